From an optimization exercise on the open Yosys and OpenROAD flow, aimed at small area; shortcuts taken in it are not production practice. Only simulation tests tie the RTL to the original design; equivalence was not proved. The runs stand in the order in which they began. Some may have run side by side, so a run need not build on the results above it, and the first need not be the original design. Not every run is shown, and edits may drop behaviour that the tests do not exercise. No activity file was given, so power comes from the tool's default toggle rates.

==> design/flow/design.v <==
module regfile #(
  parameter int DATA_W = 32,
  parameter int ADDR_W = 5,
  parameter int DEPTH  = 32
) (
  input  logic              clk,
  input  logic              rst,
  input  logic              we,
  input  logic [ADDR_W-1:0] waddr,
  input  logic [DATA_W-1:0] wdata,
  input  logic              re1,
  input  logic [ADDR_W-1:0] raddr1,
  output logic [DATA_W-1:0] rdata1,
  input  logic              re2,
  input  logic [ADDR_W-1:0] raddr2,
  output logic [DATA_W-1:0] rdata2
);
  logic [DEPTH-1:0][DATA_W-1:0] regs;
  logic wr_ok;
  logic hit1;
  logic hit2;
  assign wr_ok = we && (waddr != '0);
  assign hit1  = wr_ok && (waddr == raddr1);
  assign hit2  = wr_ok && (waddr == raddr2);
  always_ff @(posedge clk) begin
    if (rst) begin
      for (int i = 0; i < DEPTH; i++) begin
        regs[i] <= '0;
      end
    end else if (wr_ok) begin
      regs[waddr] <= wdata;
    end
  end
  always_comb begin
    rdata1 = '0;
    if (rst) begin
      rdata1 = '0;
    end else if (!re1) begin
      rdata1 = '0;
    end else if (raddr1 == '0) begin
      rdata1 = '0;
    end else if (hit1) begin
      rdata1 = wdata;
    end else begin
      rdata1 = regs[raddr1];
    end
  end
  always_comb begin
    rdata2 = '0;
    if (rst) begin
      rdata2 = '0;
    end else if (!re2) begin
      rdata2 = '0;
    end else if (raddr2 == '0) begin
      rdata2 = '0;
    end else if (hit2) begin
      rdata2 = wdata;
    end else begin
      rdata2 = regs[raddr2];
    end
  end
endmodule
==> design/flow/run.sh <==
#!/bin/bash
# synth_recipe.tcl (not shown) runs the flow's synth.tcl, then flattens the netlist and writes it again
# the make line also repeats each setting of config.mk as NAME=value (left out here)
make -C /OpenROAD-flow-scripts/flow DESIGN_CONFIG=/design/flow/config.mk WORK_HOME=/design/flow/orfs CLKGATE_MAP_FILE= SYNTH_SCRIPT=/design/flow/synth_recipe.tcl finish
==> design/flow/config.mk <==
export PLATFORM = sky130hd
export DESIGN_NAME = regfile
export DESIGN_NICKNAME = regfile
export VERILOG_FILES = /design/flow/design.v
export SDC_FILE = /design/flow/constraint.sdc
export NUM_CORES = 4
export LEC_CHECK = 0
export CAP_MARGIN = 20
export CORE_MARGIN = 2
export CORE_UTILIZATION = 40
export SLEW_MARGIN = 20
==> design/flow/constraint.sdc <==
create_clock -name core_clock -period 6.0 [get_ports {clk}]
set_input_delay 1.2000 -clock core_clock [delete_from_list [all_inputs] [get_ports {clk}]]
set_output_delay 1.2000 -clock core_clock [all_outputs]
set_load 0.01 [all_outputs]
==> results of run 1 <==
synth_stat cells, types with 3 or more instances:
| master | count | area, µm² |
|---|---|---|
| mux2_2 | 256 | 2880 |
| o21ai_0 | 97 | 485 |
| nor3_2 | 11 | 110 |
| buf_6 | 14 | 158 |
| nand3_1 | 48 | 240 |
| buf_2 | 92 | 460 |
| nand2b_1 | 8 | 50.1 |
| nor2_1 | 271 | 1020 |
| dfxtp_1 | 1024 | 20500 |
| xor2_1 | 3 | 26.3 |
| a211oi_1 | 96 | 721 |
| mux4_2 | 384 | 8650 |
| clkbuf_1 | 428 | 1610 |
| mux2i_1 | 416 | 4160 |
| o22ai_1 | 64 | 400 |
| inv_1 | 4 | 15.0 |
| buf_1 | 100 | 375 |
| nor3_1 | 74 | 370 |
| xnor2_1 | 8 | 70.1 |
| o211ai_1 | 64 | 480 |
| a21oi_1 | 770 | 3850 |
| nand2_1 | 1579 | 5930 |
| nor2b_1 | 98 | 613 |
| nor3_4 | 4 | 65.1 |
area by class of cell:
cell class              instances  area (µm²)
inverters                       4        15.0
well taps                    1768        2210
diodes                          4        10.0
clock inverters                44         531
repair buffers                329        3350
flip-flops and latches       1024       20500
clock buffers                 153        3110
multi-input cells            4281       30700
fillers                     12700       72600
repair_timing:
action	CTS	global route
endpoints found under the setup margin	0	4
endpoints found under the hold margin	0	0
resized for setup	0	1
worst paths after layout:
kind / to / cells after the start
min reg2reg: regs[625] / 2
min: regs[625] / 2
max reg2reg: regs[411] / 2
max: rdata2[20] / 12
per-layer routing:
metal,GRT usage [%],vias up,part of all wire [%]
met5,0,-,0.012
li1,-,20400,-
met3,5.55,433,11
met1,39.7,22800,41
met4,11.6,4,4.2
met2,43.1,2428,44
critical path, cell delays in order:
cell,delay [ns]
clkdlybuf4s50_1,0.43
inv_1,0.07
ha_1,0.20
nand2b_1,0.15
nor2_1,0.12
ha_1,0.27
nand2b_1,0.28
o311a_2,0.78
buf_4,0.33
o211ai_1,0.11
nand3_1,0.09
clkdlybuf4s50_1,0.54
power groups by stage:
stage               clock network [W]  registers (W)  logic [W]
floorplan                           0        0.00704   0.000882
global placement                    0        0.00705    0.00141
CTS                           0.00705        0.00690    0.00141
global route                  0.00733        0.00690    0.00150
finish                        0.00700        0.00690    0.00144
detailed placement                  0        0.00705    0.00141
cell families after synthesis:
kind of cell | after synthesis
AOI/OAI and AO/OA | 1101
xor gates and xnor gates | 12
adders and majority gates | 2
buffers and inverters | 639
DFF | 1024
muxes | 1056
and+or+nand+nor | 2110
metrics by stage:
| stage | hold WS (ns) | cell area (µm²) |
|---|---|---|
| finish | 0.464 | 60500 |
| global route | 0.482 | 60500 |
| CTS | 0.465 | 60500 |
| detailed placement | 0.457 | 56800 |
| global placement | 0.449 | 56800 |
| floorplan | 0.443 | 53500 |
cells in the final DEF, fill, tap and decap left out, types with 20 or more instances in the layout:
cell	netlist	final
buf_4	1	168
buf_12	0	46
nand2_1	1579	1570
clkbuf_8	0	26
a211oi_1	96	96
mux2_2	256	256
nor2_1	271	262
nor2b_1	98	97
clkinv_2	0	21
clkbuf_16	0	107
dfxtp_1	1024	1024
nor3_1	74	66
o21ai_0	97	96
a21oi_1	770	770
mux4_2	384	384
o211ai_1	64	64
clkdlybuf4s50_1	0	105
nand3_1	48	33
o22ai_1	64	64
clkbuf_1	428	20
mux2i_1	416	416
==> metrics.md, run 1 <==
| Metric | Value |
|---|---|
| Total Neg Setup Slack | `0 ns` |
| Vias in the first global route | `about 43k` |
| Simple-gate area share of the yosys netlist | `between 10% and 20%` |
| Logic gate share of total power | `under 10%` |
| Max Root-Sink Buffers | `3` |
| Std cell rows | `~130` |
| Critical path origin | `waddr[0]` |
| Asr flop ratio synth | `0%` |
| Final antenna-violating net count | `0` |
| CTS hold repair buffers | `0` |
| Critical path endpoint category | `output pin` |
| Dpl cells | `roughly 7.4k` |
| Sequential power share | `between 40 and 50%` |
| Reg-to-Reg Start | `regs[411]` |
| Critical path fanouts, max | `26` |
| Internal power | `0.0114 W` |
| Slew HR | `25.4%` |
| Hold Crit Class | `flop to flop` |
| Fraction of layout cells with a size suffix above 1 | `between 10% and 20%` |
| Synthesized cell area | `53500 µm²` |
| First-pass DRT Iterations | `8` |
| Clock skew | `0 ns` |
| Die Span Y | `around 370 µm` |
| Post-synthesis compound-gate area fraction | `a little under an eighth` |
| Ports | `116` |
| Post-synthesis mux area share | `roughly 29%` |
| Final worst path period share | `a little under 100%` |
| Xor/xnor share of the synthesized area | `less than 1%` |
| Clock slew at reported path FFs | `about 0.060 ns` |
| Seq/Total Area, Yosys | `between 30% and 40%` |
| Adder-Cell Fraction of Synth Area | `less than 1%` |
| Pwr Density | `254 nW/µm²` |
| Largest family of logic cells by synthesized area | `multiplexers` |
| Top reg by flops | `regs` |
| Via count | `between 40k and 50k` |
| Core ar. | `between 100000 and 150000 µm²` |
| Net Sw Frac | `approximately a quarter` |
| Yosys warning count | `1` |
| Status | `finished clean` |
| Die Wd | `between 300 and 400 µm` |
| CTS Buf Count | `around 110` |
| Antenna violations before repair | `4` |
| Global-route wire length before repair | `slightly below 300000 µm` |
| WL final | `200000 µm` |
| Post-synth cell types | `51` |
| Iteration-0 DRC Markers | `just under 6k` |
| Clock network fraction of total power | `a little under half` |
| #FFs+latches synth | `roughly 1.0k` |
| Final Critical Period | `a little under 6 ns` |
| Reg2Reg Setup Slack | `around 5.3 ns` |
| Cells after synthesis | `approximately 6k` |
| Pin count of the biggest net entering global routing | `216` |
| Initial Utilization | `between 40% and 50%` |
| # port buffers | `115` |
| Area Growth Syn to Fin | `13.0%` |
| Postcts setup bufs | `0` |
| Worst setup margin | `slightly above 0.2 ns` |
| Fin cells | `about 7.6k` |
| Clock root buffer | `clkbuf_16` |
| Final Setup Violations | `0` |
| Post-Syn Area per Cell | `around 9 µm²` |
| Max-Cap Viols | `0` |
| Max FFs per register | `a little over 1k` |
| CTS tree | `done` |
| Primary FF master, synth | `dfxtp_1` |
| Worst-Skew Late Latency | `~0.7 ns` |
| Final slew viol count | `0` |
| Worst EP arrival | `approximately 4.6 ns` |
| Max frequency | `0.173 GHz` |
| Total power | `~0.015 W` |
| Half-perimeter wire length after placement | `121000 µm` |
| Biggest regs | `regs (1024)` |
| Number of remaining DRC errors | `0` |
| Die footprint | `between 100000 and 150000 µm²` |
| Kind of critical path | `input pin to output pin` |
| CP startpoint kind | `input pin` |
| EDFF count, synth | `0` |
| Post-layout util | `a little under half` |
| Post-Syn Nets | `5998` |
| Placement Setup Slack | `roughly 0.21 ns` |
| Worst slew pin tran | `1.12 ns` |
| CTS Sinks | `around 1.0k` |
| Worst vdd ir | `about 0.22 mV` |
| Min-Delay Startpoint | `regs[625]` |
| Sw power | `0.00397 W` |
| Net count, final | `~5.8k` |
| Grt ovf | `0` |
| Avg WL per Cell | `roughly 26 µm` |
| RD Place Congestion | `slightly below 0.9` |
| Via/cell ratio | `around 6.1` |
| Lkg Pwr | `slightly above 20 nW` |
| Worst Path Required | `about 4.8 ns` |
| Fin. Hold Viols | `0` |
| Gr usage total | `roughly 28%` |
| CTS HTree Levels | `3` |
==> run 2, diff against run 1 <==
==> design/flow/design.v (replaced) <==
module rf_inv (input logic a, output logic y);
  assign y = ~a;
endmodule
module rf_nand3 (input logic a, b, c, output logic y);
  assign y = ~(a & b & c);
endmodule
module rf_nor2 (input logic a, b, output logic y);
  assign y = ~(a | b);
endmodule
module rf_nor3 (input logic a, b, c, output logic y);
  assign y = ~(a | b | c);
endmodule
module rf_o21ai (input logic a1, a2, b1, output logic y);
  assign y = ~((a1 | a2) & b1);
endmodule
module rf_aoi222 (input logic a0, b0, a1, b1, a2, b2, output logic y);
  assign y = ~((a0 & b0) | (a1 & b1) | (a2 & b2));
endmodule
module rf_nand2 (input logic a, b, output logic y);
  assign y = ~(a & b);
endmodule
module rf_nand4 (input logic a, b, c, d, output logic y);
  assign y = ~(a & b & c & d);
endmodule
module rf_a2111o (input logic a1, a2, b1, c1, d1, output logic y);
  assign y = (a1 & a2) | b1 | c1 | d1;
endmodule
module rf_rbit (input logic [31:0] s, input logic [31:0] d, output logic y);
  logic [10:0] x;
  logic [2:0]  p;
  for (genvar g = 0; g < 10; g++) begin : g_aoi
    rf_aoi222 u (.a0(s[3*g]), .b0(d[3*g]), .a1(s[3*g+1]), .b1(d[3*g+1]),
                 .a2(s[3*g+2]), .b2(d[3*g+2]), .y(x[g]));
  end
  rf_nand2  u_t30 (.a(s[30]), .b(d[30]), .y(x[10]));
  rf_nand4  u_p0  (.a(x[0]), .b(x[1]), .c(x[2]), .d(x[3]), .y(p[0]));
  rf_nand4  u_p1  (.a(x[4]), .b(x[5]), .c(x[6]), .d(x[7]), .y(p[1]));
  rf_nand3  u_p2  (.a(x[8]), .b(x[9]), .c(x[10]), .y(p[2]));
  rf_a2111o u_y   (.a1(s[31]), .a2(d[31]), .b1(p[0]), .c1(p[1]), .d1(p[2]),
                   .y(y));
endmodule
module rf_predec (
  input  logic [4:0] a,
  input  logic       en,
  output logic [3:0] lo_n,
  output logic [7:0] hi_n
);
  logic [4:0] an;
  for (genvar i = 0; i < 5; i++) begin : g_inv
    rf_inv u (.a(a[i]), .y(an[i]));
  end
  for (genvar k = 0; k < 4; k++) begin : g_lo
    rf_nand3 u (.a(en), .b(k[0] ? a[0] : an[0]), .c(k[1] ? a[1] : an[1]),
                .y(lo_n[k]));
  end
  for (genvar j = 0; j < 8; j++) begin : g_hi
    rf_nand3 u (.a(j[0] ? a[2] : an[2]), .b(j[1] ? a[3] : an[3]),
                .c(j[2] ? a[4] : an[4]), .y(hi_n[j]));
  end
endmodule
module regfile #(
  parameter int DATA_W = 32,
  parameter int ADDR_W = 5,
  parameter int DEPTH  = 32
) (
  input  logic              clk,
  input  logic              rst,
  input  logic              we,
  input  logic [ADDR_W-1:0] waddr,
  input  logic [DATA_W-1:0] wdata,
  input  logic              re1,
  input  logic [ADDR_W-1:0] raddr1,
  output logic [DATA_W-1:0] rdata1,
  input  logic              re2,
  input  logic [ADDR_W-1:0] raddr2,
  output logic [DATA_W-1:0] rdata2
);
  logic [DEPTH-1:1][DATA_W-1:0] regs;
  logic [DEPTH-1:1] wen;
  logic [DATA_W-1:0] wd;
  logic wr_ok, hit1, hit2, en1, en2, rst_n;
  assign wr_ok = we && (waddr != '0);
  assign hit1  = wr_ok && (waddr == raddr1);
  assign hit2  = wr_ok && (waddr == raddr2);
  assign en1   = !rst && re1;
  assign en2   = !rst && re2;
  assign rst_n = !rst;
  logic [3:0] wlo_n;
  logic [7:0] whi_n;
  rf_predec u_wdec (.a(waddr), .en(we), .lo_n(wlo_n), .hi_n(whi_n));
  assign wd = rst ? '0 : wdata;
  logic [DEPTH-1:1] wdec;
  for (genvar r = 1; r < DEPTH; r++) begin : g_row
    rf_nor2 u_wdec (.a(whi_n[r / 4]), .b(wlo_n[r % 4]), .y(wdec[r]));
    rf_o21ai u_wen (.a1(whi_n[r / 4]), .a2(wlo_n[r % 4]), .b1(rst_n),
                    .y(wen[r]));
    always_ff @(posedge clk) begin
      if (wen[r]) regs[r] <= wd;
    end
  end
  logic [3:0] lo1_n, lo2_n;
  logic [7:0] hi1_n, hi2_n;
  logic [31:0] sel1, sel2;
  rf_predec u_rdec1 (.a(raddr1), .en(en1), .lo_n(lo1_n), .hi_n(hi1_n));
  rf_predec u_rdec2 (.a(raddr2), .en(en2), .lo_n(lo2_n), .hi_n(hi2_n));
  assign sel1[0] = !rst && re1 && hit1;
  assign sel2[0] = !rst && re2 && hit2;
  for (genvar r = 1; r < DEPTH; r++) begin : g_sel
    rf_nor3 u1 (.a(hi1_n[r / 4]), .b(lo1_n[r % 4]), .c(wdec[r]), .y(sel1[r]));
    rf_nor3 u2 (.a(hi2_n[r / 4]), .b(lo2_n[r % 4]), .c(wdec[r]), .y(sel2[r]));
  end
  for (genvar b = 0; b < DATA_W; b++) begin : g_bit
    logic [31:0] col;
    assign col[0] = wdata[b];
    for (genvar r = 1; r < DEPTH; r++) begin : g_c
      assign col[r] = regs[r][b];
    end
    rf_rbit u1 (.s(sel1), .d(col), .y(rdata1[b]));
    rf_rbit u2 (.s(sel2), .d(col), .y(rdata2[b]));
  end
endmodule
==> design/flow/flow/run.sh (new file) <==
#!/bin/bash
# Standard ORFS layout (standard.sh, unchanged synthesis) with:
#  - small port buffers (buf_1) instead of the default clkdlybuf4s50_1,
#  - CTS with clkbuf_4/clkbuf_8 and no dummy loads,
#  - downsizing of non-critical cells after global routing.
# All tool output goes to flow_standard.log; ORFS keeps its per-step logs
# under orfs/logs.
set -euo pipefail
export BUFFER_PORTS_ARGS="-buffer_cell sky130_fd_sc_hd__buf_1"
export CTS_ARGS="-sink_clustering_enable -repair_clock_nets -dont_use_dummy_load -buf_list {sky130_fd_sc_hd__clkbuf_4 sky130_fd_sc_hd__clkbuf_8}"
export RECOVER_POWER=100
bash standard.sh > flow_standard.log 2>&1
==> design/flow/standard.sh (new file) <==
#!/bin/bash
# synth_recipe.tcl (not shown) runs the flow's synth.tcl, then flattens the netlist and writes it again
# the make line also repeats each setting of config.mk as NAME=value (left out here)
make -C /OpenROAD-flow-scripts/flow DESIGN_CONFIG=/design/flow/config.mk WORK_HOME=/design/flow/orfs CLKGATE_MAP_FILE= SYNTH_SCRIPT=/design/flow/synth_recipe.tcl "${@:-finish}"
--- a/design/flow/config.mk
+++ b/design/flow/config.mk
@@ -7,5 +7,7 @@
 export LEC_CHECK = 0
-export CAP_MARGIN = 20
+export CAP_MARGIN = 5
+export CELL_PAD_IN_SITES_DETAIL_PLACEMENT = 1
 export CORE_MARGIN = 2
-export CORE_UTILIZATION = 40
-export SLEW_MARGIN = 20
+export CORE_UTILIZATION = 55
+export SLEW_MARGIN = 5
+export SYNTH_HIERARCHICAL = 1
removed: design/flow/run.sh
==> metrics.md, run 2 <==
| Metric | Value |
|---|---|
| Via count | `31.0k (was 46.0k)` |
| Std cell rows | `98 (was 134)` |
| Final Critical Period | `6.02 ns (was 5.79 ns)` |
| WL final | `162000 µm (was 200000 µm)` |
| Die Span Y | `273 µm (was 370 µm)` |
| Top reg by flops | `regs (unchanged)` |
| Area Growth Syn to Fin | `14.5% (was 13.0%)` |
| RD Place Congestion | `0.959 (was 0.883)` |
| Post-synth top area share | `74.9% (was 38.3%)` |
| Most frequent cell after synthesis | `edfxtp_1 (was nand2_1)` |
| Avg WL per Cell | `45.1 µm (was 26.3 µm)` |
| Post-Syn Nets | `2235 (was 5998)` |
| Commonest non-fill, non-tap cell in the layout | `edfxtp_1 (was nand2_1)` |
| Dominant cell type by area after synthesis | `edfxtp_1 (was dfxtp_1)` |
| Min-Delay Startpoint | `wdata[17] (was regs[625])` |
| Ports | `116 (unchanged)` |
| Fraction of layout cells with a size suffix above 1 | `15.6% (was 19.1%)` |
| RSZ-0062 raised after global routing | `no` |
| FF+latch area | `29800 µm² (was 20500 µm²)` |
| Number of remaining DRC errors | `0 (unchanged)` |
| Pin count of the biggest net entering global routing | `33 (was 216)` |
| Multi-input logic area | `10500 µm² (was 30700 µm²)` |
| Primary FF master, synth | `edfxtp_1 (was dfxtp_1)` |
| Max FFs per register | `992 (was 1024)` |
| Worst Path Required | `6.36 ns (was 4.80 ns)` |
| Clock root buffer | `clkbuf_8 (was clkbuf_16)` |
| Pwr Density | `311 nW/µm² (was 254 nW/µm²)` |
| Iteration-0 DRC Markers | `7903 (was 5925)` |
| Final antenna-violating net count | `0 (unchanged)` |
| CP top delay family | `buffers and inverters (unchanged)` |
| Worst path depth | `6 (was 12)` |
| First-pass DRT Iterations | `11 (was 8)` |
| Termination of the worst setup path | `regs[984] (was rdata2[20])` |
| CTS HTree Levels | `4 (was 3)` |
| Max-Cap Viols | `27 (was 0)` |
| Final slew viol count | `806 (was 0)` |
| Seq/Total Area, Yosys | `74.9% (was 38.3%)` |
| Final Setup Violations | `9 (was 0)` |
| Status | `finished with violations (was finished clean)` |
| CTS Sinks | `992 (was 1024)` |
| Critical path endpoint category | `flop (was output pin)` |
| Core ar. | `71500 µm² (was 133000 µm²)` |
| Gr usage total | `43.0% (was 28.5%)` |
| Yosys warning count | `7 (was 1)` |
| Worst setup margin | `-0.0159 ns (was 0.208 ns)` |
| Die Wd | `273 µm (was 370 µm)` |
| Final hold slack | `0.928 ns (was 0.464 ns)` |
| Worst path max stage delay | `1.70 ns (was 0.78 ns)` |
| Clock slew at reported path FFs | `0.06 ns (about the same)` |
| Asr flop ratio synth | `0% (unchanged)` |
| Half-perimeter wire length after placement | `98300 µm (was 121000 µm)` |
| EDFF count, synth | `992 (was 0)` |
| Vias in the first global route | `31.2k (was 43.2k)` |
| Synth cell count leaders | `edfxtp_1, a222oi_1, nand4_1, nand3_1, nand2_1 (was nand2_1, dfxtp_1, a21oi_1, clkbuf_1, mux2i_1)` |
| CP startpoint kind | `input pin (unchanged)` |
| Biggest regs | `regs (992) (was regs (1024))` |
| DP Area | `43700 µm² (was 56800 µm²)` |
| Post_cts resized | `0 (unchanged)` |
| Synth area leaders | `edfxtp_1, a222oi_1, nand4_1 (was dfxtp_1, mux4_2, nand2_1)` |
| CTS Buf Count | `157 (was 107)` |
| # port buffers | `115 (unchanged)` |
| Post-Syn Area per Cell | `18.2 µm² (was 9.01 µm²)` |
| Net count, final | `2694 (was 5801)` |
| Worst EP arrival | `6.38 ns (was 4.59 ns)` |
| Fin. Hold Viols | `0 (unchanged)` |
| Most frequent CP cell | `clkbuf_1` |
| Final Cell Area | `45500 µm² (was 60500 µm²)` |
| Violated checks | `capacitance limit, slew limit, setup timing` |
| Postcts setup bufs | `0 (unchanged)` |
| Critical path origin | `rst (was waddr[0])` |
| Max Root-Sink Buffers | `3 (unchanged)` |
| Slew HR | `-115% (was 25.4%)` |
| WP buf/inv | `5 (was 4)` |
| Grt ovf | `0 (unchanged)` |
| Final worst path period share | `100% (was 96.5%)` |
| Global-route wire length before repair | `225000 µm (was 293000 µm)` |
| Initial Utilization | `55.6% (was 40.2%)` |
| Slowest-stage cell, CP | `clkbuf_1 (was o311a_2)` |
| Lkg Pwr | `14.9 nW (was 20.2 nW)` |
| Antenna violations before repair | `12 (was 4)` |
| Worst slew pin tran | `3.19 ns (was 1.12 ns)` |
| Hold Crit Class | `input pin to flop (was flop to flop)` |
| CTS hold repair buffers | `0 (unchanged)` |
| Kind of critical path | `input pin to flop (was input pin to output pin)` |
| Max frequency | `0.166 GHz (was 0.173 GHz)` |
| Crit path cell chain | `clkbuf_1, clkbuf_1, inv_1, clkbuf_1, o21ai_4, clkbuf_2 (was clkdlybuf4s50_1, inv_1, ha_1, nand2b_1, nor2_1, ha_1, nand2b_1, o311a_2, buf_4, o211ai_1, nand3_1, clkdlybuf4s50_1)` |
| Cells after synthesis | `2183 (was 5944)` |
| Die footprint | `74500 µm² (was 137000 µm²)` |
| Commonest cells after routing, fill and taps aside | `edfxtp_1, a222oi_1, clkbuf_8 (was nand2_1, dfxtp_1, a21oi_1)` |
| CTS tree | `done (unchanged)` |
| Post-synth cell types | `16 (was 51)` |
| Worst vdd ir | `0.199 mV (was 0.223 mV)` |
| Critical path fanouts, max | `27 (was 26)` |
| Via/cell ratio | `8.64 (was 6.05)` |
| Fillers | `6209 (was 12.7k)` |
| Synthesized cell area | `39800 µm² (was 53500 µm²)` |
| #FFs+latches synth | `992 (was 1024)` |
-- run 2: cells by family after synthesis --
family	Yosys count	synth area share [%]
DFF	992	74.9
AOI/OAI and AO/OA	736	18.3
buffers and inverters	19	0.179
and+or+nand+nor	426	6.37
xor gates and xnor gates	10	0.220
-- run 2: layer usage --
metal  up-vias  wire (µm)  GRT usage (%)  part of all wire, %
met1     15600      54400           56.7                   34
met5         -        116              0                0.072
met4        16       8250           20.2                  5.1
li1      11700          -              -                    -
met3       566      25500           12.7                   16
met2      3110      73800           66.3                   46
-- run 2: how the worst min path moves through the flow --
| stage | to | slack, ns | depth (start not counted) |
|---|---|---|---|
| after floorplan | regs[125] | 1.64 | 1 |
| after global placement | regs[17] | 1.67 | 2 |
| after detailed placement | regs[17] | 1.70 | 2 |
| after CTS | regs[49] | 0.85 | 2 |
| after global routing | regs[49] | 0.89 | 2 |
| final | regs[49] | 0.93 | 2 |
-- run 2: stage by stage --
| stage | worst slack (ns) | TNS [ns] | utilization (%) | std cells | total power, W |
|---|---|---|---|---|---|
| 6_report | -0.0159 | -0.101 | 63.7 | 3595 | 0.0142 |
| 5_1_grt | 0.0759 | 0 | 63.7 | 3592 | 0.0145 |
| 4_1_cts | 0.248 | 0 | 64.2 | 3586 | 0.0142 |
| 3_5_place_dp | 0.256 | 0 | 61.2 | 3429 | 0.00956 |
| 3_3_place_gp | 0.364 | 0 | 61.2 | 3429 | 0.00947 |
| 2_1_floorplan | 1.07 | 0 | - | 2183 | 0.00900 |
-- run 2: cell type report --
cell class                      count  share of cell area, %
Timing Repair Buffer              303                   3.98
Inverter                           16                  0.132
Multi-Input combinational cell   1172                   23.1
Clock buffer                      157                   4.75
Sequential cell                   992                   65.4
Tap cell                          950                   2.61
Antenna cell                        5                 0.0275
-- run 2: per-module statistics from Yosys, one instance, submodules excluded, excerpt --
module	flops+latches	times used	cell area, µm²
rf_inv	0	15	3.75
rf_nor2	0	31	3.75
rf_nand2	0	64	3.75
regfile	992	1	30200
rf_nor3	0	62	10.0
rf_a2111o	0	64	11.3
rf_aoi222	0	640	10.0
rf_o21ai	0	31	5.00
rf_nand3	0	100	5.00
rf_nand4	0	128	6.26
-- run 2: power by group --
group | switching [W] | internal, W | leakage, nW | total [W]
Sequential | 0.000322 | 0.00833 | 9.59 | 0.00865
Clock | 0.00241 | 0.00230 | 1.13 | 0.00471
Combinational | 0.000647 | 0.000168 | 4.15 | 0.000816
Total | 0.00338 | 0.0108 | 14.9 | 0.0142
==> run 3, diff against run 2 <==
--- a/design/flow/design.v
+++ b/design/flow/design.v
@@ -2,2 +2,5 @@
   assign y = ~a;
+endmodule
+module rf_nand2 (input logic a, b, output logic y);
+  assign y = ~(a & b);
 endmodule
@@ -6,7 +9,4 @@
 endmodule
-module rf_nor2 (input logic a, b, output logic y);
-  assign y = ~(a | b);
-endmodule
-module rf_nor3 (input logic a, b, c, output logic y);
-  assign y = ~(a | b | c);
+module rf_and3 (input logic a, b, c, output logic y);
+  assign y = a & b & c;
 endmodule
@@ -15,7 +15,7 @@
 endmodule
+module rf_ao22 (input logic a0, b0, a1, b1, output logic y);
+  assign y = (a0 & b0) | (a1 & b1);
+endmodule
 module rf_aoi222 (input logic a0, b0, a1, b1, a2, b2, output logic y);
   assign y = ~((a0 & b0) | (a1 & b1) | (a2 & b2));
-endmodule
-module rf_nand2 (input logic a, b, output logic y);
-  assign y = ~(a & b);
 endmodule
@@ -42,2 +42,21 @@
 module rf_predec (
+  input  logic [4:0] a,
+  input  logic       en,
+  output logic [3:0] lo,
+  output logic [7:0] hi
+);
+  logic [4:0] an;
+  for (genvar i = 0; i < 5; i++) begin : g_inv
+    rf_inv u (.a(a[i]), .y(an[i]));
+  end
+  for (genvar k = 0; k < 4; k++) begin : g_lo
+    rf_and3 u (.a(en), .b(k[0] ? a[0] : an[0]), .c(k[1] ? a[1] : an[1]),
+               .y(lo[k]));
+  end
+  for (genvar j = 0; j < 8; j++) begin : g_hi
+    rf_and3 u (.a(j[0] ? a[2] : an[2]), .b(j[1] ? a[3] : an[3]),
+               .c(j[2] ? a[4] : an[4]), .y(hi[j]));
+  end
+endmodule
+module rf_predec_n (
   input  logic [4:0] a,
@@ -78,4 +97,2 @@
   logic [DEPTH-1:1][DATA_W-1:0] regs;
-  logic [DEPTH-1:1] wen;
-  logic [DATA_W-1:0] wd;
   logic wr_ok, hit1, hit2, en1, en2, rst_n;
@@ -89,23 +106,50 @@
   logic [7:0] whi_n;
-  rf_predec u_wdec (.a(waddr), .en(we), .lo_n(wlo_n), .hi_n(whi_n));
-  assign wd = rst ? '0 : wdata;
-  logic [DEPTH-1:1] wdec;
+  rf_predec_n u_wdec (.a(waddr), .en(we), .lo_n(wlo_n), .hi_n(whi_n));
+  logic [DATA_W-1:0] wd_a, wd_b;
+  for (genvar b = 0; b < DATA_W; b++) begin : g_wd
+    logic wd_n;
+    rf_nand2 u_n (.a(wdata[b]), .b(rst_n), .y(wd_n));
+    rf_inv   u_a (.a(wd_n), .y(wd_a[b]));
+    rf_inv   u_b (.a(wd_n), .y(wd_b[b]));
+  end
+  logic [DEPTH-1:1][1:0] wen_h, wen_n_h;
   for (genvar r = 1; r < DEPTH; r++) begin : g_row
-    rf_nor2 u_wdec (.a(whi_n[r / 4]), .b(wlo_n[r % 4]), .y(wdec[r]));
+    logic wen;
     rf_o21ai u_wen (.a1(whi_n[r / 4]), .a2(wlo_n[r % 4]), .b1(rst_n),
-                    .y(wen[r]));
+                    .y(wen));
+    logic [DATA_W-1:0] nxt, wdr;
+    logic [1:0] wh, wnh;
+    for (genvar h = 0; h < 2; h++) begin : g_h
+      rf_inv u_wn (.a(wen), .y(wnh[h]));
+      rf_inv u_w  (.a(wnh[h]), .y(wh[h]));
+    end
+    assign wen_h[r]   = wh;
+    assign wen_n_h[r] = wnh;
+    assign wdr = (r < 16) ? wd_a : wd_b;
+    for (genvar b = 0; b < DATA_W; b++) begin : g_d
+      rf_ao22 u_d (.a0(wh[b / 16]), .b0(wdr[b]), .a1(wnh[b / 16]),
+                   .b1(regs[r][b]), .y(nxt[b]));
+    end
     always_ff @(posedge clk) begin
-      if (wen[r]) regs[r] <= wd;
+      regs[r] <= nxt;
     end
   end
-  logic [3:0] lo1_n, lo2_n;
-  logic [7:0] hi1_n, hi2_n;
-  logic [31:0] sel1, sel2;
-  rf_predec u_rdec1 (.a(raddr1), .en(en1), .lo_n(lo1_n), .hi_n(hi1_n));
-  rf_predec u_rdec2 (.a(raddr2), .en(en2), .lo_n(lo2_n), .hi_n(hi2_n));
-  assign sel1[0] = !rst && re1 && hit1;
-  assign sel2[0] = !rst && re2 && hit2;
+  logic [3:0] lo1, lo2;
+  logic [7:0] hi1, hi2;
+  logic [1:0][31:0] sel1_h, sel2_h;
+  rf_predec u_rdec1 (.a(raddr1), .en(en1), .lo(lo1), .hi(hi1));
+  rf_predec u_rdec2 (.a(raddr2), .en(en2), .lo(lo2), .hi(hi2));
+  for (genvar h = 0; h < 2; h++) begin : g_byp
+    assign sel1_h[h][0] = !rst && re1 && hit1;
+    assign sel2_h[h][0] = !rst && re2 && hit2;
+  end
   for (genvar r = 1; r < DEPTH; r++) begin : g_sel
-    rf_nor3 u1 (.a(hi1_n[r / 4]), .b(lo1_n[r % 4]), .c(wdec[r]), .y(sel1[r]));
-    rf_nor3 u2 (.a(hi2_n[r / 4]), .b(lo2_n[r % 4]), .c(wdec[r]), .y(sel2[r]));
+    logic s1_n, s2_n, wmask;
+    assign wmask = wen_n_h[r][0];
+    rf_nand3 u1n (.a(hi1[r / 4]), .b(lo1[r % 4]), .c(wmask), .y(s1_n));
+    rf_nand3 u2n (.a(hi2[r / 4]), .b(lo2[r % 4]), .c(wmask), .y(s2_n));
+    for (genvar h = 0; h < 2; h++) begin : g_h
+      rf_inv u1 (.a(s1_n), .y(sel1_h[h][r]));
+      rf_inv u2 (.a(s2_n), .y(sel2_h[h][r]));
+    end
   end
@@ -117,4 +161,4 @@
     end
-    rf_rbit u1 (.s(sel1), .d(col), .y(rdata1[b]));
-    rf_rbit u2 (.s(sel2), .d(col), .y(rdata2[b]));
+    rf_rbit u1 (.s(sel1_h[b / 16]), .d(col), .y(rdata1[b]));
+    rf_rbit u2 (.s(sel2_h[b / 16]), .d(col), .y(rdata2[b]));
   end
==> design/flow/flow/run.sh (replaced) <==
#!/bin/bash
# Standard ORFS layout (standard.sh, unchanged synthesis) with:
#  - small port buffers (buf_1) instead of the default clkdlybuf4s50_1,
#  - CTS with clkbuf_4/clkbuf_8, larger sink clusters and no dummy loads,
# All tool output goes to flow_standard.log; ORFS keeps its per-step logs
# under orfs/logs.
set -euo pipefail
export BUFFER_PORTS_ARGS="-buffer_cell sky130_fd_sc_hd__buf_1"
export CTS_ARGS="-sink_clustering_enable -sink_clustering_size 14 -sink_clustering_max_diameter 70 -repair_clock_nets -dont_use_dummy_load -buf_list {sky130_fd_sc_hd__clkbuf_4 sky130_fd_sc_hd__clkbuf_8}"
bash standard.sh > flow_standard.log 2>&1
--- a/design/flow/config.mk
+++ b/design/flow/config.mk
@@ -8,5 +8,4 @@
 export CAP_MARGIN = 5
-export CELL_PAD_IN_SITES_DETAIL_PLACEMENT = 1
 export CORE_MARGIN = 2
-export CORE_UTILIZATION = 55
+export CORE_UTILIZATION = 50
 export SLEW_MARGIN = 5
==> metrics.md, run 3 <==
| Metric | Value |
|---|---|
| CTS Sinks | `992 (unchanged)` |
| Final worst path period share | `98.7% (was 100%)` |
| Biggest regs | `regs (992) (unchanged)` |
| Asr flop ratio synth | `0% (unchanged)` |
| Commonest cells after routing, fill and taps aside | `a22o_1, dfxtp_1, a222oi_1 (was edfxtp_1, a222oi_1, clkbuf_8)` |
| Final Setup Violations | `0 (was 9)` |
| Clock network fraction of total power | `27.8% (was 33.2%)` |
| CTS Buf Count | `81 (was 157)` |
| CTS HTree Levels | `3 (was 4)` |
| Most Used Layer, Global Route | `met2 (unchanged)` |
| Worst path max stage delay | `0.66 ns (was 1.70 ns)` |
| Pwr Density | `287 nW/µm² (was 311 nW/µm²)` |
| Worst Path Required | `4.80 ns (was 6.36 ns)` |
| CP top delay family | `compound AO/OA/AOI/OAI gates (was buffers and inverters)` |
| Core ar. | `77600 µm² (was 71500 µm²)` |
| Post-Syn Area per Cell | `11.4 µm² (was 18.2 µm²)` |
| Die Span Y | `284 µm (was 273 µm)` |
| Final antenna-violating net count | `0 (unchanged)` |
| Iteration-0 DRC Markers | `8867 (was 7903)` |
| Std cell rows | `102 (was 98)` |
| Clock skew | `0 ns` |
| WP buf/inv | `4 (was 5)` |
| Post_cts resized | `0 (unchanged)` |
| Max Root-Sink Buffers | `3 (unchanged)` |
| Worst vdd ir | `0.179 mV (was 0.199 mV)` |
| Worst EP arrival | `4.72 ns (was 6.38 ns)` |
| Primary FF master, synth | `dfxtp_1 (was edfxtp_1)` |
| Global-route wire length before repair | `253000 µm (was 225000 µm)` |
| Hold Crit Class | `flop to flop (was input pin to flop)` |
| CP startpoint kind | `input pin (unchanged)` |
| GRT met3 Usage | `8.55% (was 12.7%)` |
| Pin count of the biggest net entering global routing | `46 (was 33)` |
| Initial Utilization | `50.5% (was 55.6%)` |
| Seq/Total Area, Yosys | `50.6% (was 74.9%)` |
| RSZ-0062 raised after global routing | `no (unchanged)` |
| Cells after synthesis | `3453 (was 2183)` |
| Max-Cap Viols | `0 (was 27)` |
| Slew HR | `31.6% (was -115%)` |
| Ports | `116 (unchanged)` |
| Antenna violations before repair | `9 (was 12)` |
| CTS hold repair buffers | `0 (unchanged)` |
| Clock slew at reported path FFs | `0.08 ns (was 0.06 ns)` |
| Status | `finished clean (was finished with violations)` |
| Half-perimeter wire length after placement | `119000 µm (was 98300 µm)` |
| Max FFs per register | `992 (unchanged)` |
| Area Growth Syn to Fin | `9.33% (was 14.5%)` |
| Via count | `39.4k (was 31.0k)` |
| Internal power | `0.00884 W (was 0.0108 W)` |
| Fraction of layout cells with a size suffix above 1 | `5.04% (was 15.6%)` |
| Post-Syn Nets | `3505 (was 2235)` |
| Vias in the first global route | `36.9k (was 31.2k)` |
| # port buffers | `115 (unchanged)` |
| Net Sw Frac | `28.1% (was 23.8%)` |
| Worst slew pin tran | `1.02 ns (was 3.19 ns)` |
| M2 GR Usage | `64.6% (was 66.3%)` |
| EDFF count, synth | `0 (was 992)` |
| Net count, final | `3807 (was 2694)` |
| Kind of critical path | `input pin to output pin (was input pin to flop)` |
| Die Wd | `284 µm (was 273 µm)` |
| Logic gate share of total power | `10.1% (was 5.8%)` |
| Post-synth cell types | `15 (was 16)` |
| Grt ovf | `0 (unchanged)` |
| Worst-Skew Late Latency | `0.74 ns` |
| Number of remaining DRC errors | `0 (unchanged)` |
| Final Critical Period | `5.92 ns (was 6.02 ns)` |
| Via/cell ratio | `8.20 (was 8.64)` |
| WL final | `176000 µm (was 162000 µm)` |
| #FFs+latches synth | `992 (unchanged)` |
| Critical path endpoint category | `output pin (was flop)` |
| Critical path fanouts, max | `16 (was 27)` |
| CTS tree | `done (unchanged)` |
| Synth cell count leaders | `a22o_1, dfxtp_1, a222oi_1, inv_1, nand3_1 (was edfxtp_1, a222oi_1, nand4_1, nand3_1, nand2_1)` |
| Dominant cell type by area after synthesis | `dfxtp_1 (was edfxtp_1)` |
| Top reg by flops | `regs (unchanged)` |
| Total Neg Setup Slack | `0 ns (was -0.101 ns)` |
| Final hold slack | `0.503 ns (was 0.928 ns)` |
| Synth area leaders | `dfxtp_1, a22o_1, a222oi_1 (was edfxtp_1, a222oi_1, nand4_1)` |
| Final slew viol count | `0 (was 806)` |
| Lkg Pwr | `18.3 nW (was 14.9 nW)` |
| First-pass DRT Iterations | `13 (was 11)` |
| Met1 Use GR | `51.1% (was 56.7%)` |
| Most frequent CP cell | `nand3_1 (was clkbuf_1)` |
| Clock root buffer | `clkbuf_8 (unchanged)` |
| Gr usage total | `41.2% (was 43.0%)` |
| Post-synth top area share | `50.6% (was 74.9%)` |
| Sequential power share | `62.1% (was 61.0%)` |
| RD Place Congestion | `1.04 (was 0.959)` |
| Max frequency | `0.169 GHz (was 0.166 GHz)` |
| Slowest-stage cell, CP | `a222oi_1 (was clkbuf_1)` |
| Fin. Hold Viols | `0 (unchanged)` |
| Avg WL per Cell | `36.8 µm (was 45.1 µm)` |
| Die footprint | `80700 µm² (was 74500 µm²)` |
| Synthesized cell area | `39200 µm² (was 39800 µm²)` |
| Crit path cell chain | `buf_1, nand3_1, o21ai_1, inv_1, nand3_1, inv_1, a222oi_1, nand3_1, a2111o_1, buf_1 (was clkbuf_1, clkbuf_1, inv_1, clkbuf_1, o21ai_4, clkbuf_2)` |
| Sw power | `0.00346 W (was 0.00338 W)` |
| Postcts setup bufs | `0 (unchanged)` |
| Yosys warning count | `7 (unchanged)` |
==> run 3: logic make-up (layout without fill, tap and decap cells) <==
logic type / Yosys count / count (layout) / share of synthesized area, %
and+or+nand+nor: 395 / 395 / 5.23
other: 0 / 8 / 0
DFF: 992 / 992 / 50.6
AOI/OAI and AO/OA: 1728 / 1728 / 40.8
buffers and inverters: 328 / 628 / 3.14
xor gates and xnor gates: 10 / 10 / 0.223
==> run 3: modules after synthesis (local to each module, per instance), a selection <==
module     cells inside  cell area [µm²]  flops+latches  copies in the design
rf_nand4              1             6.26              0                   128
rf_inv                1             3.75              0                   327
rf_nand3              1             5.00              0                   138
rf_a2111o             1             11.3              0                    64
rf_nand2              1             3.75              0                    96
rf_aoi222             1             10.0              0                   640
==> run 3: final timing paths <==
path | from | endpoint | slack [ns] | cells after the start
setup / recovery | waddr[2] | rdata2[13] | 0.08 | 10
hold / removal | regs[411] | regs[411] | 0.50 | 1
setup reg to reg | regs[958] | regs[958] | 5.32 | 1
hold reg to reg | regs[411] | regs[411] | 0.50 | 1
==> run 3: power groups by stage <==
stage / Sequential [W] / Clock [W] / Combinational [W]
after floorplan: 0.00760 / 0 / 0.000784
after global placement: 0.00771 / 0 / 0.00116
after detailed placement: 0.00775 / 0 / 0.00119
after CTS: 0.00760 / 0.00343 / 0.00119
after global routing: 0.00769 / 0.00369 / 0.00129
final: 0.00763 / 0.00342 / 0.00125
==> run 3: cell type report <==
cell class / instances / area [µm²]
fillers: 6865 / 34700
well taps: 1040 / 1300
inverters: 328 / 1230
flip-flops and latches: 992 / 19900
clock buffers: 81 / 1110
repair buffers: 219 / 1210
diodes: 8 / 20.0
multi-input cells: 2133 / 18100
==> run 3: stage by stage <==
stage / std cells / util (%) / total power (W) / setup WS, ns / instance area [µm²]
3_3_place_gp: 4712 / 53.8 / 0.00887 / 0.384 / 41700
4_1_cts: 4793 / 55.2 / 0.0122 / 0.363 / 42800
5_1_grt: 4794 / 55.2 / 0.0127 / 0.0838 / 42800
2_1_floorplan: 3453 / - / 0.00839 / 1.11 / 39200
3_5_place_dp: 4712 / 53.8 / 0.00894 / 0.384 / 41700
6_report: 4801 / 55.2 / 0.0123 / 0.0769 / 42900
==> run 3: layer usage <==
metal  wire length [µm]  vias to the layer above
li1                   -                    15900
met5                 28                        -
met4              14700                        4
met2              78900                     3427
met3              20700                      681
met1              62100                    19300
==> run 4, diff against run 3 <==
==> design/flow/run.sh (new file) <==
#!/bin/bash
# synth_recipe.tcl (not shown) runs the flow's synth.tcl, then flattens the netlist and writes it again
# the make line also repeats each setting of config.mk as NAME=value (left out here)
make -C /OpenROAD-flow-scripts/flow DESIGN_CONFIG=/design/flow/config.mk WORK_HOME=/design/flow/orfs CLKGATE_MAP_FILE= SYNTH_SCRIPT=/design/flow/synth_recipe.tcl finish
--- a/design/flow/config.mk
+++ b/design/flow/config.mk
@@ -7,6 +7,9 @@
 export LEC_CHECK = 0
-export CAP_MARGIN = 5
+export CAP_MARGIN = 10
 export CORE_MARGIN = 2
 export CORE_UTILIZATION = 50
-export SLEW_MARGIN = 5
+export CTS_BUF_LIST = sky130_fd_sc_hd__clkbuf_4 sky130_fd_sc_hd__clkbuf_8
+export CTS_CLUSTER_DIAMETER = 70
+export CTS_CLUSTER_SIZE = 14
+export SLEW_MARGIN = 10
 export SYNTH_HIERARCHICAL = 1
removed: design/flow/flow/run.sh
removed: design/flow/standard.sh
==> metrics.md, run 4 <==
| Metric | Value |
|---|---|
| Clock skew | `0 ns (unchanged)` |
| Worst vdd ir | `0.214 mV (was 0.179 mV)` |
| Routed wl met2 | `74700 µm (was 78900 µm)` |
| Post-synth top area share | `50.6% (unchanged)` |
| First-pass DRT Iterations | `14 (was 13)` |
| Internal power | `0.00893 W (was 0.00884 W)` |
| Final Critical Period | `6.08 ns (was 5.92 ns)` |
| Pin count of the biggest net entering global routing | `33 (was 46)` |
| Avg WL per Cell | `34.7 µm (was 36.8 µm)` |
| Iteration-0 DRC Markers | `9095 (was 8867)` |
| Max FFs per register | `992 (unchanged)` |
| WP buf/inv | `6 (was 4)` |
| CTS hold repair buffers | `0 (unchanged)` |
| Post-layout util | `59.1% (was 55.2%)` |
| Die Span Y | `284 µm (unchanged)` |
| Pwr Density | `270 nW/µm² (was 287 nW/µm²)` |
| Vias in the first global route | `37.0k (was 36.9k)` |
| Sequential power share | `61.5% (was 62.1%)` |
| Post-Syn Area per Cell | `11.4 µm² (unchanged)` |
| Ports | `116 (unchanged)` |
| Biggest regs | `regs (992) (unchanged)` |
| Kind of critical path | `input pin to output pin (unchanged)` |
| Critical path endpoint category | `output pin (unchanged)` |
| Fin. Hold Viols | `0 (unchanged)` |
| WL met1 | `62600 µm (was 62100 µm)` |
| Grt ovf | `0 (unchanged)` |
| Final antenna-violating net count | `0 (unchanged)` |
| CTS Sinks | `992 (unchanged)` |
| Final worst path period share | `101% (was 98.7%)` |
| Synthesized cell area | `39200 µm² (unchanged)` |
| CP top delay family | `buffers and inverters (was compound AO/OA/AOI/OAI gates)` |
| Final slew viol count | `0 (unchanged)` |
| Final Cell Area | `45900 µm² (was 42900 µm²)` |
| Area Growth Syn to Fin | `17.0% (was 9.33%)` |
| Hold Crit Class | `flop to flop (unchanged)` |
| Seq/Total Area, Yosys | `50.6% (unchanged)` |
| Slowest-stage cell, CP | `a222oi_1 (unchanged)` |
| Status | `finished with violations (was finished clean)` |
| #FFs+latches synth | `992 (unchanged)` |
| Metal3 WL | `20900 µm (was 20700 µm)` |
| Violated checks | `setup timing` |
| Top reg by flops | `regs (unchanged)` |
| Global-route wire length before repair | `250000 µm (was 253000 µm)` |
| Cells after synthesis | `3453 (unchanged)` |
| Worst-Skew Late Latency | `0.72 ns (was 0.74 ns)` |
| Crit path cell chain | `clkdlybuf4s50_1, nand3_1, buf_4, o21ai_4, inv_1, nand3_1, inv_1, buf_12, a222oi_1, nand4_1, a2111o_1, clkdlybuf4s50_1 (was buf_1, nand3_1, o21ai_1, inv_1, nand3_1, inv_1, a222oi_1, nand3_1, a2111o_1, buf_1)` |
| Worst Path Required | `4.80 ns (about the same)` |
| Yosys warning count | `7 (unchanged)` |
| Net count, final | `3979 (was 3807)` |
| CP startpoint kind | `input pin (unchanged)` |
| Slew HR | `39.2% (was 31.6%)` |
| Clock root buffer | `clkbuf_8 (unchanged)` |
| Post-Syn Nets | `3505 (unchanged)` |
| Max-Cap Viols | `0 (unchanged)` |
| CTS Buf Count | `80 (was 81)` |
| Dominant cell type by area after synthesis | `dfxtp_1 (unchanged)` |
| Total Neg Setup Slack | `-0.190 ns (was 0 ns)` |
| Final Setup Violations | `8 (was 0)` |
| Number of remaining DRC errors | `0 (unchanged)` |
| Sw power | `0.00346 W (about the same)` |
| Half-perimeter wire length after placement | `118000 µm (was 119000 µm)` |
| RSZ-0062 raised after global routing | `yes (was no)` |
| CTS HTree Levels | `3 (unchanged)` |
| Fraction of layout cells with a size suffix above 1 | `10.9% (was 5.04%)` |
| Synth cell count leaders | `a22o_1, dfxtp_1, a222oi_1, inv_1, nand3_1 (unchanged)` |
| Via/cell ratio | `7.98 (was 8.20)` |
| Top Metal Used | `met4 (was met5)` |
| Max frequency | `0.165 GHz (was 0.169 GHz)` |
| Die Wd | `284 µm (unchanged)` |
| Asr flop ratio synth | `0% (unchanged)` |
| Clock network fraction of total power | `27.9% (was 27.8%)` |
| Worst EP arrival | `4.88 ns (was 4.72 ns)` |
| Initial Utilization | `50.5% (unchanged)` |
| CTS tree | `done (unchanged)` |
| Gr usage total | `40.4% (was 41.2%)` |
| WL final | `173000 µm (was 176000 µm)` |
| Clock slew at reported path FFs | `0.09 ns (was 0.08 ns)` |
| Synth area leaders | `dfxtp_1, a22o_1, a222oi_1 (unchanged)` |
| Final hold slack | `0.505 ns (was 0.503 ns)` |
| DP Area | `43700 µm² (was 41700 µm²)` |
| Worst slew pin tran | `0.911 ns (was 1.02 ns)` |
| Lkg Pwr | `19.5 nW (was 18.3 nW)` |
| Max Root-Sink Buffers | `3 (unchanged)` |
| Logic gate share of total power | `10.6% (was 10.1%)` |
| Std cell rows | `102 (unchanged)` |
| Worst path max stage delay | `0.66 ns (about the same)` |
| Primary FF master, synth | `dfxtp_1 (unchanged)` |
| Core ar. | `77600 µm² (unchanged)` |
| Antenna violations before repair | `7 (was 9)` |
| RD Place Congestion | `1.04 (about the same)` |
| Critical path fanouts, max | `12 (was 16)` |
| Die footprint | `80700 µm² (unchanged)` |
| EDFF count, synth | `0 (unchanged)` |
| Post-synth cell types | `15 (unchanged)` |
| Via count | `39.7k (was 39.4k)` |
| Worst setup margin | `-0.0763 ns (was 0.0769 ns)` |
| # port buffers | `115 (unchanged)` |
| Commonest cells after routing, fill and taps aside | `a22o_1, dfxtp_1, a222oi_1 (unchanged)` |
| Net Sw Frac | `27.9% (was 28.1%)` |
==> run 4: cell counts after synthesis <==
No cell type changed its count.
==> run 4: routing by layer <==
layer | global-route usage (%) | vias to the layer above
met5 | 0 | -
met4 | 27.4 | 0
met3 | 8.04 | 641
met2 | 61.6 | 3478
met1 | 51.8 | 19400
li1 | - | 16300
==> run 4: power groups by stage <==
stage	clock network, W	registers [W]	logic [W]
floorplan	0	0.00760	0.000784
global placement	0	0.00770	0.00121
detailed placement	0	0.00773	0.00124
CTS	0.00347	0.00759	0.00125
global route	0.00372	0.00767	0.00137
finish	0.00346	0.00762	0.00131
==> run 4: Yosys stat by module (local to each module, per instance), a selection <==
module | cell area, µm² | flip-flops and latches | cells | times used
regfile | 20000 | 992 | 1013 | 1
rf_a2111o | 11.3 | 0 | 1 | 64
rf_aoi222 | 10.0 | 0 | 1 | 640
rf_ao22 | 8.76 | 0 | 1 | 992
rf_nand4 | 6.26 | 0 | 1 | 128
rf_o21ai | 5.00 | 0 | 1 | 31
rf_nand3 | 5.00 | 0 | 1 | 138
rf_inv | 3.75 | 0 | 1 | 327
rf_nand2 | 3.75 | 0 | 1 | 96
==> run 4: cell type report <==
type                       count  area (µm²)
multi-input combinational   2133       18300
clock buffer                  84        1140
fill                        6627       31700
antenna                        7        17.5
clock inverter                 3        23.8
inverter                     328        1340
timing repair buffer         392        3840
sequential                   992       19900
tap                         1040        1300
==> run 4: worst paths after layout <==
kind	startpoint	endpoint	slack (ns)	cells past startpoint
setup / recovery	we	rdata1[30]	-0.08	12
hold reg to reg	regs[780]	regs[780]	0.51	1
setup reg to reg	regs[982]	regs[982]	5.34	1
hold / removal	regs[780]	regs[780]	0.51	1
==> run 4: cells by family (layout without fill, tap and decap cells) <==
family,Yosys count,after routing,share of synthesized area [%]
AOI/OAI and AO/OA,1728,1728,40.8
xor gates and xnor gates,10,10,0.223
buffers and inverters,328,807,3.14
DFF,992,992,50.6
other,0,7,0
and+or+nand+nor,395,395,5.23
==> run 4: through the flow <==
step	setup slack, ns	std cells	total power [W]
after floorplan	1.11	3453	0.00839
after global placement	-0.296	4834	0.00891
after detailed placement	-0.329	4834	0.00898
after CTS	0.00298	4927	0.0123
after global routing	-0.0880	4973	0.0128
final	-0.0763	4979	0.0124
==> run 4: repair_timing <==
action | 4_1_cts | 5_1_grt
endpoints found under the setup margin | 62 | 64
gates resized for setup | 22 | 60
setup buffers | 6 | 45
pin swaps | 8 | 43
==> run 5, diff against run 4 <==
--- a/design/flow/design.v
+++ b/design/flow/design.v
@@ -27,5 +27,5 @@
 endmodule
-module rf_rbit (input logic [31:0] s, input logic [31:0] d, output logic y);
-  logic [10:0] x;
-  logic [2:0]  p;
+module rf_rbit (input logic [30:0] s, input logic [30:0] d, output logic y);
+  logic [9:0] x;
+  logic [2:0] p;
   for (genvar g = 0; g < 10; g++) begin : g_aoi
@@ -34,8 +34,7 @@
   end
-  rf_nand2  u_t30 (.a(s[30]), .b(d[30]), .y(x[10]));
-  rf_nand4  u_p0  (.a(x[0]), .b(x[1]), .c(x[2]), .d(x[3]), .y(p[0]));
-  rf_nand4  u_p1  (.a(x[4]), .b(x[5]), .c(x[6]), .d(x[7]), .y(p[1]));
-  rf_nand3  u_p2  (.a(x[8]), .b(x[9]), .c(x[10]), .y(p[2]));
-  rf_a2111o u_y   (.a1(s[31]), .a2(d[31]), .b1(p[0]), .c1(p[1]), .d1(p[2]),
-                   .y(y));
+  rf_nand4  u_p0 (.a(x[0]), .b(x[1]), .c(x[2]), .d(x[3]), .y(p[0]));
+  rf_nand4  u_p1 (.a(x[4]), .b(x[5]), .c(x[6]), .d(x[7]), .y(p[1]));
+  rf_nand2  u_p2 (.a(x[8]), .b(x[9]), .y(p[2]));
+  rf_a2111o u_y  (.a1(s[30]), .a2(d[30]), .b1(p[0]), .c1(p[1]), .d1(p[2]),
+                  .y(y));
 endmodule
@@ -97,6 +96,3 @@
   logic [DEPTH-1:1][DATA_W-1:0] regs;
-  logic wr_ok, hit1, hit2, en1, en2, rst_n;
-  assign wr_ok = we && (waddr != '0);
-  assign hit1  = wr_ok && (waddr == raddr1);
-  assign hit2  = wr_ok && (waddr == raddr2);
+  logic en1, en2, rst_n;
   assign en1   = !rst && re1;
@@ -114,3 +110,3 @@
   end
-  logic [DEPTH-1:1][1:0] wen_h, wen_n_h;
+  logic [DATA_W-1:0] nxt [DEPTH];
   for (genvar r = 1; r < DEPTH; r++) begin : g_row
@@ -119,3 +115,3 @@
                     .y(wen));
-    logic [DATA_W-1:0] nxt, wdr;
+    logic [DATA_W-1:0] wdr;
     logic [1:0] wh, wnh;
@@ -125,4 +121,3 @@
     end
-    assign wen_h[r]   = wh;
-    assign wen_n_h[r] = wnh;
+    logic [DATA_W-1:0] d;
     assign wdr = (r < 16) ? wd_a : wd_b;
@@ -130,6 +125,7 @@
       rf_ao22 u_d (.a0(wh[b / 16]), .b0(wdr[b]), .a1(wnh[b / 16]),
-                   .b1(regs[r][b]), .y(nxt[b]));
+                   .b1(regs[r][b]), .y(d[b]));
     end
+    assign nxt[r] = d;
     always_ff @(posedge clk) begin
-      regs[r] <= nxt;
+      regs[r] <= d;
     end
@@ -138,17 +134,12 @@
   logic [7:0] hi1, hi2;
-  logic [1:0][31:0] sel1_h, sel2_h;
+  logic [1:0][30:0] sel1_h, sel2_h;
   rf_predec u_rdec1 (.a(raddr1), .en(en1), .lo(lo1), .hi(hi1));
   rf_predec u_rdec2 (.a(raddr2), .en(en2), .lo(lo2), .hi(hi2));
-  for (genvar h = 0; h < 2; h++) begin : g_byp
-    assign sel1_h[h][0] = !rst && re1 && hit1;
-    assign sel2_h[h][0] = !rst && re2 && hit2;
-  end
   for (genvar r = 1; r < DEPTH; r++) begin : g_sel
-    logic s1_n, s2_n, wmask;
-    assign wmask = wen_n_h[r][0];
-    rf_nand3 u1n (.a(hi1[r / 4]), .b(lo1[r % 4]), .c(wmask), .y(s1_n));
-    rf_nand3 u2n (.a(hi2[r / 4]), .b(lo2[r % 4]), .c(wmask), .y(s2_n));
+    logic s1_n, s2_n;
+    rf_nand2 u1n (.a(hi1[r / 4]), .b(lo1[r % 4]), .y(s1_n));
+    rf_nand2 u2n (.a(hi2[r / 4]), .b(lo2[r % 4]), .y(s2_n));
     for (genvar h = 0; h < 2; h++) begin : g_h
-      rf_inv u1 (.a(s1_n), .y(sel1_h[h][r]));
-      rf_inv u2 (.a(s2_n), .y(sel2_h[h][r]));
+      rf_inv u1 (.a(s1_n), .y(sel1_h[h][r-1]));
+      rf_inv u2 (.a(s2_n), .y(sel2_h[h][r-1]));
     end
@@ -156,6 +147,5 @@
   for (genvar b = 0; b < DATA_W; b++) begin : g_bit
-    logic [31:0] col;
-    assign col[0] = wdata[b];
+    logic [30:0] col;
     for (genvar r = 1; r < DEPTH; r++) begin : g_c
-      assign col[r] = regs[r][b];
+      assign col[r-1] = nxt[r][b];
     end
==> design/flow/flow/run.sh (new file) <==
#!/bin/bash
# Standard ORFS layout (standard.sh, unchanged synthesis) with:
#  - small port buffers (buf_1) instead of the default clkdlybuf4s50_1,
#  - CTS with clkbuf_4/clkbuf_8, larger sink clusters and no dummy loads,
# All tool output goes to flow_standard.log; ORFS keeps its per-step logs
# under orfs/logs.
set -euo pipefail
export BUFFER_PORTS_ARGS="-buffer_cell sky130_fd_sc_hd__buf_1"
export CTS_ARGS="-sink_clustering_enable -sink_clustering_size 14 -sink_clustering_max_diameter 70 -repair_clock_nets -dont_use_dummy_load -buf_list {sky130_fd_sc_hd__clkbuf_4 sky130_fd_sc_hd__clkbuf_8}"
bash standard.sh > flow_standard.log 2>&1
==> design/flow/standard.sh (new file) <==
#!/bin/bash
# synth_recipe.tcl (not shown) runs the flow's synth.tcl, then flattens the netlist and writes it again
# the make line also repeats each setting of config.mk as NAME=value (left out here)
make -C /OpenROAD-flow-scripts/flow DESIGN_CONFIG=/design/flow/config.mk WORK_HOME=/design/flow/orfs CLKGATE_MAP_FILE= SYNTH_SCRIPT=/design/flow/synth_recipe.tcl "${@:-finish}"
==> design/flow/config.mk (replaced) <==
export PLATFORM = sky130hd
export DESIGN_NAME = regfile
export DESIGN_NICKNAME = regfile
export VERILOG_FILES = /design/flow/design.v
export SDC_FILE = /design/flow/constraint.sdc
export NUM_CORES = 4
export LEC_CHECK = 0
export CAP_MARGIN = 5
export CORE_MARGIN = 2
export CORE_UTILIZATION = 50
export GPL_TIMING_DRIVEN = 0
export SLEW_MARGIN = 5
export SYNTH_HIERARCHICAL = 1
removed: design/flow/run.sh
==> metrics.md, run 5 <==
| Metric | Value |
|---|---|
| Slew HR | `42.2% (was 39.2%)` |
| Net Sw Frac | `27.8% (was 27.9%)` |
| Primary FF master, synth | `dfxtp_1 (unchanged)` |
| Max frequency | `0.165 GHz (about the same)` |
| Final worst path period share | `101% (about the same)` |
| Grt ovf | `0 (unchanged)` |
| Crit path cell chain | `buf_1, nand3_1, o21ai_1, clkinvlp_4, inv_1, a22o_1, a222oi_1, nand2_1, a2111o_1, buf_1 (was clkdlybuf4s50_1, nand3_1, buf_4, o21ai_4, inv_1, nand3_1, inv_1, buf_12, a222oi_1, nand4_1, a2111o_1, clkdlybuf4s50_1)` |
| Worst EP arrival | `4.87 ns (was 4.88 ns)` |
| CTS Buf Count | `80 (unchanged)` |
| Dominant cell type by area after synthesis | `dfxtp_1 (unchanged)` |
| Status | `finished with violations (unchanged)` |
| #FFs+latches synth | `992 (unchanged)` |
| Avg WL per Cell | `33.7 µm (was 34.7 µm)` |
| Worst path max stage delay | `0.73 ns (was 0.66 ns)` |
| EDFF count, synth | `0 (unchanged)` |
| First-pass DRT Iterations | `15 (was 14)` |
| Critical path fanouts, max | `17 (was 12)` |
| Final antenna-violating net count | `0 (unchanged)` |
| Post-synth cell types | `11 (was 15)` |
| Initial Utilization | `50.8% (was 50.5%)` |
| Post-layout util | `55.5% (was 59.1%)` |
| Violated checks | `setup timing (unchanged)` |
| Kind of critical path | `input pin to output pin (unchanged)` |
| Via count | `37.1k (was 39.7k)` |
| Hold Crit Class | `flop to flop (unchanged)` |
| Worst slew pin tran | `0.866 ns (was 0.911 ns)` |
| Reg-to-Reg Start | `regs[490] (was regs[982])` |
| Synth cell count leaders | `a22o_1, dfxtp_1, a222oi_1, inv_1, nand2_1 (was a22o_1, dfxtp_1, a222oi_1, inv_1, nand3_1)` |
| Synthesized cell area | `38700 µm² (was 39200 µm²)` |
| Final hold slack | `0.501 ns (was 0.505 ns)` |
| CTS HTree Levels | `3 (unchanged)` |
| WL final | `156000 µm (was 173000 µm)` |
| # port buffers | `115 (unchanged)` |
| Internal power | `0.00887 W (was 0.00893 W)` |
| Final Setup Violations | `7 (was 8)` |
| Max Root-Sink Buffers | `3 (unchanged)` |
| Asr flop ratio synth | `0% (unchanged)` |
| Fin cells | `4641 (was 4979)` |
| Pin count of the biggest net entering global routing | `52 (was 33)` |
| Worst setup margin | `-0.0715 ns (was -0.0763 ns)` |
| Clock skew | `0 ns (unchanged)` |
| Vias in the first global route | `34.2k (was 37.0k)` |
| Min-Delay Startpoint | `regs[439] (was regs[780])` |
| Fillers | `6544 (was 6627)` |
| Max-Cap Viols | `0 (unchanged)` |
| Cells after synthesis | `3371 (was 3453)` |
| Critical path origin | `waddr[4] (was we)` |
| Logic gate share of total power | `13.0% (was 10.6%)` |
| Fraction of layout cells with a size suffix above 1 | `5.65% (was 10.9%)` |
| Biggest regs | `regs (992) (unchanged)` |
| Post-synth top area share | `51.3% (was 50.6%)` |
| Post-Syn Area per Cell | `11.5 µm² (was 11.4 µm²)` |
| Top reg by flops | `regs (unchanged)` |
| Synth area leaders | `dfxtp_1, a22o_1, a222oi_1 (unchanged)` |
| Ports | `116 (unchanged)` |
| Sw power | `0.00342 W (was 0.00346 W)` |
| Lkg Pwr | `17.7 nW (was 19.5 nW)` |
| Final Critical Period | `6.07 ns (was 6.08 ns)` |
| Sequential power share | `59.3% (was 61.5%)` |
| Clock root buffer | `clkbuf_8 (unchanged)` |
| Most frequent CP cell | `buf_1` |
| Area Growth Syn to Fin | `9.25% (was 17.0%)` |
| Die Wd | `282 µm (was 284 µm)` |
| Iteration-0 DRC Markers | `8400 (was 9095)` |
| Gr usage total | `37.2% (was 40.4%)` |
| Commonest cells after routing, fill and taps aside | `a22o_1, dfxtp_1, a222oi_1 (unchanged)` |
| Half-perimeter wire length after placement | `107000 µm (was 118000 µm)` |
| Clock slew at reported path FFs | `0.10 ns (was 0.09 ns)` |
| RD Place Congestion | `1.06 (was 1.04)` |
| CP startpoint kind | `input pin (unchanged)` |
| Die footprint | `79600 µm² (was 80700 µm²)` |
| Worst-Skew Late Latency | `0.70 ns (was 0.72 ns)` |
| Pwr Density | `291 nW/µm² (was 270 nW/µm²)` |
| Number of remaining DRC errors | `0 (unchanged)` |
| Seq/Total Area, Yosys | `51.3% (was 50.6%)` |
| Fin. Hold Viols | `0 (unchanged)` |
| Critical path endpoint category | `output pin (unchanged)` |
| Net count, final | `3662 (was 3979)` |
| Global-route wire length before repair | `227000 µm (was 250000 µm)` |
| Worst Path Required | `4.80 ns (about the same)` |
| Dpl cells | `4517 (was 4834)` |
| CTS Sinks | `992 (unchanged)` |
| Post-Syn Nets | `3423 (was 3505)` |
| Max FFs per register | `992 (unchanged)` |
| Yosys warning count | `8 (was 7)` |
| Clock network fraction of total power | `27.7% (was 27.9%)` |
| Die Span Y | `282 µm (was 284 µm)` |
| Final slew viol count | `0 (unchanged)` |
| CTS tree | `done (unchanged)` |
| Core ar. | `76200 µm² (was 77600 µm²)` |
| Worst vdd ir | `0.203 mV (was 0.214 mV)` |
| Via/cell ratio | `7.99 (was 7.98)` |
| Slowest-stage cell, CP | `inv_1 (was a222oi_1)` |
| Total Neg Setup Slack | `-0.271 ns (was -0.190 ns)` |
| Antenna violations before repair | `7 (unchanged)` |
| Std cell rows | `101 (was 102)` |
run 5: changes by cell type after synthesis:
cell / change
nand2_1: +60
nand3_1: -126
nand4_1: -2
nor3_1: -2
o21ai_2: -1
or4_1: -1
xnor2_1: -10
run 5: cell type report:
type                       count  area [µm²]  share of cell area (%)
timing repair buffer         157         885                    2.09
inverter                     328        1480                    3.50
antenna                        3        7.51                  0.0178
multi-input combinational   2051       17600                    41.7
sequential                   992       19900                    47.0
clock buffer                  80        1100                    2.61
tap                         1030        1290                    3.05
run 5: path summary, 6_finish.rpt:
| path | to | slack [ns] | depth (start not counted) |
|---|---|---|---|
| max | rdata2[19] | -0.07 | 10 |
| min | regs[439] | 0.50 | 1 |
| max reg2reg | regs[490] | 5.34 | 1 |
| min reg2reg | regs[439] | 0.50 | 1 |
run 5: power by group through the flow:
stage | clock network (W) | registers (W) | logic (W)
5_1_grt | 0.00366 | 0.00733 | 0.00167
2_1_floorplan | 0 | 0.00739 | 0.00103
4_1_cts | 0.00342 | 0.00728 | 0.00148
3_3_place_gp | 0 | 0.00742 | 0.00139
6_report | 0.00340 | 0.00729 | 0.00160
3_5_place_dp | 0 | 0.00743 | 0.00147
run 5: what timing repair did:
action	4_1_cts	5_1_grt
setup buffers	0	41
pin swaps	0	5
endpoints found under the setup margin	24	64
gates resized for setup	17	64
hold buffers	0	0
run 5: cell families (layout without fill, tap and decap cells):
logic type | count (synthesis) | in the layout | share of synthesized area, %
simple gates | 324 | 324 | 4.18
flops | 992 | 992 | 51.3
buf+inv | 328 | 565 | 3.18
compound gates | 1727 | 1727 | 41.3
other cells | 0 | 3 | 0
run 5: worst max-delay path, delay by kind of cell:
kind	cells	cell delay, ns
AO/OA/AOI/OAI	4	1.20
buffers and inverters	4	1.75
AND/OR/NAND/NOR	2	0.69
run 5: Yosys stat by module (local to each module, per instance), a selection:
module	times used	flip-flops and latches	cells	cell area [µm²]
regfile	1	992	995	19900
rf_a2111o	64	0	1	11.3
rf_and3	24	0	1	6.26
rf_ao22	992	0	1	8.76
rf_aoi222	640	0	1	10.0
rf_inv	327	0	1	3.75
rf_nand2	158	0	1	3.75
rf_nand3	12	0	1	5.00
rf_nand4	128	0	1	6.26
rf_o21ai	31	0	1	5.00
run 5: metrics by stage:
stage               total power, W  setup WS [ns]  area [µm²]
finish                      0.0123        -0.0715       42300
global route                0.0127        -0.0215       42300
global placement           0.00881          -1.23       40400
CTS                         0.0122        0.00170       41600
floorplan                  0.00841          0.870       38700
detailed placement         0.00890         -0.127       40400
run 5: metal layers:
layer | vias to the layer above | GRT usage, % | routed length [µm]
met5 | - | 1.22 | 180
met4 | 8 | 7.57 | 3870
met3 | 278 | 11.9 | 22700
met2 | 2830 | 53.7 | 64600
met1 | 18500 | 54.1 | 65000
li1 | 15400 | - | -
==> run 6, diff against run 5 <==
==> design/flow/design.v: back to that of run 3 <==
--- a/design/flow/config.mk
+++ b/design/flow/config.mk
@@ -11,2 +11,3 @@
 export GPL_TIMING_DRIVEN = 0
+export SETUP_SLACK_MARGIN = 0.1
 export SLEW_MARGIN = 5
==> metrics.md, run 6 <==
| Metric | Value |
|---|---|
| # port buffers | `115 (unchanged)` |
| Core ar. | `77600 µm² (was 76200 µm²)` |
| Antenna violations before repair | `7 (unchanged)` |
| Die Span Y | `284 µm (was 282 µm)` |
| Max FFs per register | `992 (unchanged)` |
| Synthesized cell area | `39200 µm² (was 38700 µm²)` |
| Primary FF master, synth | `dfxtp_1 (unchanged)` |
| Ports | `116 (unchanged)` |
| Dpl cells | `4613 (was 4517)` |
| CTS tree | `done (unchanged)` |
| Half-perimeter wire length after placement | `111000 µm (was 107000 µm)` |
| Cells after synthesis | `3453 (was 3371)` |
| Lkg Pwr | `17.9 nW (was 17.7 nW)` |
| Vias in the first global route | `35.9k (was 34.2k)` |
| RD Place Congestion | `1.00 (was 1.06)` |
| Final antenna-violating net count | `0 (unchanged)` |
| Crit path cell chain | `buf_1, nand3_1, o21ai_1, inv_1, nand3_1, inv_1, nand2_1, nand3_1, a2111o_1, buf_1 (was buf_1, nand3_1, o21ai_1, clkinvlp_4, inv_1, a22o_1, a222oi_1, nand2_1, a2111o_1, buf_1)` |
| Dominant cell type by area after synthesis | `dfxtp_1 (unchanged)` |
| Max frequency | `0.170 GHz (was 0.165 GHz)` |
| RSZ-0062 raised after global routing | `yes` |
| Worst EP arrival | `4.69 ns (was 4.87 ns)` |
| Placement Setup Slack | `-0.0920 ns (was -0.127 ns)` |
| EDFF count, synth | `0 (unchanged)` |
| Initial Utilization | `50.5% (was 50.8%)` |
| Worst Path Required | `4.80 ns (about the same)` |
| Pwr Density | `287 nW/µm² (was 291 nW/µm²)` |
| CTS hold repair buffers | `0 (unchanged)` |
| Area Growth Syn to Fin | `8.27% (was 9.25%)` |
| CTS HTree Levels | `3 (unchanged)` |
| Yosys warning count | `7 (was 8)` |
| FF+latch area | `19900 µm² (unchanged)` |
| Worst-Skew Late Latency | `0.71 ns (was 0.70 ns)` |
| Die Wd | `284 µm (was 282 µm)` |
| Iteration-0 DRC Markers | `8393 (was 8400)` |
| Post-synth cell types | `15 (was 11)` |
| Critical path endpoint category | `output pin (unchanged)` |
| Multi-input logic area | `18100 µm² (was 17600 µm²)` |
| Final Setup Violations | `0 (was 7)` |
| Worst slew pin tran | `1.05 ns (was 0.866 ns)` |
| Global-route wire length before repair | `242000 µm (was 227000 µm)` |
| Fillers | `6798 (was 6544)` |
| Final Critical Period | `5.89 ns (was 6.07 ns)` |
| Final slew viol count | `0 (unchanged)` |
| Most frequent CP cell | `nand3_1 (was buf_1)` |
| Worst setup margin | `0.109 ns (was -0.0715 ns)` |
| Seq/Total Area, Yosys | `50.6% (was 51.3%)` |
| Commonest cells after routing, fill and taps aside | `a22o_1, dfxtp_1, a222oi_1 (unchanged)` |
| Asr flop ratio synth | `0% (unchanged)` |
| Slew HR | `29.6% (was 42.2%)` |
| Max Root-Sink Buffers | `3 (unchanged)` |
| CP startpoint kind | `input pin (unchanged)` |
| Die footprint | `80700 µm² (was 79600 µm²)` |
| CTS Sinks | `992 (unchanged)` |
| WL final | `167000 µm (was 156000 µm)` |
| Clock slew at reported path FFs | `0.09 ns (was 0.10 ns)` |
| Synth area leaders | `dfxtp_1, a22o_1, a222oi_1 (unchanged)` |
| Hold Crit Class | `flop to flop (unchanged)` |
| Critical path fanouts, max | `19 (was 17)` |
| Final worst path period share | `98.2% (was 101%)` |
| Avg WL per Cell | `35.3 µm (was 33.7 µm)` |
| Post-Syn Nets | `3505 (was 3423)` |
| Worst path max stage delay | `0.56 ns (was 0.73 ns)` |
| Via count | `38.5k (was 37.1k)` |
| Clock root buffer | `clkbuf_8 (unchanged)` |
| Reg2Reg Setup Slack | `5.34 ns (about the same)` |
| Worst vdd ir | `0.194 mV (was 0.203 mV)` |
| Total power | `0.0122 W (was 0.0123 W)` |
| Fin cells | `4727 (was 4641)` |
| CTS Buf Count | `81 (was 80)` |
| First-pass DRT Iterations | `13 (was 15)` |
| Pin count of the biggest net entering global routing | `56 (was 52)` |
| Max-Cap Viols | `0 (unchanged)` |
| Post-synth top area share | `50.6% (was 51.3%)` |
| Via/cell ratio | `8.14 (was 7.99)` |
| Clock skew | `0 ns (unchanged)` |
| Fraction of layout cells with a size suffix above 1 | `3.99% (was 5.65%)` |
| Synth cell count leaders | `a22o_1, dfxtp_1, a222oi_1, inv_1, nand3_1 (was a22o_1, dfxtp_1, a222oi_1, inv_1, nand2_1)` |
| Status | `finished clean (was finished with violations)` |
| Post-Syn Area per Cell | `11.4 µm² (was 11.5 µm²)` |
| Kind of critical path | `input pin to output pin (unchanged)` |
| Grt ovf | `0 (unchanged)` |
| Net count, final | `3736 (was 3662)` |
| Slowest-stage cell, CP | `a2111o_1 (was inv_1)` |
| Gr usage total | `39.0% (was 37.2%)` |
| Top reg by flops | `regs (unchanged)` |
| Number of remaining DRC errors | `0 (unchanged)` |
| #FFs+latches synth | `992 (unchanged)` |
| Fin. Hold Viols | `0 (unchanged)` |
| Std cell rows | `102 (was 101)` |
| Biggest regs | `regs (992) (unchanged)` |
run 6: changes by cell type in the layout (fill, tap and decap cells not counted), sizes merged:
cell and change:
buf -10, clkbuf +2, clkinvlp -42, diode +2, inv +42, nand2 -60
nand3 +126, nand4 +2, nor3 +2, o21ai +1, or4 +1, xnor2 +10
run 6: critical path: cells and delay by family:
family	cells	cell delay (ns)
compound gates	2	0.88
buf+inv	4	1.40
simple gates	4	1.19
run 6: metal layers:
| metal | up-vias | track usage [%] | routed length [µm] |
|---|---|---|---|
| met3 | 537 | 5.56 | 18800 |
| met1 | 19000 | 50.3 | 60000 |
| met4 | 0 | 25.6 | 13300 |
| li1 | 15800 | - | - |
| met2 | 3208 | 61.3 | 74900 |
| met5 | - | 0 | 0 |
run 6: through the flow:
| step | instance area [µm²] | utilization [%] | hold WS [ns] | TNS [ns] |
|---|---|---|---|---|
| after detailed placement | 41000 | 52.8 | 0.475 | -0.440 |
| after global routing | 42400 | 54.7 | 0.518 | 0 |
| after CTS | 42200 | 54.3 | 0.502 | 0 |
| after floorplan | 39200 | - | 0.460 | 0 |
| after global placement | 40900 | 52.8 | 0.472 | -128.13 |
| final | 42500 | 54.7 | 0.502 | 0 |
run 6: area by class of cell:
cell class / count / area share [%]
Tap cell: 1040 / 3.07
Sequential cell: 992 / 46.8
Antenna cell: 5 / 0.0295
Multi-Input combinational cell: 2133 / 42.8
Clock buffer: 81 / 2.63
Timing Repair Buffer: 148 / 1.63
Inverter: 328 / 3.11
run 6: timing repair:
action	in CTS	in global routing
resized for setup	6	23
endpoints found under the setup margin	57	62
setup buffers	2	26
pin swaps	2	6
run 6: worst paths after layout:
| check | startpoint | to | depth (start not counted) |
|---|---|---|---|
| setup / recovery | waddr[4] | rdata1[17] | 10 |
| hold / removal | regs[951] | regs[951] | 1 |
| setup reg to reg | regs[453] | regs[453] | 1 |
| hold reg to reg | regs[951] | regs[951] | 1 |
run 6: Yosys stat by module, one instance, submodules excluded, a selection:
| module | cells inside | flops+latches |
|---|---|---|
| regfile | 1013 | 992 |
| rf_o21ai | 1 | 0 |
| rf_nand3 | 1 | 0 |
| rf_nand2 | 1 | 0 |
| rf_inv | 1 | 0 |
| rf_aoi222 | 1 | 0 |
| rf_ao22 | 1 | 0 |
| rf_nand4 | 1 | 0 |
| rf_and3 | 1 | 0 |
| rf_a2111o | 1 | 0 |
run 6: power by group:
group / switching, W / leakage [nW] / internal [W] / total [W]
Sequential: 0.000455 / 8.25 / 0.00715 / 0.00760
Combinational: 0.000745 / 9.03 / 0.000480 / 0.00123
Clock: 0.00217 / 0.582 / 0.00121 / 0.00338
Total: 0.00337 / 17.9 / 0.00884 / 0.0122
run 6: cell families after synthesis:
kind of cell | count (synthesis) | share of synthesized area [%]
and+or+nand+nor | 395 | 5.23
AOI/OAI and AO/OA | 1728 | 40.8
DFF | 992 | 50.6
xor gates and xnor gates | 10 | 0.223
buffers and inverters | 328 | 3.14
==> run 7, diff against run 6 <==
--- a/design/flow/config.mk
+++ b/design/flow/config.mk
@@ -9,3 +9,3 @@
 export CORE_MARGIN = 2
-export CORE_UTILIZATION = 50
+export CORE_UTILIZATION = 58
 export GPL_TIMING_DRIVEN = 0
==> metrics.md, run 7 <==
| Metric | Value |
|---|---|
| Status | `finished clean (unchanged)` |
| Clock skew | `0 ns (unchanged)` |
| EDFF count, synth | `0 (unchanged)` |
| Post-synthesis compound-gate area fraction | `40.8% (unchanged)` |
| Adder-Cell Fraction of Synth Area | `0% (unchanged)` |
| Seq/Total Area, Yosys | `50.6% (unchanged)` |
| Area Growth Syn to Fin | `7.64% (was 8.27%)` |
| Core ar. | `67000 µm² (was 77600 µm²)` |
| Kind of critical path | `input pin to output pin (unchanged)` |
| #FFs+latches synth | `992 (unchanged)` |
| Cells after synthesis | `3453 (unchanged)` |
| Worst path max stage delay | `0.70 ns (was 0.56 ns)` |
| Yosys warning count | `7 (unchanged)` |
| Synth area leaders | `dfxtp_1, a22o_1, a222oi_1 (unchanged)` |
| Max frequency | `0.170 GHz (about the same)` |
| Gr usage total | `43.0% (was 39.0%)` |
| Iteration-0 DRC Markers | `9121 (was 8393)` |
| Global-route wire length before repair | `232000 µm (was 242000 µm)` |
| WL final | `159000 µm (was 167000 µm)` |
| Std cell rows | `95 (was 102)` |
| Commonest cells after routing, fill and taps aside | `a22o_1, dfxtp_1, a222oi_1 (unchanged)` |
| Fin. Hold Viols | `0 (unchanged)` |
| CTS HTree Levels | `3 (unchanged)` |
| CTS hold repair buffers | `0 (unchanged)` |
| Vias in the first global route | `35.6k (was 35.9k)` |
| Xor/xnor share of the synthesized area | `0.223% (unchanged)` |
| Worst-Skew Late Latency | `0.72 ns (was 0.71 ns)` |
| Primary FF master, synth | `dfxtp_1 (unchanged)` |
| Worst Path Required | `4.80 ns (about the same)` |
| RD Place Congestion | `1.08 (was 1.00)` |
| Hold Crit Class | `flop to flop (unchanged)` |
| Final Cell Area | `42200 µm² (was 42500 µm²)` |
| CP startpoint kind | `input pin (unchanged)` |
| Via/cell ratio | `8.49 (was 8.14)` |
| Asr flop ratio synth | `0% (unchanged)` |
| DP Area | `40800 µm² (was 41000 µm²)` |
| Number of remaining DRC errors | `0 (unchanged)` |
| Slew HR | `28.7% (was 29.6%)` |
| RSZ-0062 raised after global routing | `yes (unchanged)` |
| Final Critical Period | `5.89 ns (about the same)` |
| CTS tree | `done (unchanged)` |
| Max-Cap Viols | `0 (unchanged)` |
| Synthesized cell area | `39200 µm² (unchanged)` |
| Lkg Pwr | `17.9 nW (about the same)` |
| Net count, final | `3734 (was 3736)` |
| Grt ovf | `0 (unchanged)` |
| Biggest regs | `regs (992) (unchanged)` |
| Top reg by flops | `regs (unchanged)` |
| Via count | `38.6k (was 38.5k)` |
| Max FFs per register | `992 (unchanged)` |
| Post-Syn Nets | `3505 (unchanged)` |
| Simple-gate area share of the yosys netlist | `5.23% (unchanged)` |
| Clock root buffer | `clkbuf_8 (unchanged)` |
| Largest family of logic cells by synthesized area | `compound AO/OA/AOI/OAI gates (unchanged)` |
| First-pass DRT Iterations | `13 (unchanged)` |
| Worst slew pin tran | `1.06 ns (was 1.05 ns)` |
| Final antenna-violating net count | `0 (unchanged)` |
| Crit path cell chain | `buf_1, nand3_2, o21ai_1, inv_1, nand3_1, inv_1, a222oi_1, nand4_1, a2111o_1, buf_1 (was buf_1, nand3_1, o21ai_1, inv_1, nand3_1, inv_1, nand2_1, nand3_1, a2111o_1, buf_1)` |
| Worst vdd ir | `0.221 mV (was 0.194 mV)` |
| Die footprint | `69700 µm² (was 80700 µm²)` |
| Die Span Y | `264 µm (was 284 µm)` |
| Antenna violations before repair | `1 (was 7)` |
| Die Wd | `264 µm (was 284 µm)` |
| Slowest-stage cell, CP | `a222oi_1 (was a2111o_1)` |
| Post-layout util | `63.0% (was 54.7%)` |
| Clock slew at reported path FFs | `0.04 ns (was 0.09 ns)` |
| Max Root-Sink Buffers | `3 (unchanged)` |
| Pwr Density | `288 nW/µm² (was 287 nW/µm²)` |
| WP buf/inv | `4 (unchanged)` |
| Post-synth cell types | `15 (unchanged)` |
| Final worst path period share | `98.1% (was 98.2%)` |
| Ports | `116 (unchanged)` |
| Post-synthesis mux area share | `0% (unchanged)` |
| Half-perimeter wire length after placement | `106000 µm (was 111000 µm)` |
| CTS Sinks | `992 (unchanged)` |
| CTS Buf Count | `81 (unchanged)` |
| Worst EP arrival | `4.69 ns (about the same)` |
| Pin count of the biggest net entering global routing | `58 (was 56)` |
| Dominant cell type by area after synthesis | `dfxtp_1 (unchanged)` |
| Avg WL per Cell | `34.9 µm (was 35.3 µm)` |
| # port buffers | `115 (unchanged)` |
| Final Setup Violations | `0 (unchanged)` |
| Post-synth top area share | `50.6% (unchanged)` |
| Initial Utilization | `58.5% (was 50.5%)` |
| Critical path fanouts, max | `19 (unchanged)` |
| Fraction of layout cells with a size suffix above 1 | `3.86% (was 3.99%)` |
| Critical path endpoint category | `output pin (unchanged)` |
| Synth cell count leaders | `a22o_1, dfxtp_1, a222oi_1, inv_1, nand3_1 (unchanged)` |
| Final slew viol count | `0 (unchanged)` |
| Post-Syn Area per Cell | `11.4 µm² (unchanged)` |
| CP top delay family | `compound AO/OA/AOI/OAI gates (was buffers and inverters)` |
-- run 7: cell counts after synthesis --
No cell type changed its count.
-- run 7: final cells by class --
class	instances	area, µm²
Antenna cell	1	2.50
Clock buffer	81	1110
Inverter	328	1310
Timing Repair Buffer	146	678
Sequential cell	992	19900
Tap cell	873	1090
Multi-Input combinational cell	2133	18100
Fill cell	5366	24800
-- run 7: repair_timing --
| item | CTS | global route |
|---|---|---|
| pin swaps | 1 | 3 |
| resized for setup | 2 | 24 |
| setup buffers | 0 | 26 |
| endpoints found under the setup margin | 7 | 64 |
| endpoints found under the hold margin | 0 | 0 |
-- run 7: kinds of logic after synthesis --
kind of cell | after synthesis
compound gates | 1728
flops | 992
simple gates | 395
buf+inv | 328
xor+xnor | 10
-- run 7: where the power goes --
group	leakage, nW	internal [W]	switching [W]
registers	8.25	0.00715	0.000456
clock network	0.582	0.00121	0.00215
logic	9.04	0.000479	0.000735
-- run 7: Yosys stat by module, one instance, submodules excluded, a selection --
module	cells	area [µm²]	times used
rf_and3	1	6.26	24
rf_o21ai	1	5.00	31
rf_ao22	1	8.76	992
rf_nand3	1	5.00	138
rf_a2111o	1	11.3	64
rf_inv	1	3.75	327
rf_aoi222	1	10.0	640
regfile	1013	20000	1
-- run 7: final timing paths --
check | start | endpoint | slack, ns | depth (start not counted)
min reg2reg | regs[348] | regs[348] | 0.51 | 1
max | waddr[1] | rdata1[16] | 0.11 | 10
max reg2reg | regs[851] | regs[851] | 5.34 | 1
min | regs[348] | regs[348] | 0.51 | 1
-- run 7: layer usage --
layer | share of wire [%] | track usage (%) | up-vias
met5 | 0.072 | 0.208 | -
met4 | 8.6 | 31.0 | 4
met3 | 12 | 6.81 | 673
met2 | 44 | 66.2 | 3462
met1 | 35 | 55.2 | 18700
li1 | - | - | 15800
-- run 7: per-stage QoR --
step | std cells | power (W) | worst slack, ns | hold WS (ns) | TNS (ns)
after floorplan | 3453 | 0.00839 | 1.11 | 0.460 | 0
final | 4554 | 0.0122 | 0.113 | 0.505 | 0
after CTS | 4527 | 0.0121 | 0.123 | 0.500 | 0
after detailed placement | 4446 | 0.00885 | 0.0708 | 0.476 | 0
after global routing | 4553 | 0.0125 | 0.0369 | 0.518 | 0
after global placement | 4441 | 0.00875 | -1.75 | 0.472 | -98.01
==> run 8, diff against run 7 <==
--- a/design/flow/flow/run.sh
+++ b/design/flow/flow/run.sh
@@ -8,3 +8,3 @@
 export BUFFER_PORTS_ARGS="-buffer_cell sky130_fd_sc_hd__buf_1"
-export CTS_ARGS="-sink_clustering_enable -sink_clustering_size 14 -sink_clustering_max_diameter 70 -repair_clock_nets -dont_use_dummy_load -buf_list {sky130_fd_sc_hd__clkbuf_4 sky130_fd_sc_hd__clkbuf_8}"
+export CTS_ARGS="-sink_clustering_enable -sink_clustering_size 16 -sink_clustering_max_diameter 80 -repair_clock_nets -dont_use_dummy_load -buf_list {sky130_fd_sc_hd__clkbuf_4 sky130_fd_sc_hd__clkbuf_8}"
 bash standard.sh > flow_standard.log 2>&1
--- a/design/flow/config.mk
+++ b/design/flow/config.mk
@@ -9,3 +9,3 @@
 export CORE_MARGIN = 2
-export CORE_UTILIZATION = 58
+export CORE_UTILIZATION = 50
 export GPL_TIMING_DRIVEN = 0
==> metrics.md, run 8 <==
| Metric | Value |
|---|---|
| Status | `finished clean (unchanged)` |
| Initial Utilization | `50.5% (was 58.5%)` |
| Clock skew | `0 ns (unchanged)` |
| Slowest-stage cell, CP | `a222oi_1 (unchanged)` |
| Final Critical Period | `5.86 ns (was 5.89 ns)` |
| Final worst path period share | `97.7% (was 98.1%)` |
| WL final | `167000 µm (was 159000 µm)` |
| Max-Cap Viols | `0 (unchanged)` |
| Final antenna-violating net count | `0 (unchanged)` |
| Final slew viol count | `0 (unchanged)` |
| CP top delay family | `compound AO/OA/AOI/OAI gates (unchanged)` |
| Max frequency | `0.171 GHz (was 0.170 GHz)` |
| Post-synth top area share | `50.6% (unchanged)` |
| Half-perimeter wire length after placement | `111000 µm (was 106000 µm)` |
| Via count | `38.4k (was 38.6k)` |
| Placement Setup Slack | `-0.0920 ns (was 0.0708 ns)` |
| Crit path cell chain | `buf_1, nand3_2, o21ai_1, clkinvlp_4, nand3_1, inv_1, a222oi_1, nand4_1, a2111o_1, buf_1 (was buf_1, nand3_2, o21ai_1, inv_1, nand3_1, inv_1, a222oi_1, nand4_1, a2111o_1, buf_1)` |
| Slew HR | `24.2% (was 28.7%)` |
| Clock root buffer | `clkbuf_8 (unchanged)` |
| Final Setup Violations | `0 (unchanged)` |
| Synth cell count leaders | `a22o_1, dfxtp_1, a222oi_1, inv_1, nand3_1 (unchanged)` |
| Pwr Density | `284 nW/µm² (was 288 nW/µm²)` |
| Die Wd | `284 µm (was 264 µm)` |
| Top reg by flops | `regs (unchanged)` |
| Fraction of layout cells with a size suffix above 1 | `4.08% (was 3.86%)` |
| CP startpoint kind | `input pin (unchanged)` |
| Seq/Total Area, Yosys | `50.6% (unchanged)` |
| Critical path endpoint category | `output pin (unchanged)` |
| Worst Path Required | `4.80 ns (about the same)` |
| CTS hold repair buffers | `0 (unchanged)` |
| Post-synth cell types | `15 (unchanged)` |
| Primary FF master, synth | `dfxtp_1 (unchanged)` |
| Metal3 WL | `18800 µm (was 19000 µm)` |
| Global-route wire length before repair | `242000 µm (was 232000 µm)` |
| Kind of critical path | `input pin to output pin (unchanged)` |
| Cells after synthesis | `3453 (unchanged)` |
| Routed wl met2 | `75000 µm (was 70000 µm)` |
| Gr usage total | `39.1% (was 43.0%)` |
| Top Metal Used | `met4 (was met5)` |
| Commonest cells after routing, fill and taps aside | `a22o_1, dfxtp_1, a222oi_1 (unchanged)` |
| Hold Crit Class | `flop to flop (unchanged)` |
| Worst setup margin | `0.136 ns (was 0.113 ns)` |
| Worst vdd ir | `0.173 mV (was 0.221 mV)` |
| Post-layout util | `54.7% (was 63.0%)` |
| Die footprint | `80700 µm² (was 69700 µm²)` |
| CTS Sinks | `992 (unchanged)` |
| Final Cell Area | `42400 µm² (was 42200 µm²)` |
| Iteration-0 DRC Markers | `8703 (was 9121)` |
| Max Root-Sink Buffers | `3 (unchanged)` |
| Ports | `116 (unchanged)` |
| First-pass DRT Iterations | `13 (unchanged)` |
| RD Place Congestion | `1.00 (was 1.08)` |
| Asr flop ratio synth | `0% (unchanged)` |
| Pin count of the biggest net entering global routing | `56 (was 58)` |
| Fin. Hold Viols | `0 (unchanged)` |
| Antenna violations before repair | `7 (was 1)` |
| DP Area | `41000 µm² (was 40800 µm²)` |
| Dominant cell type by area after synthesis | `dfxtp_1 (unchanged)` |
| Synth area leaders | `dfxtp_1, a22o_1, a222oi_1 (unchanged)` |
| Worst slew pin tran | `1.13 ns (was 1.06 ns)` |
| Worst-Skew Late Latency | `0.71 ns (was 0.72 ns)` |
| Yosys warning count | `7 (unchanged)` |
| WL met1 | `60000 µm (was 56100 µm)` |
| Core ar. | `77600 µm² (was 67000 µm²)` |
| Net count, final | `3734 (unchanged)` |
| Biggest regs | `regs (992) (unchanged)` |
| Avg WL per Cell | `35.4 µm (was 34.9 µm)` |
| Via/cell ratio | `8.12 (was 8.49)` |
| #FFs+latches synth | `992 (unchanged)` |
| Worst EP arrival | `4.66 ns (was 4.69 ns)` |
| Final hold slack | `0.503 ns (was 0.505 ns)` |
| Critical path fanouts, max | `16 (was 19)` |
| Std cell rows | `102 (was 95)` |
| CTS HTree Levels | `3 (unchanged)` |
| Vias in the first global route | `36.0k (was 35.6k)` |
| CTS tree | `done (unchanged)` |
| Synthesized cell area | `39200 µm² (unchanged)` |
| Area Growth Syn to Fin | `8.20% (was 7.64%)` |
| CTS Buf Count | `72 (was 81)` |
| RSZ-0062 raised after global routing | `yes (unchanged)` |
| Post-Syn Nets | `3505 (unchanged)` |
| Max FFs per register | `992 (unchanged)` |
| Lkg Pwr | `17.8 nW (was 17.9 nW)` |
| EDFF count, synth | `0 (unchanged)` |
| Worst path max stage delay | `0.74 ns (was 0.70 ns)` |
| Most frequent CP cell | `buf_1` |
| Clock slew at reported path FFs | `0.10 ns (was 0.04 ns)` |
| WP buf/inv | `4 (unchanged)` |
| Number of remaining DRC errors | `0 (unchanged)` |
| Die Span Y | `284 µm (was 264 µm)` |
| Post-Syn Area per Cell | `11.4 µm² (unchanged)` |
| Grt ovf | `0 (unchanged)` |
| Total Neg Setup Slack | `0 ns (unchanged)` |
| # port buffers | `115 (unchanged)` |
[run 8: cell counts after synthesis]
No cell type changed its count.
[run 8: final timing paths]
path	from	end	slack [ns]	depth (start not counted)
setup reg to reg	regs[738]	regs[738]	5.33	1
hold / removal	regs[951]	regs[951]	0.50	1
setup / recovery	waddr[0]	rdata2[16]	0.14	10
hold reg to reg	regs[951]	regs[951]	0.50	1
[run 8: through the flow]
step           instances  power (W)
2_1_floorplan       3453    0.00839
3_5_place_dp        4613    0.00887
4_1_cts             4687     0.0120
6_report            4726     0.0121
5_1_grt             4721     0.0124
3_3_place_gp        4608    0.00878
[run 8: modules after synthesis, one instance, submodules excluded, a selection]
module     cells  area, µm²  copies in the design  flip-flops and latches
rf_ao22        1       8.76                   992                       0
rf_and3        1       6.26                    24                       0
rf_inv         1       3.75                   327                       0
regfile     1013      20000                     1                     992
rf_o21ai       1       5.00                    31                       0
rf_aoi222      1       10.0                   640                       0
rf_nand2       1       3.75                    96                       0
rf_a2111o      1       11.3                    64                       0
rf_nand4       1       6.26                   128                       0
rf_nand3       1       5.00                   138                       0
[run 8: per-layer routing]
layer | GRT usage, % | up-vias
li1 | - | 15800
met2 | 61.0 | 3178
met1 | 50.5 | 18800
met4 | 26.7 | 0
met5 | 0 | -
met3 | 5.03 | 574
[run 8: layout make-up]
cell class	count	area, µm²
Antenna cell	6	15.0
Tap cell	1040	1300
Multi-Input combinational cell	2133	18100
Inverter	328	1340
Fill cell	6789	35200
Timing Repair Buffer	155	771
Sequential cell	992	19900
Clock buffer	72	991
[run 8: timing repair]
item	CTS	global route
gates resized for setup	6	28
endpoints found under the setup margin	58	61
pin swaps	2	7
setup buffers	2	33
[run 8: logic make-up after synthesis]
kind of cell              synth area share (%)
buffers and inverters                     3.14
AOI/OAI and AO/OA                         40.8
xor gates and xnor gates                 0.223
DFF                                       50.6
and+or+nand+nor                           5.23
[run 8: where the power goes]
part / total [W] / internal [W] / switching [W]
combinational: 0.00123 / 0.000481 / 0.000748
clock: 0.00324 / 0.00108 / 0.00215
sequential: 0.00760 / 0.00715 / 0.000455
total: 0.0121 / 0.00871 / 0.00336

-- what the ideal ports hide --
No port has a modelled driver above. Below, the same layouts with a new extraction and two added sets of constraints.
Step 1, drivers: a clkbuf_16 drives clk and a buf_2 each remaining input, both assumed.
Step 2, shift: input delay + t, output delay - t, t = (earliest + latest rising clock arrival at the registers) / 2. This alone moves slack from input paths to output paths.
Three values: ideal, step 1, step 2; two values: the first two.
run | shift t [ns] | setup slack, ns | worst data-port slew with drivers (ns) | cell pins on the clock port's net
run 1 | 0.801 | 0.208 / 0.185 / 0.185 | 0.09 | 1
run 2 | 0.842 | -0.016 / -0.021 / -0.812 | 0.13 | 1
run 3 | 0.789 | 0.077 / 0.049 / 0.049 | 0.16 | 1
run 4 | 0.782 | -0.076 / -0.111 / -0.111 | 0.18 | 1
run 5 | 0.774 | -0.072 / -0.094 / -0.094 | 0.17 | 1
run 6 | 0.758 | 0.109 / 0.084 / 0.084 | 0.18 | 1
run 7 | 0.788 | 0.113 / 0.082 / 0.082 | 0.08 | 1
run 8 | 0.789 | 0.136 / 0.114 / 0.114 | 0.17 | 1
For run 2, which loses most, drivers alone change the setup slack by -0.005 ns; drivers and shift together by -0.796 ns.
